Context: an optimization exercise on an open-source flow, tuned for small area, a short achievable clock period and few clock cycles per item. The choices shown serve that exercise and are no tape-out recipe.
Only simulation tests tie the RTL to the original design; equivalence was not proved.
Runs are listed by start time; runs that overlapped did not see each other's results, and the first one shown may already differ from the original design.
The series may have gaps, and a smaller design here may also do less where the tests do not look.

==> design/flow/design.v <==
package aes_pkg;
    localparam int unsigned AES_BLOCK_W = 128;
    localparam int unsigned AES_BYTES   = 16;
    typedef logic [7:0] aes_byte_t;
    typedef enum logic [1:0] {IDLE, BUSY, DONE} sb_state_e;
    function automatic aes_byte_t gf_mul(input aes_byte_t a, input aes_byte_t b);
        aes_byte_t p;
        aes_byte_t s;
        p = 8'h00;
        s = a;
        for (int i = 0; i < 8; i++) begin
            if (b[i]) p = p ^ s;
            s = {s[6:0], 1'b0} ^ (s[7] ? 8'h1b : 8'h00);
        end
        gf_mul = p;
    endfunction
    function automatic aes_byte_t gf_inv(input aes_byte_t a);
        aes_byte_t sq;
        aes_byte_t r;
        sq = a;
        r  = 8'h01;
        for (int i = 1; i < 8; i++) begin
            sq = gf_mul(sq, sq);
            r  = gf_mul(r, sq);
        end
        gf_inv = r;
    endfunction
    function automatic aes_byte_t sbox_fwd(input aes_byte_t a);
        aes_byte_t b;
        b = gf_inv(a);
        sbox_fwd = b ^ {b[6:0], b[7]} ^ {b[5:0], b[7:6]} ^ {b[4:0], b[7:5]} ^ {b[3:0], b[7:4]}
               ^ 8'h63;
    endfunction
    function automatic aes_byte_t sbox_inv(input aes_byte_t s);
        aes_byte_t b;
        b = {s[6:0], s[7]} ^ {s[4:0], s[7:5]} ^ {s[1:0], s[7:2]} ^ 8'h05;
        sbox_inv = gf_inv(b);
    endfunction
endpackage
module sbox
(
    input  logic [3:0] x,
    input  logic [3:0] y,
    output aes_pkg::aes_byte_t sbout
);
    assign sbout = aes_pkg::sbox_fwd({y, x});
endmodule
module inv_sbox
(
    input  logic [3:0] x,
    input  logic [3:0] y,
    output aes_pkg::aes_byte_t sbout
);
    assign sbout = aes_pkg::sbox_inv({y, x});
endmodule
module sub_bytes_iter #(
    parameter int unsigned LANES = 4
) (
    input  logic                   clk_i,
    input  logic                   rst_n_i,
    input  logic                   valid_i,
    output logic                   ready_o,
    input  logic [aes_pkg::AES_BLOCK_W-1:0] data_i,
    input  logic                   inv_i,
    output logic                   valid_o,
    input  logic                   ready_i,
    output logic [aes_pkg::AES_BLOCK_W-1:0] data_o
);
    localparam int unsigned BEATS = aes_pkg::AES_BYTES / LANES;
    localparam int unsigned CNT_W = (BEATS > 1) ? $clog2(BEATS) : 1;
    localparam logic [CNT_W-1:0] LAST_BEAT = CNT_W'(BEATS - 1);
    if (LANES != 1 && LANES != 2 && LANES != 4 && LANES != 8 && LANES != 16) begin : g_bad_lanes
        $error("sub_bytes_iter: LANES must be 1, 2, 4, 8 or 16");
    end
    aes_pkg::sb_state_e                   state_q, state_d;
    logic [CNT_W-1:0]            cnt_q, cnt_d;
    aes_pkg::aes_byte_t [aes_pkg::AES_BYTES-1:0]   data_q, data_d;
    logic [3:0]                  lane_idx [LANES];
    aes_pkg::aes_byte_t                   lane_in  [LANES];
    aes_pkg::aes_byte_t                   lane_out [LANES];
    logic                        inv_q, inv_d;
    always_comb begin
        for (int l = 0; l < LANES; l++) begin
            lane_idx[l] = 4'(32'(cnt_q) * LANES + 32'(l));
            lane_in[l]  = data_q[lane_idx[l]];
        end
    end
    for (genvar l = 0; l < LANES; l++) begin : g_lane
        aes_pkg::aes_byte_t fwd_out;
        sbox u_sbox (
            .x     (lane_in[l][3:0]),
            .y     (lane_in[l][7:4]),
            .sbout (fwd_out)
        );
        aes_pkg::aes_byte_t inv_out;
        inv_sbox u_inv_sbox (
            .x     (lane_in[l][3:0]),
            .y     (lane_in[l][7:4]),
            .sbout (inv_out)
        );
        assign lane_out[l] = inv_q ? inv_out : fwd_out;
    end
    always_ff @(posedge clk_i or negedge rst_n_i) begin
        if (!rst_n_i) begin
            state_q <= aes_pkg::IDLE;
            cnt_q   <= '0;
            data_q  <= '0;
            inv_q   <= 1'b0;
        end else begin
            state_q <= state_d;
            cnt_q   <= cnt_d;
            data_q  <= data_d;
            inv_q   <= inv_d;
        end
    end
    always_comb begin
        state_d = state_q;
        cnt_d   = cnt_q;
        data_d  = data_q;
        inv_d   = inv_q;
        unique case (state_q)
            aes_pkg::IDLE: begin
                if (valid_i) begin
                    state_d = aes_pkg::BUSY;
                    cnt_d   = '0;
                    data_d  = data_i;
                    inv_d   = inv_i;
                end
            end
            aes_pkg::BUSY: begin
                for (int l = 0; l < LANES; l++) begin
                    data_d[lane_idx[l]] = lane_out[l];
                end
                if (cnt_q == LAST_BEAT) state_d = aes_pkg::DONE;
                else                    cnt_d   = cnt_q + 1'b1;
            end
            aes_pkg::DONE: begin
                if (ready_i) state_d = aes_pkg::IDLE;
            end
            default: state_d = aes_pkg::IDLE;
        endcase
    end
    always_comb begin
        ready_o = (state_q == aes_pkg::IDLE);
        valid_o = (state_q == aes_pkg::DONE);
        data_o  = data_q;
    end
endmodule
==> design/flow/run.sh <==
#!/bin/bash
# synth_recipe.tcl (not shown) runs the flow's synth.tcl, then flattens the netlist and writes it again
# the make line also repeats each setting of config.mk as NAME=value (left out here)
make -C /OpenROAD-flow-scripts/flow DESIGN_CONFIG=/design/flow/config.mk WORK_HOME=/design/flow/orfs CLKGATE_MAP_FILE= SYNTH_SCRIPT=/design/flow/synth_recipe.tcl finish
==> design/flow/config.mk <==
export PLATFORM = sky130hd
export DESIGN_NAME = sub_bytes_iter
export DESIGN_NICKNAME = sub_bytes_iter
export VERILOG_FILES = /design/flow/design.v
export SDC_FILE = /design/flow/constraint.sdc
export NUM_CORES = 4
export LEC_CHECK = 0
export CAP_MARGIN = 20
export CORE_MARGIN = 2
export CORE_UTILIZATION = 40
export SLEW_MARGIN = 20
==> design/flow/constraint.sdc <==
create_clock -name core_clock -period 17.0 [get_ports {clk_i}]
set_input_delay 3.4000 -clock core_clock [delete_from_list [all_inputs] [get_ports {clk_i}]]
set_output_delay 3.4000 -clock core_clock [all_outputs]
set_load 0.01 [all_outputs]
==> impl_metrics.ini, run 1 <==
[timing]
fin_ws_ps = 699
slew-limit-headroom = 0.191
worstMarginPinSlew_ps = 1210
hold_violations = 0
rsz0062_at_grt = yes
maxSlewViolCount = 0
fin_skew_ps = 30.1
period_needed_ps = 16300
fmax_mhz = 61.3
timing.final.crit_share = 0.959
finalSetupViolCount = 0

[hold_path]
hold_end = data_q[123]
holdPathStages = 2
min-delay-start = data_q[123]
hp-class = reg2reg

[synth]
syn_area_um2 = 118000
postSynth.asyncResetShare = 1.00
netlist_instances = 15500
synth.ff_latch_count = 133
synthFlopType = dfrtp_1
synthesis.nets = 15700
yosysWarningCount = 9
synth_cell_types = 134
synth.avg_cell_area_um2 = 7.61
synth_edf_count = 0
synth_seq_area_share = 0.0282

[clock_tree]
cts_made_buffers = 25
clockBufferDepth = 3
clock-root-buffer = clkbuf_16
htreeDepth = 4
clock_latency_ps = 540
clock-sinks = 133
cts_tree = built
path_clk_slew_ps = 70

[setup_path]
r2r-end = data_q[3]
timing.rr.start = cnt_q[0]
crit_type = reg2reg
cp_num_buf_inv = 3
end_kind = register
slowest_delay_ps = 660
crit_required_ps = 17430
reg2reg_slack_ps = 700
ff2ff_path_depth = 53
cp-start-kind = register
critical-path-top-delay-family = XOR/XNOR gates
crit_slowest_cell = xnor2_1
critPathMaxFanout = 14
crit_arrival_ps = 16730

[detailed_routing]
drt_iter0_drc = 9771
num_vias = 110000
drt_first_pass_iters = 7
wl_per_cell_um = 19.9
drc = 0
drt-total-wl_mm = 392
viasPerCell = 5.58
postRouteAntennaNets = 0

[global_route]
grt_pass1_vias = 102000
antenna_found_initial = 14
gr-total-overflow = 0
grt_max_degree = 85
track_usage = 0.249
grt_pass1_wl_mm = 608

[cells_and_area]
layout_common_cells = 2957 x xnor2_1, 2259 x nor2_1, 1609 x nand2_1, 1011 x buf_4, 830 x xor2_1
finalNonFillerCells = 19800
fin_nets = 16000
drive_above_1_share = 0.127
layout_commonest_cell = xnor2_1
areaGrowthSynthToFinish_pct = 11.6

[placement]
post-place-ws_ps = -494
hpwl_mm = 296
place_congestion = 0.958
placedCellCount = 19600
port_buffers = 262

[die]
die_height_um = 548
top_level_ports = 263
die_area_um2 = 300000
core_region_area_um2 = 294000
rows = 199
dieWidth_um = 548
start_util = 0.402

[run]
cap_violations = 0

[status]
outcome = no timing/DRC/antenna violations
## metrics by stage
step / area, um^2 / util / TNS [ps] / hold slack (ps)
after floorplan: 118000 / - / 0 / 530
after CTS: 130000 / 0.441 / 0 / 521
after global placement: 129000 / 0.438 / -2770 / 497
after global routing: 132000 / 0.449 / -692 / 547
after detailed placement: 129000 / 0.438 / -3500 / 500
final: 132000 / 0.449 / 0 / 520
## synth_stat cells (37+ instances only)
master    instances  area, um^2
a211oi_1        128         961
a21o_1           42         315
a21oi_1         726        3630
a221o_1          37         370
a221oi_1        100         876
a22oi_1         111         833
a31oi_1         111         694
and2_1           87         544
and3_1           76         475
buf_1            71         267
buf_2           233        1170
buf_4            71         533
clkbuf_1        615        2310
dfrtp_1         133        3330
ha_1             59         738
inv_1           199         747
mux2_2           85         957
mux2i_1         441        4410
nand2_1        1611        6050
nand2b_1        125         782
nand3_1         317        1590
nand4_1          37         231
nor2_1         2268        8510
nor2b_1         174        1090
nor3_1          441        2210
o211ai_1        168        1260
o21a_1           46         345
o21ai_0         609        3050
o21ai_1          60         300
o221ai_1         57         499
o22ai_1         205        1280
o31ai_1          42         315
o32ai_1          40         350
or2_2            38         238
or3_1            74         463
xnor2_1        3107       27200
xnor2_2         200        3250
xnor3_1         680       15300
xnor3_2          61        1450
xor2_1          868        7600
xor2_2           73        1190
xor3_1           77        1830
## cell type report
class / instances / area, um^2
repair buffers: 1285 / 10400
clock buffers: 30 / 674
inverters: 233 / 876
multi-input cells: 14100 / 112000
flip-flops and latches: 133 / 3340
fillers: 29500 / 162000
well taps: 3919 / 4900
clock inverters: 2 / 35.0
diodes: 14 / 35.0
## metal layers
layer,vias up,routed length [um],track usage
li1,53900,-,-
met1,52600,172000,0.336
met2,3281,180000,0.403
met3,475,17900,0.0113
met4,2,22300,0.126
met5,-,12,0
## worst max-delay path by stage
stage / start / slack (ps) / cells after the start / endpoint
finish: cnt_q[0] / 700 / 53 / data_q[3]
global route: cnt_q[0] / -80 / 52 / data_q[103]
CTS: cnt_q[0] / 7 / 58 / data_q[68]
detailed placement: cnt_q[0] / -490 / 51 / data_q[76]
global placement: cnt_q[0] / -450 / 51 / data_q[12]
floorplan: cnt_q[0] / 320 / 62 / data_q[103]
## logic make-up (layout without fill, tap and decap cells)
| family | Yosys count | after routing | synth area share |
|---|---|---|---|
| buffers and inverters | 1258 | 1550 | 0.0470 |
| AND/OR/NAND/NOR | 5433 | 5433 | 0.200 |
| other | 0 | 14 | 0 |
| adder cells (fa/ha/maj) | 70 | 70 | 0.00718 |
| flip-flops | 133 | 133 | 0.0282 |
| XOR/XNOR | 5110 | 5110 | 0.500 |
| AO/OA/AOI/OAI | 2948 | 2948 | 0.165 |
| multiplexers | 573 | 574 | 0.0534 |
## flip-flops by register name (all words and copies together), names as in the netlist
register,count
state_q,2
cnt_q,2
inv_q,1
data_q,128
## worst min-delay path: stages (launching register included)
cell,delay [ps]
dfrtp_1,360
a222oi_1,70
inv_1,50
## timing repair
item,4_1_cts,5_1_grt
gates resized for setup,19,239
pin swaps,1,36
endpoints found under the setup margin,37,128
gates cloned,0,1
setup buffers,0,98
hold buffers,0,0
Testbench counts, summed over its fixed seeds: cycles 9,600, items 1,600.
Power of run 1 is left out: the tool's default activity adds up to more than one toggle a clock period on the data nets, which glitch-free logic cannot reach.
==> inputs of run 2 (changes only) <==
==> design/flow/design.v (replaced) <==
package aes_pkg;
    localparam int unsigned AES_BLOCK_W = 128;
    localparam int unsigned AES_BYTES   = 16;
    typedef logic [7:0] aes_byte_t;
    typedef enum logic [1:0] {IDLE, BUSY, DONE} sb_state_e;
    function automatic aes_byte_t gf_mul(input aes_byte_t a, input aes_byte_t b);
        aes_byte_t p;
        aes_byte_t s;
        p = 8'h00;
        s = a;
        for (int i = 0; i < 8; i++) begin
            if (b[i]) p = p ^ s;
            s = {s[6:0], 1'b0} ^ (s[7] ? 8'h1b : 8'h00);
        end
        gf_mul = p;
    endfunction
    function automatic aes_byte_t gf_inv(input aes_byte_t a);
        aes_byte_t sq;
        aes_byte_t r;
        sq = a;
        r  = 8'h01;
        for (int i = 1; i < 8; i++) begin
            sq = gf_mul(sq, sq);
            r  = gf_mul(r, sq);
        end
        gf_inv = r;
    endfunction
    function automatic aes_byte_t sbox_fwd(input aes_byte_t a);
        aes_byte_t b;
        b = gf_inv(a);
        sbox_fwd = b ^ {b[6:0], b[7]} ^ {b[5:0], b[7:6]} ^ {b[4:0], b[7:5]} ^ {b[3:0], b[7:4]}
               ^ 8'h63;
    endfunction
    function automatic aes_byte_t sbox_inv(input aes_byte_t s);
        aes_byte_t b;
        b = {s[6:0], s[7]} ^ {s[4:0], s[7:5]} ^ {s[1:0], s[7:2]} ^ 8'h05;
        sbox_inv = gf_inv(b);
    endfunction
endpackage
module g_xor2 (input logic a, input logic b, output logic y); assign y = a ^ b; endmodule
module g_xnor2 (input logic a, input logic b, output logic y); assign y = ~(a ^ b); endmodule
module g_nand2 (input logic a, input logic b, output logic y); assign y = ~(a & b); endmodule
module g_nor2 (input logic a, input logic b, output logic y); assign y = ~(a | b); endmodule
module g_nor2b (input logic a, input logic bn, output logic y); assign y = ~(a | ~bn); endmodule
module g_mux2i (input logic s, input logic a0, input logic a1, output logic y); assign y = ~(s ? a1 : a0); endmodule
module g_inv (input logic a, output logic y); assign y = ~a; endmodule
module sbox_pre (
    input  logic [7:0] x,
    input  logic       inv,
    output logic [7:0] xp_n
);
    logic n1_w, n2_w, n3_w, n4_w, n5_w, n6_w, n7_w, n8_w;
    logic n9_ai, n10_ai, n11_ai, n12_ai, n13_ai, n14_ai, n15_ai, n16_ai;
    logic n17_xp, n18_xp, n19_xp, n20_xp, n21_xp, n22_xp, n23_xp, n24_xp;
    g_xor2 u0 (.a(x[0]), .b(x[6]), .y(n1_w));
    g_xor2 u1 (.a(x[1]), .b(x[7]), .y(n2_w));
    g_xor2 u2 (.a(x[2]), .b(x[0]), .y(n3_w));
    g_xor2 u3 (.a(x[3]), .b(x[1]), .y(n4_w));
    g_xor2 u4 (.a(x[4]), .b(x[2]), .y(n5_w));
    g_xor2 u5 (.a(x[5]), .b(x[3]), .y(n6_w));
    g_xor2 u6 (.a(x[6]), .b(x[4]), .y(n7_w));
    g_xor2 u7 (.a(x[7]), .b(x[5]), .y(n8_w));
    g_xnor2 u8 (.a(n8_w), .b(x[2]), .y(n9_ai));
    g_xor2 u9 (.a(n1_w), .b(x[3]), .y(n10_ai));
    g_xnor2 u10 (.a(n2_w), .b(x[4]), .y(n11_ai));
    g_xor2 u11 (.a(n3_w), .b(x[5]), .y(n12_ai));
    g_xor2 u12 (.a(n4_w), .b(x[6]), .y(n13_ai));
    g_xor2 u13 (.a(n5_w), .b(x[7]), .y(n14_ai));
    g_xor2 u14 (.a(n6_w), .b(x[0]), .y(n15_ai));
    g_xor2 u15 (.a(n7_w), .b(x[1]), .y(n16_ai));
    g_mux2i u16 (.s(inv), .a0(x[0]), .a1(n9_ai), .y(n17_xp));
    g_mux2i u17 (.s(inv), .a0(x[1]), .a1(n10_ai), .y(n18_xp));
    g_mux2i u18 (.s(inv), .a0(x[2]), .a1(n11_ai), .y(n19_xp));
    g_mux2i u19 (.s(inv), .a0(x[3]), .a1(n12_ai), .y(n20_xp));
    g_mux2i u20 (.s(inv), .a0(x[4]), .a1(n13_ai), .y(n21_xp));
    g_mux2i u21 (.s(inv), .a0(x[5]), .a1(n14_ai), .y(n22_xp));
    g_mux2i u22 (.s(inv), .a0(x[6]), .a1(n15_ai), .y(n23_xp));
    g_mux2i u23 (.s(inv), .a0(x[7]), .a1(n16_ai), .y(n24_xp));
    assign xp_n[0] = n17_xp;
    assign xp_n[1] = n18_xp;
    assign xp_n[2] = n19_xp;
    assign xp_n[3] = n20_xp;
    assign xp_n[4] = n21_xp;
    assign xp_n[5] = n22_xp;
    assign xp_n[6] = n23_xp;
    assign xp_n[7] = n24_xp;
endmodule
module sbox_lane (
    input  logic [7:0] xp_n,
    input  logic       inv,
    output logic [7:0] s
);
    logic n1_T1, n2_T2, n3_T3, n4_T4, n5_T5, n6_T6, n7_T7, n8_T8;
    logic n9_T9, n10_T10, n11_T11, n12_T12, n13_T13, n14_T14, n15_T15, n16_T16;
    logic n17_T17, n18_T18, n19_T19, n20_T20, n21_T21, n22_T22, n23_T23, n24_T24;
    logic n25_T25, n26_T26, n27_T27, n28_M1, n29_M2, n30_M3, n31_M4, n32_M5;
    logic n33_M6, n34_M7, n35_M8, n36_M9, n37_M10, n38_M11, n39_M12, n40_M13;
    logic n41_M14, n42_M15, n43_M16, n44_M17, n45_M18, n46_M19, n47_M20, n48_M21;
    logic n49_M22, n50_M23, n51_M24, n52_M25, n53_M26, n54_M27, n55_M28, n56_M29;
    logic n57_M30, n58_M31, n59_M32, n60_M33, n61_M34, n62_M35, n63_M36, n64_M37;
    logic n65_M38, n66_M39, n67_M40, n68_M41, n69_M42, n70_M43, n71_M44, n72_M45;
    logic n73_M46, n74_M47, n75_M48, n76_M49, n77_M50, n78_M51, n79_M52, n80_M53;
    logic n81_M54, n82_M55, n83_M56, n84_M57, n85_M58, n86_M59, n87_M60, n88_M61;
    logic n89_M62, n90_M63, n91_L0, n92_L1, n93_L2, n94_L3, n95_L4, n96_L5;
    logic n97_L6, n98_L7, n99_L8, n100_L9, n101_L10, n102_L11, n103_L12, n104_L13;
    logic n105_L14, n106_L15, n107_L16, n108_L17, n109_L18, n110_L19, n111_L20, n112_L21;
    logic n113_L22, n114_L23, n115_L24, n116_L25, n117_L26, n118_L27, n119_L28, n120_L29;
    logic n121_S0, n122_S1, n123_S2, n124_S3, n125_S4, n126_S5, n127_S6, n128_S7;
    logic n129_w, n130_w, n131_w, n132_w, n133_w, n134_w, n135_w, n136_w;
    logic n137_ai, n138_ai, n139_ai, n140_ai, n141_ai, n142_ai, n143_ai, n144_ai;
    logic n145_s, n146_s, n147_s, n148_s, n149_s, n150_s, n151_s, n152_s;
    g_xor2 u0 (.a(xp_n[7]), .b(xp_n[4]), .y(n1_T1));
    g_xor2 u1 (.a(xp_n[7]), .b(xp_n[2]), .y(n2_T2));
    g_xor2 u2 (.a(xp_n[7]), .b(xp_n[1]), .y(n3_T3));
    g_xor2 u3 (.a(xp_n[4]), .b(xp_n[2]), .y(n4_T4));
    g_xor2 u4 (.a(xp_n[3]), .b(xp_n[1]), .y(n5_T5));
    g_xor2 u5 (.a(n1_T1), .b(n5_T5), .y(n6_T6));
    g_xor2 u6 (.a(xp_n[6]), .b(xp_n[5]), .y(n7_T7));
    g_xnor2 u7 (.a(xp_n[0]), .b(n6_T6), .y(n8_T8));
    g_xnor2 u8 (.a(xp_n[0]), .b(n7_T7), .y(n9_T9));
    g_xor2 u9 (.a(n6_T6), .b(n7_T7), .y(n10_T10));
    g_xor2 u10 (.a(xp_n[6]), .b(xp_n[2]), .y(n11_T11));
    g_xor2 u11 (.a(xp_n[5]), .b(xp_n[2]), .y(n12_T12));
    g_xor2 u12 (.a(n3_T3), .b(n4_T4), .y(n13_T13));
    g_xor2 u13 (.a(n6_T6), .b(n11_T11), .y(n14_T14));
    g_xor2 u14 (.a(n5_T5), .b(n11_T11), .y(n15_T15));
    g_xor2 u15 (.a(n5_T5), .b(n12_T12), .y(n16_T16));
    g_xor2 u16 (.a(n9_T9), .b(n16_T16), .y(n17_T17));
    g_xor2 u17 (.a(xp_n[4]), .b(xp_n[0]), .y(n18_T18));
    g_xor2 u18 (.a(n7_T7), .b(n18_T18), .y(n19_T19));
    g_xor2 u19 (.a(n1_T1), .b(n19_T19), .y(n20_T20));
    g_xor2 u20 (.a(xp_n[1]), .b(xp_n[0]), .y(n21_T21));
    g_xor2 u21 (.a(n7_T7), .b(n21_T21), .y(n22_T22));
    g_xor2 u22 (.a(n2_T2), .b(n22_T22), .y(n23_T23));
    g_xor2 u23 (.a(n2_T2), .b(n10_T10), .y(n24_T24));
    g_xor2 u24 (.a(n20_T20), .b(n17_T17), .y(n25_T25));
    g_xor2 u25 (.a(n3_T3), .b(n16_T16), .y(n26_T26));
    g_xor2 u26 (.a(n1_T1), .b(n12_T12), .y(n27_T27));
    g_nand2 u27 (.a(n13_T13), .b(n6_T6), .y(n28_M1));
    g_nand2 u28 (.a(n23_T23), .b(n8_T8), .y(n29_M2));
    g_xnor2 u29 (.a(n14_T14), .b(n28_M1), .y(n30_M3));
    g_nor2b u30 (.a(xp_n[0]), .bn(n19_T19), .y(n31_M4));
    g_xnor2 u31 (.a(n31_M4), .b(n28_M1), .y(n32_M5));
    g_nand2 u32 (.a(n3_T3), .b(n16_T16), .y(n33_M6));
    g_nand2 u33 (.a(n22_T22), .b(n9_T9), .y(n34_M7));
    g_xnor2 u34 (.a(n26_T26), .b(n33_M6), .y(n35_M8));
    g_nand2 u35 (.a(n20_T20), .b(n17_T17), .y(n36_M9));
    g_xor2 u36 (.a(n36_M9), .b(n33_M6), .y(n37_M10));
    g_nand2 u37 (.a(n1_T1), .b(n15_T15), .y(n38_M11));
    g_nand2 u38 (.a(n4_T4), .b(n27_T27), .y(n39_M12));
    g_xor2 u39 (.a(n39_M12), .b(n38_M11), .y(n40_M13));
    g_nand2 u40 (.a(n2_T2), .b(n10_T10), .y(n41_M14));
    g_xor2 u41 (.a(n41_M14), .b(n38_M11), .y(n42_M15));
    g_xnor2 u42 (.a(n30_M3), .b(n29_M2), .y(n43_M16));
    g_xor2 u43 (.a(n32_M5), .b(n24_T24), .y(n44_M17));
    g_xnor2 u44 (.a(n35_M8), .b(n34_M7), .y(n45_M18));
    g_xor2 u45 (.a(n37_M10), .b(n42_M15), .y(n46_M19));
    g_xor2 u46 (.a(n43_M16), .b(n40_M13), .y(n47_M20));
    g_xor2 u47 (.a(n44_M17), .b(n42_M15), .y(n48_M21));
    g_xor2 u48 (.a(n45_M18), .b(n40_M13), .y(n49_M22));
    g_xor2 u49 (.a(n46_M19), .b(n25_T25), .y(n50_M23));
    g_xor2 u50 (.a(n49_M22), .b(n50_M23), .y(n51_M24));
    g_nand2 u51 (.a(n49_M22), .b(n47_M20), .y(n52_M25));
    g_xnor2 u52 (.a(n48_M21), .b(n52_M25), .y(n53_M26));
    g_xor2 u53 (.a(n47_M20), .b(n48_M21), .y(n54_M27));
    g_xnor2 u54 (.a(n50_M23), .b(n52_M25), .y(n55_M28));
    g_nand2 u55 (.a(n55_M28), .b(n54_M27), .y(n56_M29));
    g_nand2 u56 (.a(n53_M26), .b(n51_M24), .y(n57_M30));
    g_nand2 u57 (.a(n47_M20), .b(n50_M23), .y(n58_M31));
    g_nor2b u58 (.a(n58_M31), .bn(n54_M27), .y(n59_M32));
    g_xnor2 u59 (.a(n54_M27), .b(n52_M25), .y(n60_M33));
    g_nand2 u60 (.a(n48_M21), .b(n49_M22), .y(n61_M34));
    g_nor2b u61 (.a(n61_M34), .bn(n51_M24), .y(n62_M35));
    g_xnor2 u62 (.a(n51_M24), .b(n52_M25), .y(n63_M36));
    g_xnor2 u63 (.a(n48_M21), .b(n56_M29), .y(n64_M37));
    g_xor2 u64 (.a(n59_M32), .b(n60_M33), .y(n65_M38));
    g_xnor2 u65 (.a(n50_M23), .b(n57_M30), .y(n66_M39));
    g_xor2 u66 (.a(n62_M35), .b(n63_M36), .y(n67_M40));
    g_xor2 u67 (.a(n65_M38), .b(n67_M40), .y(n68_M41));
    g_xor2 u68 (.a(n64_M37), .b(n66_M39), .y(n69_M42));
    g_xor2 u69 (.a(n64_M37), .b(n65_M38), .y(n70_M43));
    g_xor2 u70 (.a(n66_M39), .b(n67_M40), .y(n71_M44));
    g_xor2 u71 (.a(n69_M42), .b(n68_M41), .y(n72_M45));
    g_nand2 u72 (.a(n71_M44), .b(n6_T6), .y(n73_M46));
    g_nand2 u73 (.a(n67_M40), .b(n8_T8), .y(n74_M47));
    g_nor2b u74 (.a(xp_n[0]), .bn(n66_M39), .y(n75_M48));
    g_nand2 u75 (.a(n70_M43), .b(n16_T16), .y(n76_M49));
    g_nand2 u76 (.a(n65_M38), .b(n9_T9), .y(n77_M50));
    g_nand2 u77 (.a(n64_M37), .b(n17_T17), .y(n78_M51));
    g_nand2 u78 (.a(n69_M42), .b(n15_T15), .y(n79_M52));
    g_nand2 u79 (.a(n72_M45), .b(n27_T27), .y(n80_M53));
    g_nand2 u80 (.a(n68_M41), .b(n10_T10), .y(n81_M54));
    g_nand2 u81 (.a(n71_M44), .b(n13_T13), .y(n82_M55));
    g_nand2 u82 (.a(n67_M40), .b(n23_T23), .y(n83_M56));
    g_nand2 u83 (.a(n66_M39), .b(n19_T19), .y(n84_M57));
    g_nand2 u84 (.a(n70_M43), .b(n3_T3), .y(n85_M58));
    g_nand2 u85 (.a(n65_M38), .b(n22_T22), .y(n86_M59));
    g_nand2 u86 (.a(n64_M37), .b(n20_T20), .y(n87_M60));
    g_nand2 u87 (.a(n69_M42), .b(n1_T1), .y(n88_M61));
    g_nand2 u88 (.a(n72_M45), .b(n4_T4), .y(n89_M62));
    g_nand2 u89 (.a(n68_M41), .b(n2_T2), .y(n90_M63));
    g_xor2 u90 (.a(n88_M61), .b(n89_M62), .y(n91_L0));
    g_xor2 u91 (.a(n77_M50), .b(n83_M56), .y(n92_L1));
    g_xnor2 u92 (.a(n73_M46), .b(n75_M48), .y(n93_L2));
    g_xor2 u93 (.a(n74_M47), .b(n82_M55), .y(n94_L3));
    g_xor2 u94 (.a(n81_M54), .b(n85_M58), .y(n95_L4));
    g_xor2 u95 (.a(n76_M49), .b(n88_M61), .y(n96_L5));
    g_xnor2 u96 (.a(n89_M62), .b(n96_L5), .y(n97_L6));
    g_xnor2 u97 (.a(n73_M46), .b(n94_L3), .y(n98_L7));
    g_xor2 u98 (.a(n78_M51), .b(n86_M59), .y(n99_L8));
    g_xor2 u99 (.a(n79_M52), .b(n80_M53), .y(n100_L9));
    g_xnor2 u100 (.a(n80_M53), .b(n95_L4), .y(n101_L10));
    g_xnor2 u101 (.a(n87_M60), .b(n93_L2), .y(n102_L11));
    g_xnor2 u102 (.a(n75_M48), .b(n78_M51), .y(n103_L12));
    g_xnor2 u103 (.a(n77_M50), .b(n91_L0), .y(n104_L13));
    g_xor2 u104 (.a(n79_M52), .b(n88_M61), .y(n105_L14));
    g_xnor2 u105 (.a(n82_M55), .b(n92_L1), .y(n106_L15));
    g_xnor2 u106 (.a(n83_M56), .b(n91_L0), .y(n107_L16));
    g_xnor2 u107 (.a(n84_M57), .b(n92_L1), .y(n108_L17));
    g_xnor2 u108 (.a(n85_M58), .b(n99_L8), .y(n109_L18));
    g_xnor2 u109 (.a(n90_M63), .b(n95_L4), .y(n110_L19));
    g_xor2 u110 (.a(n91_L0), .b(n92_L1), .y(n111_L20));
    g_xor2 u111 (.a(n92_L1), .b(n98_L7), .y(n112_L21));
    g_xor2 u112 (.a(n94_L3), .b(n103_L12), .y(n113_L22));
    g_xor2 u113 (.a(n109_L18), .b(n93_L2), .y(n114_L23));
    g_xor2 u114 (.a(n106_L15), .b(n100_L9), .y(n115_L24));
    g_xor2 u115 (.a(n97_L6), .b(n101_L10), .y(n116_L25));
    g_xor2 u116 (.a(n98_L7), .b(n100_L9), .y(n117_L26));
    g_xor2 u117 (.a(n99_L8), .b(n101_L10), .y(n118_L27));
    g_xor2 u118 (.a(n102_L11), .b(n105_L14), .y(n119_L28));
    g_xor2 u119 (.a(n102_L11), .b(n108_L17), .y(n120_L29));
    g_xnor2 u120 (.a(n97_L6), .b(n115_L24), .y(n121_S0));
    g_xor2 u121 (.a(n107_L16), .b(n117_L26), .y(n122_S1));
    g_xor2 u122 (.a(n110_L19), .b(n119_L28), .y(n123_S2));
    g_xnor2 u123 (.a(n97_L6), .b(n112_L21), .y(n124_S3));
    g_xnor2 u124 (.a(n111_L20), .b(n113_L22), .y(n125_S4));
    g_xnor2 u125 (.a(n116_L25), .b(n120_L29), .y(n126_S5));
    g_xor2 u126 (.a(n104_L13), .b(n118_L27), .y(n127_S6));
    g_xor2 u127 (.a(n97_L6), .b(n114_L23), .y(n128_S7));
    g_xor2 u128 (.a(n128_S7), .b(n122_S1), .y(n129_w));
    g_xor2 u129 (.a(n127_S6), .b(n121_S0), .y(n130_w));
    g_xor2 u130 (.a(n126_S5), .b(n128_S7), .y(n131_w));
    g_xor2 u131 (.a(n125_S4), .b(n127_S6), .y(n132_w));
    g_xor2 u132 (.a(n124_S3), .b(n126_S5), .y(n133_w));
    g_xor2 u133 (.a(n123_S2), .b(n125_S4), .y(n134_w));
    g_xor2 u134 (.a(n122_S1), .b(n124_S3), .y(n135_w));
    g_xor2 u135 (.a(n121_S0), .b(n123_S2), .y(n136_w));
    g_xnor2 u136 (.a(n136_w), .b(n126_S5), .y(n137_ai));
    g_xor2 u137 (.a(n129_w), .b(n125_S4), .y(n138_ai));
    g_xnor2 u138 (.a(n130_w), .b(n124_S3), .y(n139_ai));
    g_xor2 u139 (.a(n131_w), .b(n123_S2), .y(n140_ai));
    g_xor2 u140 (.a(n132_w), .b(n122_S1), .y(n141_ai));
    g_xor2 u141 (.a(n133_w), .b(n121_S0), .y(n142_ai));
    g_xor2 u142 (.a(n134_w), .b(n128_S7), .y(n143_ai));
    g_xor2 u143 (.a(n135_w), .b(n127_S6), .y(n144_ai));
    g_mux2i u144 (.s(inv), .a0(n128_S7), .a1(n137_ai), .y(n145_s));
    g_mux2i u145 (.s(inv), .a0(n127_S6), .a1(n138_ai), .y(n146_s));
    g_mux2i u146 (.s(inv), .a0(n126_S5), .a1(n139_ai), .y(n147_s));
    g_mux2i u147 (.s(inv), .a0(n125_S4), .a1(n140_ai), .y(n148_s));
    g_mux2i u148 (.s(inv), .a0(n124_S3), .a1(n141_ai), .y(n149_s));
    g_mux2i u149 (.s(inv), .a0(n123_S2), .a1(n142_ai), .y(n150_s));
    g_mux2i u150 (.s(inv), .a0(n122_S1), .a1(n143_ai), .y(n151_s));
    g_mux2i u151 (.s(inv), .a0(n121_S0), .a1(n144_ai), .y(n152_s));
    assign s[0] = n145_s;
    assign s[1] = n146_s;
    assign s[2] = n147_s;
    assign s[3] = n148_s;
    assign s[4] = n149_s;
    assign s[5] = n150_s;
    assign s[6] = n151_s;
    assign s[7] = n152_s;
endmodule
module inv_sbox
(
    input  logic [3:0] x,
    input  logic [3:0] y,
    output aes_pkg::aes_byte_t sbout
);
    assign sbout = aes_pkg::sbox_inv({y, x});
endmodule
module sub_bytes_iter #(
    parameter int unsigned LANES = 16
) (
    input  logic                   clk_i,
    input  logic                   rst_n_i,
    input  logic                   valid_i,
    output logic                   ready_o,
    input  logic [aes_pkg::AES_BLOCK_W-1:0] data_i,
    input  logic                   inv_i,
    output logic                   valid_o,
    input  logic                   ready_i,
    output logic [aes_pkg::AES_BLOCK_W-1:0] data_o
);
    localparam int unsigned W = aes_pkg::AES_BLOCK_W;
    logic         in_inv;
    assign in_inv = inv_i;
    logic         s_v, a_v, b_v;
    logic         s_inv, a_inv;
    logic [W-1:0] xp_n, s_d, a_d, b_d, sb;
    for (genvar k = 0; k < aes_pkg::AES_BYTES; k++) begin : g_byte
        sbox_pre u_pre (
            .x    (data_i[8*k +: 8]),
            .inv  (in_inv),
            .xp_n (xp_n[8*k +: 8])
        );
        sbox_lane u_lane (
            .xp_n (a_d[8*k +: 8]),
            .inv  (a_inv),
            .s    (sb[8*k +: 8])
        );
    end
    logic b_free, a_free, in_fire;
    assign b_free  = !b_v || ready_i;
    assign a_free  = !a_v || b_free;
    assign in_fire = valid_i && !s_v;
    assign ready_o = !s_v;
    assign valid_o = b_v;
    assign data_o  = b_d;
    always_ff @(posedge clk_i or negedge rst_n_i) begin
        if (!rst_n_i) begin
            s_v <= 1'b0;
            a_v <= 1'b0;
            b_v <= 1'b0;
        end else begin
            if (b_free) b_v <= a_v;
            if (a_free) a_v <= s_v || in_fire;
            s_v <= s_v ? !a_free : (in_fire && !a_free);
        end
    end
    always_ff @(posedge clk_i) begin
        if (!s_v) begin
            s_d   <= xp_n;
            s_inv <= in_inv;
        end
        if (a_free) begin
            a_d   <= s_v ? s_d : xp_n;
            a_inv <= s_v ? s_inv : in_inv;
        end
        if (b_free) b_d <= sb;
    end
endmodule
--- a/design/flow/config.mk
+++ b/design/flow/config.mk
@@ -10,2 +10,3 @@
 export CORE_UTILIZATION = 40
 export SLEW_MARGIN = 20
+export SYNTH_HIERARCHICAL = 1
==> impl_metrics.ini, run 2 <==
[clock_tree]
cts.hold.buffers_added = 0
cts_made_buffers = 45
clockBufferDepth = 3
cts_tree = built
clock_latency_ps = 600
clock-root-buffer = clkbuf_16
clock-sinks = 389
htreeDepth = 2
post_cts_buffers = 0
post_cts_resized = 0
path_clk_slew_ps = 70

[run]
cap_violations = 0

[synth]
synth_cell_types = 18
syn_area_um2 = 37200
synth_top_area_frac = 0.351
synthesis.nets = 3745
synth.ff_latch_count = 389
synthTopCellsByArea = xor2_1 35%, edfxtp_1 21%, xnor2_1 12%
yosysMostFrequentCell = xor2_1
postSynth.asyncResetShare = 0.00771
yosysWarningCount = 7
synth_seq_area_share = 0.279
synth_edf_count = 257
netlist_instances = 3612
yosys.area.top_type = xor2_1
synthFlopType = edfxtp_1
synth.avg_cell_area_um2 = 10.3
synth_common_cells = 1488 x xor2_1, 528 x xnor2_1, 481 x nand2_1

[placement]
place_congestion = 0.819
port_buffers = 262
placed_cell_area_um2 = 39400
hpwl_mm = 53.8

[detailed_routing]
wl_per_cell_um = 13.9
viasPerCell = 4.40
drt-total-wl_mm = 68.7
drt_first_pass_iters = 5
num_vias = 21700
postRouteAntennaNets = 0
drc = 0
drt_iter0_drc = 782

[cells_and_area]
drive_above_1_share = 0.0766
antenna_cells = 0
layout_commonest_cell = xor2_1
fin_area_um2 = 40900
areaGrowthSynthToFinish_pct = 10.2
fin_nets = 3792
layout_common_cells = 1488 x xor2_1, 528 x xnor2_1, 481 x nand2_1, 261 x clkdlybuf4s50_1, 257 x edfxtp_1
top_regs = a_d x128, b_d x128, s_d x128

[setup_path]
cp-start-kind = register
ff2ff_path_depth = 19
timing.rr.start = a_d[44]
crit_required_ps = 17310
r2r-end = b_d[45]
critPathMaxFanout = 5
crit_arrival_ps = 6390
crit_type = reg2reg
end_kind = register
reg2reg_slack_ps = 10920

[global_route]
antenna_found_initial = 8
grt_max_degree = 130
gr-total-overflow = 0
grt_pass1_vias = 22200
grt_pass1_wl_mm = 113
track_usage = 0.144

[die]
start_util = 0.405
top_level_ports = 263
dieWidth_um = 309
die_area_um2 = 95400
die_height_um = 309
core_region_area_um2 = 91800
rows = 111

[timing]
timing.final.crit_share = 0.357
hold_violations = 0
finalSetupViolCount = 0
period_needed_ps = 6080
slew-limit-headroom = 0.323
worstMarginPinSlew_ps = 1020
fin_skew_ps = 16.9
fmax_mhz = 165
fin_tns_setup_ps = 0
maxSlewViolCount = 0
rsz0062_at_grt = no

[status]
outcome = no timing/DRC/antenna violations

[hold_path]
hp-class = reg2reg
min-delay-start = a_v
hold_end = b_v
holdPathStages = 1
-- run 2: cell count changes after synthesis, moves of 615 or more --
cell      delta
a21oi_1    -726
xnor3_1    -680
xnor2_1   -2579
xor2_1     +620
nand2_1   -1130
nor2_1    -2266
clkbuf_1   -615
-- run 2: per-stage QoR --
stage	setup WS [ps]	hold WS [ps]	utilization	instances
5_1_grt	10180	477	0.446	4939
4_1_cts	10880	468	0.446	4939
3_5_place_dp	10790	452	0.429	4855
2_1_floorplan	9240	435	-	3612
6_report	10920	467	0.446	4939
3_3_place_gp	10820	444	0.429	4855
-- run 2: cells by family (layout without fill, tap and decap cells) --
kind of cell  count (synthesis)  in the layout  share of synthesized area
xor+xnor                   2016           2016                      0.475
buf+inv                     272            356                     0.0558
flops                       389            389                      0.279
mux                         385            385                      0.117
simple gates                550            550                     0.0730
-- run 2: routing by layer --
layer	vias up	wire [um]	global-route usage
met4	16	1390	0.0397
met5	-	113	0
met1	9935	32900	0.190
li1	11400	-	-
met2	257	31800	0.240
met3	89	2590	0.0258
-- run 2: layout make-up --
cell class / count / area (um^2)
clock inverter: 28 / 352
inverter: 1 / 3.75
clock buffer: 56 / 1230
sequential: 389 / 10400
timing repair buffer: 271 / 2710
fill: 8812 / 50900
tap: 1243 / 1560
multi-input combinational: 2951 / 24700
-- run 2: critical path, stage by stage, from the launching register on --
cell,delay [ps]
edfxtp_1,460
xor2_1,460
xor2_1,510
xor2_1,330
nand2_1,100
xor2_1,270
xor2_1,200
xor2_1,400
xor2_1,290
nand2_1,100
xnor2_1,400
xor2_1,320
nand2_1,180
xor2_1,220
xnor2_1,460
xor2_1,150
xnor2_1,430
xor2_1,220
xor2_1,160
mux2i_1,100
-- run 2: per-module statistics from Yosys, one instance, submodules excluded --
module	cells inside	area (um^2)	flops+latches
sbox_pre	8	60.1	0
g_nand2	1	3.75	0
g_xor2	1	8.76	0
sub_bytes_iter	540	12300	389
g_nor2b	1	13.8	0
g_mux2i	1	10.0	0
g_xnor2	1	8.76	0
sbox_lane	8	60.1	0
-- run 2: how the worst max path moves through the flow --
stage                    to  cells past startpoint  startpoint
floorplan            a_d[0]                      1     ready_i
global placement    b_d[99]                      4     ready_i
detailed placement  b_d[99]                      4     ready_i
CTS                 b_d[45]                     19     a_d[44]
global route        b_d[45]                     19     a_d[44]
finish              b_d[45]                     19     a_d[44]
Testbench counts for the RTL of run 2, summed over its fixed seeds: cycles 1,616, items 1,600.
Power of run 2 is left out for the same reason.
==> inputs of run 3 (changes only) <==
==> design/flow/design.v (replaced) <==
package aes_pkg;
    localparam int unsigned AES_BLOCK_W = 128;
    localparam int unsigned AES_BYTES   = 16;
    typedef logic [7:0] aes_byte_t;
    typedef enum logic [1:0] {IDLE, BUSY, DONE} sb_state_e;
    function automatic aes_byte_t gf_mul(input aes_byte_t a, input aes_byte_t b);
        aes_byte_t p;
        aes_byte_t s;
        p = 8'h00;
        s = a;
        for (int i = 0; i < 8; i++) begin
            if (b[i]) p = p ^ s;
            s = {s[6:0], 1'b0} ^ (s[7] ? 8'h1b : 8'h00);
        end
        gf_mul = p;
    endfunction
    function automatic aes_byte_t gf_inv(input aes_byte_t a);
        aes_byte_t sq;
        aes_byte_t r;
        sq = a;
        r  = 8'h01;
        for (int i = 1; i < 8; i++) begin
            sq = gf_mul(sq, sq);
            r  = gf_mul(r, sq);
        end
        gf_inv = r;
    endfunction
    function automatic aes_byte_t sbox_fwd(input aes_byte_t a);
        aes_byte_t b;
        b = gf_inv(a);
        sbox_fwd = b ^ {b[6:0], b[7]} ^ {b[5:0], b[7:6]} ^ {b[4:0], b[7:5]} ^ {b[3:0], b[7:4]}
               ^ 8'h63;
    endfunction
    function automatic aes_byte_t sbox_inv(input aes_byte_t s);
        aes_byte_t b;
        b = {s[6:0], s[7]} ^ {s[4:0], s[7:5]} ^ {s[1:0], s[7:2]} ^ 8'h05;
        sbox_inv = gf_inv(b);
    endfunction
endpackage
module g_xor2 (input logic a, input logic b, output logic y); assign y = a ^ b; endmodule
module g_xnor2 (input logic a, input logic b, output logic y); assign y = ~(a ^ b); endmodule
module g_nand2 (input logic a, input logic b, output logic y); assign y = ~(a & b); endmodule
module g_nor2 (input logic a, input logic b, output logic y); assign y = ~(a | b); endmodule
module g_nor2b (input logic a, input logic bn, output logic y); assign y = ~(a | ~bn); endmodule
module g_mux2i (input logic s, input logic a0, input logic a1, output logic y); assign y = ~(s ? a1 : a0); endmodule
module g_inv (input logic a, output logic y); assign y = ~a; endmodule
module sbox_pre (
    input  logic [7:0] x,
    input  logic       inv,
    output logic [7:0] y_n
);
    logic n1_l, n2_l, n3_l, n4_l, n5_l, n6_l, n7_l, n8_l;
    logic n9_l, n10_l, n11_l, n12_l, n13_l, n14_l, n15_l, n16_l;
    logic n17_l, n18_l, n19_l, n20_l, n21_l, n22_i, n23_y, n24_i;
    logic n25_y, n26_i, n27_y, n28_i, n29_y, n30_y, n31_i, n32_y;
    logic n33_i, n34_y, n35_y;
    g_xor2 u0 (.a(x[6]), .b(x[0]), .y(n1_l));
    g_xor2 u1 (.a(x[3]), .b(x[1]), .y(n2_l));
    g_xor2 u2 (.a(x[5]), .b(n1_l), .y(n3_l));
    g_xor2 u3 (.a(x[4]), .b(n2_l), .y(n4_l));
    g_xor2 u4 (.a(x[0]), .b(n4_l), .y(n5_l));
    g_xor2 u5 (.a(x[4]), .b(n3_l), .y(n6_l));
    g_xor2 u6 (.a(x[7]), .b(n3_l), .y(n7_l));
    g_xor2 u7 (.a(x[3]), .b(n1_l), .y(n8_l));
    g_xor2 u8 (.a(x[7]), .b(x[2]), .y(n9_l));
    g_xor2 u9 (.a(n5_l), .b(n7_l), .y(n10_l));
    g_xor2 u10 (.a(x[2]), .b(n4_l), .y(n11_l));
    g_xor2 u11 (.a(x[5]), .b(x[4]), .y(n12_l));
    g_xor2 u12 (.a(x[1]), .b(n8_l), .y(n13_l));
    g_xor2 u13 (.a(x[7]), .b(n8_l), .y(n14_l));
    g_xor2 u14 (.a(x[7]), .b(x[1]), .y(n15_l));
    g_xor2 u15 (.a(n9_l), .b(n12_l), .y(n16_l));
    g_xor2 u16 (.a(n4_l), .b(n8_l), .y(n17_l));
    g_xor2 u17 (.a(x[1]), .b(n5_l), .y(n18_l));
    g_xor2 u18 (.a(n5_l), .b(n6_l), .y(n19_l));
    g_xor2 u19 (.a(x[7]), .b(x[6]), .y(n20_l));
    g_xor2 u20 (.a(n11_l), .b(n12_l), .y(n21_l));
    g_inv u21 (.a(n18_l), .y(n22_i));
    g_mux2i u22 (.s(inv), .a0(n3_l), .a1(n22_i), .y(n23_y));
    g_inv u23 (.a(n20_l), .y(n24_i));
    g_mux2i u24 (.s(inv), .a0(n9_l), .a1(n24_i), .y(n25_y));
    g_inv u25 (.a(n19_l), .y(n26_i));
    g_mux2i u26 (.s(inv), .a0(n21_l), .a1(n26_i), .y(n27_y));
    g_inv u27 (.a(n17_l), .y(n28_i));
    g_mux2i u28 (.s(inv), .a0(n6_l), .a1(n28_i), .y(n29_y));
    g_mux2i u29 (.s(inv), .a0(n10_l), .a1(n14_l), .y(n30_y));
    g_inv u30 (.a(n11_l), .y(n31_i));
    g_mux2i u31 (.s(inv), .a0(n16_l), .a1(n31_i), .y(n32_y));
    g_inv u32 (.a(n13_l), .y(n33_i));
    g_mux2i u33 (.s(inv), .a0(n7_l), .a1(n33_i), .y(n34_y));
    g_mux2i u34 (.s(inv), .a0(n15_l), .a1(n5_l), .y(n35_y));
    assign y_n[0] = n23_y;
    assign y_n[1] = n25_y;
    assign y_n[2] = n27_y;
    assign y_n[3] = n29_y;
    assign y_n[4] = n30_y;
    assign y_n[5] = n32_y;
    assign y_n[6] = n34_y;
    assign y_n[7] = n35_y;
endmodule
module sbox_core (
    input  logic [7:0] y_n,
    output logic [7:0] s_n
);
    logic n1_l, n2_l, n3_l, n4_l, n5_l, n6_l, n7_l, n8_l;
    logic n9_l, n10_l, n11_l, n12_l, n13_l, n14_l, n15_l, n16_l;
    logic n17_l, n18_M1, n19_M2, n20_M3, n21_M4, n22_M5, n23_M6, n24_M7;
    logic n25_M8, n26_M9, n27_M10, n28_M11, n29_M12, n30_M13, n31_M14, n32_M15;
    logic n33_M16, n34_M17, n35_M18, n36_M19, n37_M20, n38_M21, n39_M22, n40_M23;
    logic n41_M24, n42_M25, n43_M26, n44_M27, n45_M28, n46_M29, n47_M30, n48_M31;
    logic n49_M32, n50_M33, n51_M34, n52_M35, n53_M36, n54_M37, n55_M38, n56_M39;
    logic n57_M40, n58_M41, n59_M42, n60_M43, n61_M44, n62_M45, n63_M46, n64_M47;
    logic n65_M48, n66_M49, n67_M50, n68_M51, n69_M52, n70_M53, n71_M54, n72_M55;
    logic n73_M56, n74_M57, n75_M58, n76_M59, n77_M60, n78_M61, n79_M62, n80_M63;
    logic n81_L0, n82_L1, n83_L2, n84_L3, n85_L4, n86_L5, n87_L6, n88_L7;
    logic n89_L8, n90_L9, n91_L10, n92_L11, n93_L12, n94_L13, n95_L14, n96_L15;
    logic n97_L16, n98_L17, n99_L18, n100_L19, n101_L20, n102_L21, n103_L22, n104_L23;
    logic n105_L24, n106_L25, n107_L26, n108_L27, n109_L28, n110_L29, n111_S0, n112_S1;
    logic n113_S2, n114_S3, n115_S4, n116_S5, n117_S6, n118_S7;
    g_xnor2 u0 (.a(y_n[3]), .b(y_n[6]), .y(n1_l));
    g_xnor2 u1 (.a(y_n[4]), .b(y_n[5]), .y(n2_l));
    g_xnor2 u2 (.a(y_n[0]), .b(y_n[2]), .y(n3_l));
    g_xnor2 u3 (.a(y_n[6]), .b(y_n[7]), .y(n4_l));
    g_xnor2 u4 (.a(y_n[1]), .b(n4_l), .y(n5_l));
    g_xnor2 u5 (.a(n1_l), .b(n2_l), .y(n6_l));
    g_xnor2 u6 (.a(n2_l), .b(n3_l), .y(n7_l));
    g_xnor2 u7 (.a(y_n[1]), .b(n1_l), .y(n8_l));
    g_xnor2 u8 (.a(y_n[2]), .b(y_n[7]), .y(n9_l));
    g_xnor2 u9 (.a(y_n[2]), .b(y_n[5]), .y(n10_l));
    g_xnor2 u10 (.a(y_n[6]), .b(n3_l), .y(n11_l));
    g_xnor2 u11 (.a(y_n[0]), .b(y_n[4]), .y(n12_l));
    g_xnor2 u12 (.a(y_n[1]), .b(y_n[4]), .y(n13_l));
    g_xnor2 u13 (.a(y_n[3]), .b(n10_l), .y(n14_l));
    g_xnor2 u14 (.a(y_n[1]), .b(n3_l), .y(n15_l));
    g_xnor2 u15 (.a(y_n[1]), .b(y_n[3]), .y(n16_l));
    g_xnor2 u16 (.a(n4_l), .b(n16_l), .y(n17_l));
    g_nor2 u17 (.a(n17_l), .b(n10_l), .y(n18_M1));
    g_nor2 u18 (.a(n5_l), .b(n12_l), .y(n19_M2));
    g_xor2 u19 (.a(n6_l), .b(n18_M1), .y(n20_M3));
    g_nor2 u20 (.a(y_n[3]), .b(n7_l), .y(n21_M4));
    g_xnor2 u21 (.a(n21_M4), .b(n18_M1), .y(n22_M5));
    g_nor2 u22 (.a(y_n[7]), .b(y_n[2]), .y(n23_M6));
    g_nor2 u23 (.a(n4_l), .b(y_n[0]), .y(n24_M7));
    g_xor2 u24 (.a(n9_l), .b(n23_M6), .y(n25_M8));
    g_nor2 u25 (.a(y_n[6]), .b(n3_l), .y(n26_M9));
    g_xnor2 u26 (.a(n26_M9), .b(n23_M6), .y(n27_M10));
    g_nor2 u27 (.a(n1_l), .b(n2_l), .y(n28_M11));
    g_nor2 u28 (.a(n8_l), .b(y_n[5]), .y(n29_M12));
    g_xnor2 u29 (.a(n29_M12), .b(n28_M11), .y(n30_M13));
    g_nor2 u30 (.a(y_n[1]), .b(y_n[4]), .y(n31_M14));
    g_xnor2 u31 (.a(n31_M14), .b(n28_M11), .y(n32_M15));
    g_xor2 u32 (.a(n20_M3), .b(n19_M2), .y(n33_M16));
    g_xnor2 u33 (.a(n22_M5), .b(n13_l), .y(n34_M17));
    g_xor2 u34 (.a(n25_M8), .b(n24_M7), .y(n35_M18));
    g_xnor2 u35 (.a(n27_M10), .b(n32_M15), .y(n36_M19));
    g_xnor2 u36 (.a(n33_M16), .b(n30_M13), .y(n37_M20));
    g_xnor2 u37 (.a(n34_M17), .b(n32_M15), .y(n38_M21));
    g_xnor2 u38 (.a(n35_M18), .b(n30_M13), .y(n39_M22));
    g_xnor2 u39 (.a(n36_M19), .b(n11_l), .y(n40_M23));
    g_xnor2 u40 (.a(n39_M22), .b(n40_M23), .y(n41_M24));
    g_nor2 u41 (.a(n39_M22), .b(n37_M20), .y(n42_M25));
    g_xor2 u42 (.a(n38_M21), .b(n42_M25), .y(n43_M26));
    g_xnor2 u43 (.a(n37_M20), .b(n38_M21), .y(n44_M27));
    g_xor2 u44 (.a(n40_M23), .b(n42_M25), .y(n45_M28));
    g_nor2 u45 (.a(n45_M28), .b(n44_M27), .y(n46_M29));
    g_nor2 u46 (.a(n43_M26), .b(n41_M24), .y(n47_M30));
    g_nor2 u47 (.a(n37_M20), .b(n40_M23), .y(n48_M31));
    g_nor2b u48 (.a(n44_M27), .bn(n48_M31), .y(n49_M32));
    g_xor2 u49 (.a(n44_M27), .b(n42_M25), .y(n50_M33));
    g_nor2 u50 (.a(n38_M21), .b(n39_M22), .y(n51_M34));
    g_nor2b u51 (.a(n41_M24), .bn(n51_M34), .y(n52_M35));
    g_xor2 u52 (.a(n41_M24), .b(n42_M25), .y(n53_M36));
    g_xor2 u53 (.a(n38_M21), .b(n46_M29), .y(n54_M37));
    g_xor2 u54 (.a(n49_M32), .b(n50_M33), .y(n55_M38));
    g_xor2 u55 (.a(n40_M23), .b(n47_M30), .y(n56_M39));
    g_xor2 u56 (.a(n52_M35), .b(n53_M36), .y(n57_M40));
    g_xnor2 u57 (.a(n55_M38), .b(n57_M40), .y(n58_M41));
    g_xnor2 u58 (.a(n54_M37), .b(n56_M39), .y(n59_M42));
    g_xnor2 u59 (.a(n54_M37), .b(n55_M38), .y(n60_M43));
    g_xnor2 u60 (.a(n56_M39), .b(n57_M40), .y(n61_M44));
    g_xnor2 u61 (.a(n59_M42), .b(n58_M41), .y(n62_M45));
    g_nor2 u62 (.a(n61_M44), .b(n10_l), .y(n63_M46));
    g_nor2 u63 (.a(n57_M40), .b(n12_l), .y(n64_M47));
    g_nor2 u64 (.a(n56_M39), .b(n7_l), .y(n65_M48));
    g_nor2 u65 (.a(n60_M43), .b(y_n[2]), .y(n66_M49));
    g_nor2 u66 (.a(n55_M38), .b(y_n[0]), .y(n67_M50));
    g_nor2 u67 (.a(n54_M37), .b(n3_l), .y(n68_M51));
    g_nor2 u68 (.a(n59_M42), .b(n2_l), .y(n69_M52));
    g_nor2 u69 (.a(n62_M45), .b(y_n[5]), .y(n70_M53));
    g_nor2 u70 (.a(n58_M41), .b(y_n[4]), .y(n71_M54));
    g_nor2 u71 (.a(n61_M44), .b(n17_l), .y(n72_M55));
    g_nor2 u72 (.a(n57_M40), .b(n5_l), .y(n73_M56));
    g_nor2 u73 (.a(n56_M39), .b(y_n[3]), .y(n74_M57));
    g_nor2 u74 (.a(n60_M43), .b(y_n[7]), .y(n75_M58));
    g_nor2 u75 (.a(n55_M38), .b(n4_l), .y(n76_M59));
    g_nor2 u76 (.a(n54_M37), .b(y_n[6]), .y(n77_M60));
    g_nor2 u77 (.a(n59_M42), .b(n1_l), .y(n78_M61));
    g_nor2 u78 (.a(n62_M45), .b(n8_l), .y(n79_M62));
    g_nor2 u79 (.a(n58_M41), .b(y_n[1]), .y(n80_M63));
    g_xnor2 u80 (.a(n78_M61), .b(n79_M62), .y(n81_L0));
    g_xnor2 u81 (.a(n67_M50), .b(n73_M56), .y(n82_L1));
    g_xnor2 u82 (.a(n63_M46), .b(n65_M48), .y(n83_L2));
    g_xnor2 u83 (.a(n64_M47), .b(n72_M55), .y(n84_L3));
    g_xnor2 u84 (.a(n71_M54), .b(n75_M58), .y(n85_L4));
    g_xnor2 u85 (.a(n66_M49), .b(n78_M61), .y(n86_L5));
    g_xor2 u86 (.a(n79_M62), .b(n86_L5), .y(n87_L6));
    g_xor2 u87 (.a(n63_M46), .b(n84_L3), .y(n88_L7));
    g_xnor2 u88 (.a(n68_M51), .b(n76_M59), .y(n89_L8));
    g_xnor2 u89 (.a(n69_M52), .b(n70_M53), .y(n90_L9));
    g_xor2 u90 (.a(n70_M53), .b(n85_L4), .y(n91_L10));
    g_xor2 u91 (.a(n77_M60), .b(n83_L2), .y(n92_L11));
    g_xnor2 u92 (.a(n65_M48), .b(n68_M51), .y(n93_L12));
    g_xor2 u93 (.a(n67_M50), .b(n81_L0), .y(n94_L13));
    g_xnor2 u94 (.a(n69_M52), .b(n78_M61), .y(n95_L14));
    g_xor2 u95 (.a(n72_M55), .b(n82_L1), .y(n96_L15));
    g_xor2 u96 (.a(n73_M56), .b(n81_L0), .y(n97_L16));
    g_xor2 u97 (.a(n74_M57), .b(n82_L1), .y(n98_L17));
    g_xor2 u98 (.a(n75_M58), .b(n89_L8), .y(n99_L18));
    g_xor2 u99 (.a(n80_M63), .b(n85_L4), .y(n100_L19));
    g_xnor2 u100 (.a(n81_L0), .b(n82_L1), .y(n101_L20));
    g_xnor2 u101 (.a(n82_L1), .b(n88_L7), .y(n102_L21));
    g_xnor2 u102 (.a(n84_L3), .b(n93_L12), .y(n103_L22));
    g_xnor2 u103 (.a(n99_L18), .b(n83_L2), .y(n104_L23));
    g_xnor2 u104 (.a(n96_L15), .b(n90_L9), .y(n105_L24));
    g_xnor2 u105 (.a(n87_L6), .b(n91_L10), .y(n106_L25));
    g_xnor2 u106 (.a(n88_L7), .b(n90_L9), .y(n107_L26));
    g_xnor2 u107 (.a(n89_L8), .b(n91_L10), .y(n108_L27));
    g_xnor2 u108 (.a(n92_L11), .b(n95_L14), .y(n109_L28));
    g_xnor2 u109 (.a(n92_L11), .b(n98_L17), .y(n110_L29));
    g_xnor2 u110 (.a(n87_L6), .b(n105_L24), .y(n111_S0));
    g_xor2 u111 (.a(n97_L16), .b(n107_L26), .y(n112_S1));
    g_xor2 u112 (.a(n100_L19), .b(n109_L28), .y(n113_S2));
    g_xnor2 u113 (.a(n87_L6), .b(n102_L21), .y(n114_S3));
    g_xnor2 u114 (.a(n101_L20), .b(n103_L22), .y(n115_S4));
    g_xnor2 u115 (.a(n106_L25), .b(n110_L29), .y(n116_S5));
    g_xor2 u116 (.a(n94_L13), .b(n108_L27), .y(n117_S6));
    g_xor2 u117 (.a(n87_L6), .b(n104_L23), .y(n118_S7));
    assign s_n[0] = n118_S7;
    assign s_n[1] = n117_S6;
    assign s_n[2] = n116_S5;
    assign s_n[3] = n115_S4;
    assign s_n[4] = n114_S3;
    assign s_n[5] = n113_S2;
    assign s_n[6] = n112_S1;
    assign s_n[7] = n111_S0;
endmodule
module sbox_post (
    input  logic [7:0] b_n,
    input  logic       inv_n,
    output logic [7:0] s
);
    logic n1_w, n2_w, n3_w, n4_w, n5_w, n6_w, n7_w, n8_w;
    logic n9_ai, n10_ai, n11_ai, n12_ai, n13_ai, n14_ai, n15_ai, n16_ai;
    logic n17_s, n18_s, n19_s, n20_s, n21_s, n22_s, n23_s, n24_s;
    g_xor2 u0 (.a(b_n[0]), .b(b_n[6]), .y(n1_w));
    g_xor2 u1 (.a(b_n[1]), .b(b_n[7]), .y(n2_w));
    g_xor2 u2 (.a(b_n[2]), .b(b_n[0]), .y(n3_w));
    g_xor2 u3 (.a(b_n[3]), .b(b_n[1]), .y(n4_w));
    g_xor2 u4 (.a(b_n[4]), .b(b_n[2]), .y(n5_w));
    g_xor2 u5 (.a(b_n[5]), .b(b_n[3]), .y(n6_w));
    g_xor2 u6 (.a(b_n[6]), .b(b_n[4]), .y(n7_w));
    g_xor2 u7 (.a(b_n[7]), .b(b_n[5]), .y(n8_w));
    g_xnor2 u8 (.a(n8_w), .b(b_n[2]), .y(n9_ai));
    g_xor2 u9 (.a(n1_w), .b(b_n[3]), .y(n10_ai));
    g_xnor2 u10 (.a(n2_w), .b(b_n[4]), .y(n11_ai));
    g_xor2 u11 (.a(n3_w), .b(b_n[5]), .y(n12_ai));
    g_xor2 u12 (.a(n4_w), .b(b_n[6]), .y(n13_ai));
    g_xor2 u13 (.a(n5_w), .b(b_n[7]), .y(n14_ai));
    g_xor2 u14 (.a(n6_w), .b(b_n[0]), .y(n15_ai));
    g_xor2 u15 (.a(n7_w), .b(b_n[1]), .y(n16_ai));
    g_mux2i u16 (.s(inv_n), .a0(n9_ai), .a1(b_n[0]), .y(n17_s));
    g_mux2i u17 (.s(inv_n), .a0(n10_ai), .a1(b_n[1]), .y(n18_s));
    g_mux2i u18 (.s(inv_n), .a0(n11_ai), .a1(b_n[2]), .y(n19_s));
    g_mux2i u19 (.s(inv_n), .a0(n12_ai), .a1(b_n[3]), .y(n20_s));
    g_mux2i u20 (.s(inv_n), .a0(n13_ai), .a1(b_n[4]), .y(n21_s));
    g_mux2i u21 (.s(inv_n), .a0(n14_ai), .a1(b_n[5]), .y(n22_s));
    g_mux2i u22 (.s(inv_n), .a0(n15_ai), .a1(b_n[6]), .y(n23_s));
    g_mux2i u23 (.s(inv_n), .a0(n16_ai), .a1(b_n[7]), .y(n24_s));
    assign s[0] = n17_s;
    assign s[1] = n18_s;
    assign s[2] = n19_s;
    assign s[3] = n20_s;
    assign s[4] = n21_s;
    assign s[5] = n22_s;
    assign s[6] = n23_s;
    assign s[7] = n24_s;
endmodule
module inv_sbox
(
    input  logic [3:0] x,
    input  logic [3:0] y,
    output aes_pkg::aes_byte_t sbout
);
    assign sbout = aes_pkg::sbox_inv({y, x});
endmodule
module sub_bytes_iter #(
    parameter int unsigned LANES = 16
) (
    input  logic                   clk_i,
    input  logic                   rst_n_i,
    input  logic                   valid_i,
    output logic                   ready_o,
    input  logic [aes_pkg::AES_BLOCK_W-1:0] data_i,
    input  logic                   inv_i,
    output logic                   valid_o,
    input  logic                   ready_i,
    output logic [aes_pkg::AES_BLOCK_W-1:0] data_o
);
    localparam int unsigned W     = aes_pkg::AES_BLOCK_W;
    localparam int unsigned NBYTE = aes_pkg::AES_BYTES;
    localparam int unsigned NINV  = 8;     
    logic         in_inv;
    assign in_inv = inv_i;
    logic            s_v, a_v, b_v;
    logic            s_inv, a_inv;
    logic [NINV-1:0] b_inv_n, a_inv_n;
    logic [W-1:0]    y_n, s_d, a_d, b_d, sb_n;
    for (genvar k = 0; k < NBYTE; k++) begin : g_byte
        sbox_pre u_pre (
            .x   (data_i[8*k +: 8]),
            .inv (in_inv),
            .y_n (y_n[8*k +: 8])
        );
        sbox_core u_core (
            .y_n (a_d[8*k +: 8]),
            .s_n (sb_n[8*k +: 8])
        );
        sbox_post u_post (
            .b_n (b_d[8*k +: 8]),
            .inv_n (b_inv_n[k / (NBYTE / NINV)]),
            .s   (data_o[8*k +: 8])
        );
    end
    for (genvar c = 0; c < NINV; c++) begin : g_inv_copy
        g_inv u_inv (.a(a_inv), .y(a_inv_n[c]));
    end
    logic b_free, a_free, in_fire;
    assign b_free  = !b_v || ready_i;
    assign a_free  = !a_v || b_free;
    assign in_fire = valid_i && !s_v;
    assign ready_o = !s_v;
    assign valid_o = b_v;
    always_ff @(posedge clk_i or negedge rst_n_i) begin
        if (!rst_n_i) begin
            s_v <= 1'b0;
            a_v <= 1'b0;
            b_v <= 1'b0;
        end else begin
            if (b_free) b_v <= a_v;
            if (a_free) a_v <= s_v || in_fire;
            s_v <= s_v ? !a_free : (in_fire && !a_free);
        end
    end
    always_ff @(posedge clk_i) begin
        if (!s_v) begin
            s_d   <= y_n;
            s_inv <= in_inv;
        end
        if (a_free) begin
            a_d   <= s_v ? s_d : y_n;
            a_inv <= s_v ? s_inv : in_inv;
        end
        if (b_free) begin
            b_d   <= sb_n;
            b_inv_n <= a_inv_n;
        end
    end
endmodule
==> design/flow/flow/run.sh (new file) <==
#!/bin/bash
# Own layout flow: the standard layout (standard.sh, unchanged synthesis),
# with timing repair aimed at a 5.5 ns cycle instead of the 17 ns clock, and
# buf_4 cells as the port buffers.  The SDC, clock and constraints are the standard flow's.
set -euo pipefail
cd "$(dirname "${BASH_SOURCE[0]}")/.."
bash standard.sh SETUP_SLACK_MARGIN=11.5 "BUFFER_PORTS_ARGS=-buffer_cell sky130_fd_sc_hd__buf_4" finish \
    > flow_make.log 2>&1
==> design/flow/standard.sh (new file) <==
#!/bin/bash
# synth_recipe.tcl (not shown) runs the flow's synth.tcl, then flattens the netlist and writes it again
# the make line also repeats each setting of config.mk as NAME=value (left out here)
make -C /OpenROAD-flow-scripts/flow DESIGN_CONFIG=/design/flow/config.mk WORK_HOME=/design/flow/orfs CLKGATE_MAP_FILE= SYNTH_SCRIPT=/design/flow/synth_recipe.tcl "${@:-finish}"
--- a/design/flow/config.mk
+++ b/design/flow/config.mk
@@ -8,5 +8,5 @@
 export CAP_MARGIN = 20
 export CORE_MARGIN = 2
-export CORE_UTILIZATION = 40
+export CORE_UTILIZATION = 60
 export SLEW_MARGIN = 20
 export SYNTH_HIERARCHICAL = 1
removed: design/flow/run.sh
==> impl_metrics.ini, run 3 <==
[setup_path]
cp_num_buf_inv = 1
cp-start-kind = register
slowest_delay_ps = 910
path_cells = mux2i_1, buf_4
crit_arrival_ps = 2010
crit_slowest_cell = edfxtp_1
reg2reg_slack_ps = 12390
timing.rr.start = a_d[74]
crit_type = reg2out
ff2ff_path_depth = 15
critical-path-top-delay-family = flip-flops
critPathMaxFanout = 16
r2r-end = b_d[74]
end_kind = output pin
crit_required_ps = 13600
path_depth = 2
endpoint = data_o[27]
startpoint = b_inv_n[1]

[global_route]
grt_pass1_vias = 22800
gr-total-overflow = 0
antenna_found_initial = 2
track_usage = 0.209
grt_pass1_wl_mm = 111
grt_max_degree = 82

[status]
outcome = no timing/DRC/antenna violations

[synth]
synthFlopType = edfxtp_1
synth.ff_latch_count = 397
netlist_instances = 3740
synth_seq_area_share = 0.283
synthTopCellsByArea = xor2_1 23%, xnor2_1 22%, edfxtp_1 21%
synth_comb_area_leader = XOR/XNOR gates
synth.avg_cell_area_um2 = 10.0
synth_compound_area_frac = 0
yosys.area_share.simple = 0.0639
synth_edf_count = 265
yosysWarningCount = 7
synth_cell_types = 18
synth_mux_area_frac = 0.116
synthesis.nets = 3873
yosysMostFrequentCell = xor2_1
synth_top_area_frac = 0.228
yosys.area.top_type = xor2_1
synthAdderAreaFrac = 0
yosys.area_share.xor_xnor = 0.445
synth_common_cells = 976 x xor2_1, 928 x xnor2_1, 514 x nor2_1
syn_area_um2 = 37500
postSynth.asyncResetShare = 0.00756

[clock_tree]
cts_tree = built
path_clk_slew_ps = 60
post_cts_resized = 0
clock_latency_ps = 580
cts_made_buffers = 45
htreeDepth = 2
clock-sinks = 397
clock-root-buffer = clkbuf_16
clockBufferDepth = 3

[timing]
worstMarginPinSlew_ps = 1040
maxSlewViolCount = 0
fmax_mhz = 185
fin_tns_setup_ps = 0
finalSetupViolCount = 0
period_needed_ps = 5410
timing.final.crit_share = 0.318
slew-limit-headroom = 0.308
fin_skew_ps = 22.2
hold_violations = 0
rsz0062_at_grt = no

[cells_and_area]
drive_above_1_share = 0.139
areaGrowthSynthToFinish_pct = 4.61
finalNonFillerCells = 4538
top_regs = a_d x128, b_d x128, s_d x128
post-route-util = 0.635
layout_commonest_cell = xor2_1
fin_nets = 3800
antenna_cells = 0
layout_common_cells = 976 x xor2_1, 928 x xnor2_1, 514 x nor2_1, 270 x buf_4, 265 x edfxtp_1

[die]
start_util = 0.607
dieWidth_um = 254
die_height_um = 254
rows = 91
core_region_area_um2 = 61700
die_area_um2 = 64400
top_level_ports = 263

[detailed_routing]
drc = 0
drt_iter0_drc = 1022
num_vias = 22200
drt-total-wl_mm = 67.6
viasPerCell = 4.89
wl_per_cell_um = 14.9
postRouteAntennaNets = 0
drt_first_pass_iters = 5

[hold_path]
hp-class = reg2reg
holdPathStages = 1

[placement]
place_congestion = 0.901
port_buffers = 262
placedCellCount = 4446
hpwl_mm = 53.0

[run]
cap_violations = 0
-- run 3: cell types whose count changed after synthesis, sizes merged, moves of 32 or more --
cell	previous run	this run
buf	271	399
inv	1	105
nand2	481	1
nor2b	64	32
xor2	1488	976
nor2	2	514
xnor2	528	928
-- run 3: worst min path at each step --
stage | to | start
floorplan | b_v | a_v
global placement | s_inv | s_inv
detailed placement | s_d[68] | s_d[68]
CTS | s_d[96] | s_d[96]
global route | s_d[30] | s_d[30]
finish | s_d[17] | s_d[17]
-- run 3: cell families (layout without fill, tap and decap cells) --
kind of cell              Yosys count  in the layout
xor gates and xnor gates         1904           1904
buffers and inverters             504            465
DFF                               397            397
muxes                             385            385
and+or+nand+nor                   550            550
-- run 3: metrics by stage --
| step | setup slack [ps] | hold WS, ps | instance area [um^2] |
|---|---|---|---|
| after global placement | 11240 | 451 | 37500 |
| after CTS | 11510 | 473 | 39100 |
| final | 11590 | 469 | 39200 |
| after global routing | 11520 | 483 | 39200 |
| after detailed placement | 11190 | 453 | 37500 |
| after floorplan | 9240 | 435 | 37500 |
-- run 3: worst reg2reg max path: cells and delay by family (launching register included) --
family / cells / cell delay [ps]
xor+xnor: 13 / 3470
flops: 1 / 520
simple gates: 2 / 370
-- run 3: layer usage --
layer / global-route usage / part of all wire
met5: 0 / 0.00040
met4: 0.0482 / 0.019
met3: 0.0290 / 0.035
met2: 0.371 / 0.49
met1: 0.268 / 0.46
-- run 3: timing repair --
item / in CTS / in global routing
setup endpoints to repair: 28 / 2
endpoints found under the hold margin: 0 / 0
setup buffers: 5 / 6
hold buffers: 0 / 0
-- run 3: area by class of cell --
cell class	count	area, um^2
Multi-Input combinational cell	2839	23400
Inverter	105	394
Clock buffer	58	1270
Tap cell	837	1050
Fill cell	5040	22500
Clock inverter	23	231
Timing Repair Buffer	279	2200
Sequential cell	397	10600
-- run 3: Yosys stat by module (local to each module, per instance) --
module	area, um^2	cells inside	times used
g_nor2	3.75	1	512
g_nor2b	13.8	1	32
g_mux2i	10.0	1	256
sbox_pre	60.1	8	16
g_inv	3.75	1	104
sbox_post	60.1	8	16
sbox_core	60.1	8	16
g_xor2	8.76	1	976
g_xnor2	8.76	1	928
sub_bytes_iter	12600	548	1
Testbench counts for the RTL of run 3, summed over its fixed seeds: cycles 1,616, items 1,600.
Power of run 3 is left out for the same reason.
==> inputs of run 4 (changes only) <==
==> design/flow/design.v (replaced) <==
package aes_pkg;
    localparam int unsigned AES_BLOCK_W = 128;
    localparam int unsigned AES_BYTES   = 16;
    typedef logic [7:0] aes_byte_t;
    typedef enum logic [1:0] {IDLE, BUSY, DONE} sb_state_e;
    function automatic aes_byte_t gf_mul(input aes_byte_t a, input aes_byte_t b);
        aes_byte_t p;
        aes_byte_t s;
        p = 8'h00;
        s = a;
        for (int i = 0; i < 8; i++) begin
            if (b[i]) p = p ^ s;
            s = {s[6:0], 1'b0} ^ (s[7] ? 8'h1b : 8'h00);
        end
        gf_mul = p;
    endfunction
    function automatic aes_byte_t gf_inv(input aes_byte_t a);
        aes_byte_t sq;
        aes_byte_t r;
        sq = a;
        r  = 8'h01;
        for (int i = 1; i < 8; i++) begin
            sq = gf_mul(sq, sq);
            r  = gf_mul(r, sq);
        end
        gf_inv = r;
    endfunction
    function automatic aes_byte_t sbox_fwd(input aes_byte_t a);
        aes_byte_t b;
        b = gf_inv(a);
        sbox_fwd = b ^ {b[6:0], b[7]} ^ {b[5:0], b[7:6]} ^ {b[4:0], b[7:5]} ^ {b[3:0], b[7:4]}
               ^ 8'h63;
    endfunction
    function automatic aes_byte_t sbox_inv(input aes_byte_t s);
        aes_byte_t b;
        b = {s[6:0], s[7]} ^ {s[4:0], s[7:5]} ^ {s[1:0], s[7:2]} ^ 8'h05;
        sbox_inv = gf_inv(b);
    endfunction
endpackage
module g_xor2 (input logic a, input logic b, output logic y); assign y = a ^ b; endmodule
module g_xnor2 (input logic a, input logic b, output logic y); assign y = ~(a ^ b); endmodule
module g_nand2 (input logic a, input logic b, output logic y); assign y = ~(a & b); endmodule
module g_nor2 (input logic a, input logic b, output logic y); assign y = ~(a | b); endmodule
module g_nor2b (input logic a, input logic bn, output logic y); assign y = ~(a | ~bn); endmodule
module g_mux2i (input logic s, input logic a0, input logic a1, output logic y); assign y = ~(s ? a1 : a0); endmodule
module g_inv (input logic a, output logic y); assign y = ~a; endmodule
module g_mux2 (input logic s, input logic a0, input logic a1, output logic y); assign y = s ? a1 : a0; endmodule
module sbox_pre (
    input  logic [7:0] x,
    input  logic       inv,
    output logic [7:0] y_n
);
    logic n1_l, n2_l, n3_l, n4_l, n5_l, n6_l, n7_l, n8_l;
    logic n9_l, n10_l, n11_l, n12_l, n13_l, n14_l, n15_l, n16_l;
    logic n17_l, n18_l, n19_y, n20_i, n21_y, n22_i, n23_y, n24_i;
    logic n25_y, n26_i, n27_y, n28_i, n29_y, n30_i, n31_y, n32_i;
    logic n33_y;
    g_xor2 u0 (.a(x[6]), .b(x[0]), .y(n1_l));
    g_xor2 u1 (.a(x[1]), .b(n1_l), .y(n2_l));
    g_xor2 u2 (.a(x[7]), .b(x[6]), .y(n3_l));
    g_xor2 u3 (.a(x[4]), .b(n3_l), .y(n4_l));
    g_xor2 u4 (.a(x[3]), .b(n2_l), .y(n5_l));
    g_xor2 u5 (.a(x[7]), .b(x[2]), .y(n6_l));
    g_xor2 u6 (.a(x[5]), .b(n6_l), .y(n7_l));
    g_xor2 u7 (.a(x[5]), .b(n2_l), .y(n8_l));
    g_xor2 u8 (.a(x[2]), .b(n5_l), .y(n9_l));
    g_xor2 u9 (.a(x[4]), .b(n8_l), .y(n10_l));
    g_xor2 u10 (.a(x[6]), .b(x[4]), .y(n11_l));
    g_xor2 u11 (.a(x[4]), .b(n7_l), .y(n12_l));
    g_xor2 u12 (.a(x[3]), .b(n4_l), .y(n13_l));
    g_xor2 u13 (.a(x[4]), .b(x[2]), .y(n14_l));
    g_xor2 u14 (.a(n1_l), .b(n14_l), .y(n15_l));
    g_xor2 u15 (.a(n5_l), .b(n15_l), .y(n16_l));
    g_xor2 u16 (.a(n12_l), .b(n15_l), .y(n17_l));
    g_xor2 u17 (.a(n2_l), .b(n13_l), .y(n18_l));
    g_mux2i u18 (.s(inv), .a0(n9_l), .a1(n10_l), .y(n19_y));
    g_inv u19 (.a(n3_l), .y(n20_i));
    g_mux2i u20 (.s(inv), .a0(n6_l), .a1(n20_i), .y(n21_y));
    g_inv u21 (.a(n11_l), .y(n22_i));
    g_mux2i u22 (.s(inv), .a0(n8_l), .a1(n22_i), .y(n23_y));
    g_inv u23 (.a(n5_l), .y(n24_i));
    g_mux2i u24 (.s(inv), .a0(n17_l), .a1(n24_i), .y(n25_y));
    g_inv u25 (.a(n16_l), .y(n26_i));
    g_mux2i u26 (.s(inv), .a0(n12_l), .a1(n26_i), .y(n27_y));
    g_inv u27 (.a(n13_l), .y(n28_i));
    g_mux2i u28 (.s(inv), .a0(n14_l), .a1(n28_i), .y(n29_y));
    g_inv u29 (.a(n4_l), .y(n30_i));
    g_mux2i u30 (.s(inv), .a0(n18_l), .a1(n30_i), .y(n31_y));
    g_inv u31 (.a(n7_l), .y(n32_i));
    g_mux2i u32 (.s(inv), .a0(x[0]), .a1(n32_i), .y(n33_y));
    assign y_n[0] = n19_y;
    assign y_n[1] = n21_y;
    assign y_n[2] = n23_y;
    assign y_n[3] = n25_y;
    assign y_n[4] = n27_y;
    assign y_n[5] = n29_y;
    assign y_n[6] = n31_y;
    assign y_n[7] = n33_y;
endmodule
module sbox_core (
    input  logic [7:0] y_n,
    output logic [7:0] s_n
);
    logic n1_l, n2_l, n3_l, n4_l, n5_l, n6_l, n7_l, n8_l;
    logic n9_l, n10_l, n11_l, n12_l, n13_l, n14_l, n15_M1, n16_M2;
    logic n17_M3, n18_M4, n19_M5, n20_M6, n21_M7, n22_M8, n23_M9, n24_M10;
    logic n25_M11, n26_M12, n27_M13, n28_M14, n29_M15, n30_M16, n31_M17, n32_M18;
    logic n33_M19, n34_M20, n35_M21, n36_M22, n37_M23, n38_M24, n39_M25, n40_M26;
    logic n41_M27, n42_M28, n43_M29, n44_M30, n45_M31, n46_M32, n47_M33, n48_M34;
    logic n49_M35, n50_M36, n51_M37, n52_M38, n53_M39, n54_M40, n55_M41, n56_M42;
    logic n57_M43, n58_M44, n59_M45, n60_M46, n61_M47, n62_M48, n63_M49, n64_M50;
    logic n65_M51, n66_M52, n67_M53, n68_M54, n69_M55, n70_M56, n71_M57, n72_M58;
    logic n73_M59, n74_M60, n75_M61, n76_M62, n77_M63, n78_L0, n79_L1, n80_L2;
    logic n81_L3, n82_L4, n83_L5, n84_L6, n85_L7, n86_L8, n87_L9, n88_L10;
    logic n89_L11, n90_L12, n91_L13, n92_L14, n93_L15, n94_L16, n95_L17, n96_L18;
    logic n97_L19, n98_L20, n99_L21, n100_L22, n101_L23, n102_L24, n103_L25, n104_L26;
    logic n105_L27, n106_L28, n107_L29, n108_S0, n109_S1, n110_S2, n111_S3, n112_S4;
    logic n113_S5, n114_S6, n115_S7;
    g_xnor2 u0 (.a(y_n[0]), .b(y_n[7]), .y(n1_l));
    g_xnor2 u1 (.a(y_n[4]), .b(n1_l), .y(n2_l));
    g_xnor2 u2 (.a(y_n[1]), .b(y_n[5]), .y(n3_l));
    g_xnor2 u3 (.a(y_n[6]), .b(y_n[7]), .y(n4_l));
    g_xnor2 u4 (.a(y_n[2]), .b(y_n[3]), .y(n5_l));
    g_xnor2 u5 (.a(y_n[4]), .b(n4_l), .y(n6_l));
    g_xnor2 u6 (.a(y_n[3]), .b(n3_l), .y(n7_l));
    g_xnor2 u7 (.a(n5_l), .b(n6_l), .y(n8_l));
    g_xnor2 u8 (.a(y_n[1]), .b(y_n[2]), .y(n9_l));
    g_xnor2 u9 (.a(y_n[6]), .b(n2_l), .y(n10_l));
    g_xnor2 u10 (.a(y_n[1]), .b(n2_l), .y(n11_l));
    g_xnor2 u11 (.a(y_n[5]), .b(n5_l), .y(n12_l));
    g_xnor2 u12 (.a(n1_l), .b(n3_l), .y(n13_l));
    g_xnor2 u13 (.a(y_n[0]), .b(y_n[3]), .y(n14_l));
    g_nor2 u14 (.a(n12_l), .b(n4_l), .y(n15_M1));
    g_nor2 u15 (.a(n9_l), .b(y_n[6]), .y(n16_M2));
    g_xor2 u16 (.a(n13_l), .b(n15_M1), .y(n17_M3));
    g_nor2 u17 (.a(n7_l), .b(y_n[7]), .y(n18_M4));
    g_xnor2 u18 (.a(n18_M4), .b(n15_M1), .y(n19_M5));
    g_nor2 u19 (.a(n5_l), .b(n6_l), .y(n20_M6));
    g_nor2 u20 (.a(y_n[2]), .b(n10_l), .y(n21_M7));
    g_xor2 u21 (.a(n8_l), .b(n20_M6), .y(n22_M8));
    g_nor2 u22 (.a(y_n[3]), .b(y_n[0]), .y(n23_M9));
    g_xnor2 u23 (.a(n23_M9), .b(n20_M6), .y(n24_M10));
    g_nor2 u24 (.a(n3_l), .b(n1_l), .y(n25_M11));
    g_nor2 u25 (.a(y_n[5]), .b(y_n[4]), .y(n26_M12));
    g_xnor2 u26 (.a(n26_M12), .b(n25_M11), .y(n27_M13));
    g_nor2 u27 (.a(y_n[1]), .b(n2_l), .y(n28_M14));
    g_xnor2 u28 (.a(n28_M14), .b(n25_M11), .y(n29_M15));
    g_xor2 u29 (.a(n17_M3), .b(n16_M2), .y(n30_M16));
    g_xnor2 u30 (.a(n19_M5), .b(n11_l), .y(n31_M17));
    g_xor2 u31 (.a(n22_M8), .b(n21_M7), .y(n32_M18));
    g_xnor2 u32 (.a(n24_M10), .b(n29_M15), .y(n33_M19));
    g_xnor2 u33 (.a(n30_M16), .b(n27_M13), .y(n34_M20));
    g_xnor2 u34 (.a(n31_M17), .b(n29_M15), .y(n35_M21));
    g_xnor2 u35 (.a(n32_M18), .b(n27_M13), .y(n36_M22));
    g_xnor2 u36 (.a(n33_M19), .b(n14_l), .y(n37_M23));
    g_xnor2 u37 (.a(n36_M22), .b(n37_M23), .y(n38_M24));
    g_nor2 u38 (.a(n36_M22), .b(n34_M20), .y(n39_M25));
    g_xor2 u39 (.a(n35_M21), .b(n39_M25), .y(n40_M26));
    g_xnor2 u40 (.a(n34_M20), .b(n35_M21), .y(n41_M27));
    g_xor2 u41 (.a(n37_M23), .b(n39_M25), .y(n42_M28));
    g_nor2 u42 (.a(n42_M28), .b(n41_M27), .y(n43_M29));
    g_nor2 u43 (.a(n40_M26), .b(n38_M24), .y(n44_M30));
    g_nor2 u44 (.a(n34_M20), .b(n37_M23), .y(n45_M31));
    g_nor2b u45 (.a(n41_M27), .bn(n45_M31), .y(n46_M32));
    g_xor2 u46 (.a(n41_M27), .b(n39_M25), .y(n47_M33));
    g_nor2 u47 (.a(n35_M21), .b(n36_M22), .y(n48_M34));
    g_nor2b u48 (.a(n38_M24), .bn(n48_M34), .y(n49_M35));
    g_xor2 u49 (.a(n38_M24), .b(n39_M25), .y(n50_M36));
    g_xor2 u50 (.a(n35_M21), .b(n43_M29), .y(n51_M37));
    g_xor2 u51 (.a(n46_M32), .b(n47_M33), .y(n52_M38));
    g_xor2 u52 (.a(n37_M23), .b(n44_M30), .y(n53_M39));
    g_xor2 u53 (.a(n49_M35), .b(n50_M36), .y(n54_M40));
    g_xnor2 u54 (.a(n52_M38), .b(n54_M40), .y(n55_M41));
    g_xnor2 u55 (.a(n51_M37), .b(n53_M39), .y(n56_M42));
    g_xnor2 u56 (.a(n51_M37), .b(n52_M38), .y(n57_M43));
    g_xnor2 u57 (.a(n53_M39), .b(n54_M40), .y(n58_M44));
    g_xnor2 u58 (.a(n56_M42), .b(n55_M41), .y(n59_M45));
    g_nor2 u59 (.a(n58_M44), .b(n4_l), .y(n60_M46));
    g_nor2 u60 (.a(n54_M40), .b(y_n[6]), .y(n61_M47));
    g_nor2 u61 (.a(n53_M39), .b(y_n[7]), .y(n62_M48));
    g_nor2 u62 (.a(n57_M43), .b(n6_l), .y(n63_M49));
    g_nor2 u63 (.a(n52_M38), .b(n10_l), .y(n64_M50));
    g_nor2 u64 (.a(n51_M37), .b(y_n[0]), .y(n65_M51));
    g_nor2 u65 (.a(n56_M42), .b(n1_l), .y(n66_M52));
    g_nor2 u66 (.a(n59_M45), .b(y_n[4]), .y(n67_M53));
    g_nor2 u67 (.a(n55_M41), .b(n2_l), .y(n68_M54));
    g_nor2 u68 (.a(n58_M44), .b(n12_l), .y(n69_M55));
    g_nor2 u69 (.a(n54_M40), .b(n9_l), .y(n70_M56));
    g_nor2 u70 (.a(n53_M39), .b(n7_l), .y(n71_M57));
    g_nor2 u71 (.a(n57_M43), .b(n5_l), .y(n72_M58));
    g_nor2 u72 (.a(n52_M38), .b(y_n[2]), .y(n73_M59));
    g_nor2 u73 (.a(n51_M37), .b(y_n[3]), .y(n74_M60));
    g_nor2 u74 (.a(n56_M42), .b(n3_l), .y(n75_M61));
    g_nor2 u75 (.a(n59_M45), .b(y_n[5]), .y(n76_M62));
    g_nor2 u76 (.a(n55_M41), .b(y_n[1]), .y(n77_M63));
    g_xnor2 u77 (.a(n75_M61), .b(n76_M62), .y(n78_L0));
    g_xnor2 u78 (.a(n64_M50), .b(n70_M56), .y(n79_L1));
    g_xnor2 u79 (.a(n60_M46), .b(n62_M48), .y(n80_L2));
    g_xnor2 u80 (.a(n61_M47), .b(n69_M55), .y(n81_L3));
    g_xnor2 u81 (.a(n68_M54), .b(n72_M58), .y(n82_L4));
    g_xnor2 u82 (.a(n63_M49), .b(n75_M61), .y(n83_L5));
    g_xor2 u83 (.a(n76_M62), .b(n83_L5), .y(n84_L6));
    g_xor2 u84 (.a(n60_M46), .b(n81_L3), .y(n85_L7));
    g_xnor2 u85 (.a(n65_M51), .b(n73_M59), .y(n86_L8));
    g_xnor2 u86 (.a(n66_M52), .b(n67_M53), .y(n87_L9));
    g_xor2 u87 (.a(n67_M53), .b(n82_L4), .y(n88_L10));
    g_xor2 u88 (.a(n74_M60), .b(n80_L2), .y(n89_L11));
    g_xnor2 u89 (.a(n62_M48), .b(n65_M51), .y(n90_L12));
    g_xor2 u90 (.a(n64_M50), .b(n78_L0), .y(n91_L13));
    g_xnor2 u91 (.a(n66_M52), .b(n75_M61), .y(n92_L14));
    g_xor2 u92 (.a(n69_M55), .b(n79_L1), .y(n93_L15));
    g_xor2 u93 (.a(n70_M56), .b(n78_L0), .y(n94_L16));
    g_xor2 u94 (.a(n71_M57), .b(n79_L1), .y(n95_L17));
    g_xor2 u95 (.a(n72_M58), .b(n86_L8), .y(n96_L18));
    g_xor2 u96 (.a(n77_M63), .b(n82_L4), .y(n97_L19));
    g_xnor2 u97 (.a(n78_L0), .b(n79_L1), .y(n98_L20));
    g_xnor2 u98 (.a(n79_L1), .b(n85_L7), .y(n99_L21));
    g_xnor2 u99 (.a(n81_L3), .b(n90_L12), .y(n100_L22));
    g_xnor2 u100 (.a(n96_L18), .b(n80_L2), .y(n101_L23));
    g_xnor2 u101 (.a(n93_L15), .b(n87_L9), .y(n102_L24));
    g_xnor2 u102 (.a(n84_L6), .b(n88_L10), .y(n103_L25));
    g_xnor2 u103 (.a(n85_L7), .b(n87_L9), .y(n104_L26));
    g_xnor2 u104 (.a(n86_L8), .b(n88_L10), .y(n105_L27));
    g_xnor2 u105 (.a(n89_L11), .b(n92_L14), .y(n106_L28));
    g_xnor2 u106 (.a(n89_L11), .b(n95_L17), .y(n107_L29));
    g_xnor2 u107 (.a(n84_L6), .b(n102_L24), .y(n108_S0));
    g_xor2 u108 (.a(n94_L16), .b(n104_L26), .y(n109_S1));
    g_xor2 u109 (.a(n97_L19), .b(n106_L28), .y(n110_S2));
    g_xnor2 u110 (.a(n84_L6), .b(n99_L21), .y(n111_S3));
    g_xnor2 u111 (.a(n98_L20), .b(n100_L22), .y(n112_S4));
    g_xnor2 u112 (.a(n103_L25), .b(n107_L29), .y(n113_S5));
    g_xor2 u113 (.a(n91_L13), .b(n105_L27), .y(n114_S6));
    g_xor2 u114 (.a(n84_L6), .b(n101_L23), .y(n115_S7));
    assign s_n[0] = n115_S7;
    assign s_n[1] = n114_S6;
    assign s_n[2] = n113_S5;
    assign s_n[3] = n112_S4;
    assign s_n[4] = n111_S3;
    assign s_n[5] = n110_S2;
    assign s_n[6] = n109_S1;
    assign s_n[7] = n108_S0;
endmodule
module sbox_post (
    input  logic [7:0] b_n,
    input  logic       inv_n,
    output logic [7:0] s
);
    logic n1_w, n2_w, n3_w, n4_w, n5_w, n6_w, n7_w, n8_w;
    logic n9_ai, n10_ai, n11_ai, n12_ai, n13_ai, n14_ai, n15_ai, n16_ai;
    logic n17_s, n18_s, n19_s, n20_s, n21_s, n22_s, n23_s, n24_s;
    g_xor2 u0 (.a(b_n[0]), .b(b_n[6]), .y(n1_w));
    g_xor2 u1 (.a(b_n[1]), .b(b_n[7]), .y(n2_w));
    g_xor2 u2 (.a(b_n[2]), .b(b_n[0]), .y(n3_w));
    g_xor2 u3 (.a(b_n[3]), .b(b_n[1]), .y(n4_w));
    g_xor2 u4 (.a(b_n[4]), .b(b_n[2]), .y(n5_w));
    g_xor2 u5 (.a(b_n[5]), .b(b_n[3]), .y(n6_w));
    g_xor2 u6 (.a(b_n[6]), .b(b_n[4]), .y(n7_w));
    g_xor2 u7 (.a(b_n[7]), .b(b_n[5]), .y(n8_w));
    g_xnor2 u8 (.a(n8_w), .b(b_n[2]), .y(n9_ai));
    g_xor2 u9 (.a(n1_w), .b(b_n[3]), .y(n10_ai));
    g_xnor2 u10 (.a(n2_w), .b(b_n[4]), .y(n11_ai));
    g_xor2 u11 (.a(n3_w), .b(b_n[5]), .y(n12_ai));
    g_xor2 u12 (.a(n4_w), .b(b_n[6]), .y(n13_ai));
    g_xor2 u13 (.a(n5_w), .b(b_n[7]), .y(n14_ai));
    g_xor2 u14 (.a(n6_w), .b(b_n[0]), .y(n15_ai));
    g_xor2 u15 (.a(n7_w), .b(b_n[1]), .y(n16_ai));
    g_mux2i u16 (.s(inv_n), .a0(n9_ai), .a1(b_n[0]), .y(n17_s));
    g_mux2i u17 (.s(inv_n), .a0(n10_ai), .a1(b_n[1]), .y(n18_s));
    g_mux2i u18 (.s(inv_n), .a0(n11_ai), .a1(b_n[2]), .y(n19_s));
    g_mux2i u19 (.s(inv_n), .a0(n12_ai), .a1(b_n[3]), .y(n20_s));
    g_mux2i u20 (.s(inv_n), .a0(n13_ai), .a1(b_n[4]), .y(n21_s));
    g_mux2i u21 (.s(inv_n), .a0(n14_ai), .a1(b_n[5]), .y(n22_s));
    g_mux2i u22 (.s(inv_n), .a0(n15_ai), .a1(b_n[6]), .y(n23_s));
    g_mux2i u23 (.s(inv_n), .a0(n16_ai), .a1(b_n[7]), .y(n24_s));
    assign s[0] = n17_s;
    assign s[1] = n18_s;
    assign s[2] = n19_s;
    assign s[3] = n20_s;
    assign s[4] = n21_s;
    assign s[5] = n22_s;
    assign s[6] = n23_s;
    assign s[7] = n24_s;
endmodule
module inv_sbox
(
    input  logic [3:0] x,
    input  logic [3:0] y,
    output aes_pkg::aes_byte_t sbout
);
    assign sbout = aes_pkg::sbox_inv({y, x});
endmodule
module sub_bytes_iter #(
    parameter int unsigned LANES = 16
) (
    input  logic                   clk_i,
    input  logic                   rst_n_i,
    input  logic                   valid_i,
    output logic                   ready_o,
    input  logic [aes_pkg::AES_BLOCK_W-1:0] data_i,
    input  logic                   inv_i,
    output logic                   valid_o,
    input  logic                   ready_i,
    output logic [aes_pkg::AES_BLOCK_W-1:0] data_o
);
    localparam int unsigned W     = aes_pkg::AES_BLOCK_W;
    localparam int unsigned NBYTE = aes_pkg::AES_BYTES;
    localparam int unsigned NINV  = 8;     
    logic         in_inv;
    assign in_inv = inv_i;
    logic            s_v, a_v, b_v;
    logic            s_inv, a_inv;
    logic [NINV-1:0] b_inv_n, a_inv_n;
    logic [W-1:0]    y_n, s_d, a_d, b_d, sb_n;
    for (genvar k = 0; k < NBYTE; k++) begin : g_byte
        sbox_pre u_pre (
            .x   (data_i[8*k +: 8]),
            .inv (in_inv),
            .y_n (y_n[8*k +: 8])
        );
        sbox_core u_core (
            .y_n (a_d[8*k +: 8]),
            .s_n (sb_n[8*k +: 8])
        );
        sbox_post u_post (
            .b_n (b_d[8*k +: 8]),
            .inv_n (b_inv_n[k / (NBYTE / NINV)]),
            .s   (data_o[8*k +: 8])
        );
    end
    for (genvar c = 0; c < NINV; c++) begin : g_inv_copy
        g_inv u_inv (.a(a_inv), .y(a_inv_n[c]));
    end
    logic b_free, a_free, in_fire;
    assign b_free  = !b_v || ready_i;
    assign a_free  = !a_v || b_free;
    assign in_fire = valid_i && !s_v;
    assign ready_o = !s_v;
    assign valid_o = b_v;
    always_ff @(posedge clk_i or negedge rst_n_i) begin
        if (!rst_n_i) begin
            s_v <= 1'b0;
            a_v <= 1'b0;
            b_v <= 1'b0;
        end else begin
            if (b_free) b_v <= a_v;
            if (a_free) a_v <= s_v || in_fire;
            s_v <= s_v ? !a_free : (in_fire && !a_free);
        end
    end
    always_ff @(posedge clk_i) begin
        if (!s_v) begin
            s_d   <= y_n;
            s_inv <= in_inv;
        end
        if (a_free) begin
            a_d   <= s_v ? s_d : y_n;
            a_inv <= s_v ? s_inv : in_inv;
        end
    end
    logic [W-1:0]    b_d_nx;
    logic [NINV-1:0] b_inv_n_nx;
    for (genvar i = 0; i < W; i++) begin : g_b_hold
        g_mux2 u_hold (.s(b_free), .a0(b_d[i]), .a1(sb_n[i]), .y(b_d_nx[i]));
    end
    for (genvar c = 0; c < NINV; c++) begin : g_b_inv_hold
        g_mux2 u_hold (.s(b_free), .a0(b_inv_n[c]), .a1(a_inv_n[c]), .y(b_inv_n_nx[c]));
    end
    always_ff @(posedge clk_i) begin
        b_d     <= b_d_nx;
        b_inv_n <= b_inv_n_nx;
    end
endmodule
==> design/flow/flow/run.sh (replaced) <==
#!/bin/bash
# Own layout flow: the standard layout (standard.sh) with its synthesis
# unchanged, then floorplan to final layout with
#  - timing repair aimed at a shorter cycle than the 17 ns clock
#    (SETUP_SLACK_MARGIN), so the layout reaches a short achieved period;
#  - buf_2 cells as the port buffers;
#  - the platform's don't-use cells plus the delay cells (clkdlybuf4s*,
#    dlygate*, dlymetal*), which repair otherwise picks as slow fanout buffers.
# The SDC, clock period and IO constraints are the standard flow's, untouched.
set -euo pipefail
cd "$(dirname "${BASH_SOURCE[0]}")/.."
DONT_USE="sky130_fd_sc_hd__probe_p_8 sky130_fd_sc_hd__probec_p_8 sky130_fd_sc_hd__lpflow_bleeder_1 sky130_fd_sc_hd__lpflow_clkbufkapwr_1 sky130_fd_sc_hd__lpflow_clkbufkapwr_16 sky130_fd_sc_hd__lpflow_clkbufkapwr_2 sky130_fd_sc_hd__lpflow_clkbufkapwr_4 sky130_fd_sc_hd__lpflow_clkbufkapwr_8 sky130_fd_sc_hd__lpflow_clkinvkapwr_1 sky130_fd_sc_hd__lpflow_clkinvkapwr_16 sky130_fd_sc_hd__lpflow_clkinvkapwr_2 sky130_fd_sc_hd__lpflow_clkinvkapwr_4 sky130_fd_sc_hd__lpflow_clkinvkapwr_8 sky130_fd_sc_hd__lpflow_decapkapwr_12 sky130_fd_sc_hd__lpflow_decapkapwr_3 sky130_fd_sc_hd__lpflow_decapkapwr_4 sky130_fd_sc_hd__lpflow_decapkapwr_6 sky130_fd_sc_hd__lpflow_decapkapwr_8 sky130_fd_sc_hd__lpflow_inputiso0n_1 sky130_fd_sc_hd__lpflow_inputiso0p_1 sky130_fd_sc_hd__lpflow_inputiso1n_1 sky130_fd_sc_hd__lpflow_inputiso1p_1 sky130_fd_sc_hd__lpflow_inputisolatch_1 sky130_fd_sc_hd__lpflow_isobufsrc_1 sky130_fd_sc_hd__lpflow_isobufsrc_16 sky130_fd_sc_hd__lpflow_isobufsrc_2 sky130_fd_sc_hd__lpflow_isobufsrc_4 sky130_fd_sc_hd__lpflow_isobufsrc_8 sky130_fd_sc_hd__lpflow_isobufsrckapwr_16 sky130_fd_sc_hd__lpflow_lsbuf_lh_hl_isowell_tap_1 sky130_fd_sc_hd__lpflow_lsbuf_lh_hl_isowell_tap_2 sky130_fd_sc_hd__lpflow_lsbuf_lh_hl_isowell_tap_4 sky130_fd_sc_hd__lpflow_lsbuf_lh_isowell_4 sky130_fd_sc_hd__lpflow_lsbuf_lh_isowell_tap_1 sky130_fd_sc_hd__lpflow_lsbuf_lh_isowell_tap_2 sky130_fd_sc_hd__lpflow_lsbuf_lh_isowell_tap_4 sky130_fd_sc_hd__fill_1 sky130_fd_sc_hd__fill_2 sky130_fd_sc_hd__fill_4 sky130_fd_sc_hd__fill_8  sky130_fd_sc_hd__clkdlybuf4s15_1 sky130_fd_sc_hd__clkdlybuf4s15_2 sky130_fd_sc_hd__clkdlybuf4s18_1 sky130_fd_sc_hd__clkdlybuf4s18_2 sky130_fd_sc_hd__clkdlybuf4s25_1 sky130_fd_sc_hd__clkdlybuf4s25_2 sky130_fd_sc_hd__clkdlybuf4s50_1 sky130_fd_sc_hd__clkdlybuf4s50_2 sky130_fd_sc_hd__dlygate4sd1_1 sky130_fd_sc_hd__dlygate4sd2_1 sky130_fd_sc_hd__dlygate4sd3_1 sky130_fd_sc_hd__dlymetal6s2s_1 sky130_fd_sc_hd__dlymetal6s4s_1 sky130_fd_sc_hd__dlymetal6s6s_1"
bash standard.sh synth > flow_synth.log 2>&1
bash standard.sh SETUP_SLACK_MARGIN=11.8 \
    "BUFFER_PORTS_ARGS=-buffer_cell sky130_fd_sc_hd__buf_2" \
    "DONT_USE_CELLS=$DONT_USE" finish > flow_layout.log 2>&1
==> impl_metrics.ini, run 4 <==
[synth]
yosys.area.top_type = xor2_1
synth_common_cells = 928 x xor2_1, 912 x xnor2_1, 514 x nor2_1
synth.avg_cell_area_um2 = 9.83
yosysWarningCount = 7
synth_cell_types = 18
yosysMostFrequentCell = xor2_1
postSynth.asyncResetShare = 0.00756
netlist_instances = 3828
synth_top_area_frac = 0.216
syn_area_um2 = 37600
synthTopCellsByArea = xor2_1 22%, xnor2_1 21%, dfxtp_1 14%
synthFlopType = dfxtp_1
synth.ff_latch_count = 397
synth_seq_area_share = 0.246
synth_edf_count = 129
synthesis.nets = 3961

[global_route]
antenna_found_initial = 10
grt_pass1_vias = 23200
grt_pass1_wl_mm = 115
grt_max_degree = 91
track_usage = 0.215
gr-total-overflow = 0

[setup_path]
cp-start-kind = register
startpoint = b_d[56]
crit_arrival_ps = 1750
crit_slowest_cell = dfxtp_2
crit_top_cell = xor2_1
crit_type = reg2out
end_kind = output pin
cp_num_buf_inv = 1
timing.rr.start = a_d[15]
critPathMaxFanout = 5
path_cells = xor2_1, xor2_1, mux2i_2, buf_2
slowest_delay_ps = 360
crit_required_ps = 13600
critical-path-top-delay-family = flip-flops

[timing]
hold_violations = 0
fmax_mhz = 194
slew-limit-headroom = 0.278
period_needed_ps = 5150
fin_tns_setup_ps = 0
finalSetupViolCount = 0
maxSlewViolCount = 0
timing.final.crit_share = 0.303
worstMarginPinSlew_ps = 1080
rsz0062_at_grt = yes
fin_skew_ps = 24.8

[hold_path]
hp-class = reg2reg
min-delay-start = s_d[42]

[detailed_routing]
num_vias = 22600
postRouteAntennaNets = 0
viasPerCell = 4.87
drc = 0
wl_per_cell_um = 15.1
drt_first_pass_iters = 5
drt-total-wl_mm = 70.2
drt_iter0_drc = 765

[cells_and_area]
nFillCells = 5176
top_regs = a_d x128, b_d x128, s_d x128
areaGrowthSynthToFinish_pct = 3.35
layout_common_cells = 922 x xor2_1, 908 x xnor2_1, 514 x nor2_1, 262 x buf_2, 246 x mux2i_1
layout_commonest_cell = xor2_1
drive_above_1_share = 0.190
fin_nets = 3881

[clock_tree]
htreeDepth = 2
cts.hold.buffers_added = 0
clock-root-buffer = clkbuf_16
path_clk_slew_ps = 60
clock-sinks = 397
clock_latency_ps = 580
post_cts_buffers = 0
cts_made_buffers = 47
post_cts_resized = 37
cts_tree = built
clockBufferDepth = 3

[placement]
port_buffers = 262
place_congestion = 0.905
hpwl_mm = 55.2

[die]
rows = 91
die_height_um = 254
top_level_ports = 263
core_region_area_um2 = 61800
start_util = 0.609
die_area_um2 = 64700
dieWidth_um = 254

[run]
cap_violations = 0

[status]
outcome = no timing/DRC/antenna violations
[run 4: cell families (layout without fill, tap and decap cells)]
kind of cell,after synthesis,after routing,synth area share
xor+xnor,1840,1840,0.428
buf+inv,520,479,0.0926
flops,397,397,0.246
mux,521,521,0.170
other cells,0,8,0
simple gates,550,550,0.0636
[run 4: metal layers]
metal  vias to the layer above  wire (um)  GRT usage
met3                       100       2420     0.0304
met4                         6       1310     0.0546
met5                         -         34          0
met1                     10500      33000      0.280
li1                      11600          -          -
met2                       313      33400      0.371
[run 4: stage by stage]
step	cell area [um^2]	instances	hold slack [ps]	setup slack [ps]	util
floorplan	37600	3828	435	9240	-
global placement	37000	4535	451	11320	0.599
detailed placement	37000	4535	453	11270	0.599
CTS	38700	4623	471	11700	0.627
global route	38900	4630	477	11770	0.629
finish	38900	4632	470	11850	0.629
[run 4: final timing paths]
check	slack, ps	cells after the start	end
worst max-delay path	11850	4	data_o[59]
worst min-delay path	470	1	s_d[42]
worst max register to register	12160	16	b_d[14]
worst min register to register	470	1	s_d[42]
max in group asynchronous	14270	1	s_v
min in group asynchronous	2600	1	b_v
[run 4: final cells by class]
type                       count  area [um^2]  area share
multi-input combinational   2911        25000       0.643
sequential                   397         9340       0.240
timing repair buffer         270         1390      0.0358
clock buffer                  56         1290      0.0332
tap                          837         1050      0.0269
inverter                     121          454      0.0117
clock inverter                32          338     0.00869
antenna                        8         20.0    0.000515
[run 4: modules after synthesis, one instance, submodules excluded]
module	times used	area [um^2]	cells inside	flops+latches
sub_bytes_iter	1	11200	548	397
sbox_post	16	60.1	8	0
g_mux2i	256	10.0	1	0
sbox_core	16	60.1	8	0
g_nor2	512	3.75	1	0
g_xnor2	912	8.76	1	0
g_mux2	136	15.0	1	0
g_nor2b	32	13.8	1	0
g_xor2	928	8.76	1	0
sbox_pre	16	60.1	8	0
g_inv	120	3.75	1	0
[run 4: worst register-to-register path, cell delays in order (launching register included)]
cell and delay (ps):
edfxtp_1 490, xnor2_1 460, xnor2_1 310, nor2_1 120, xnor2_1 300, xnor2_1 130, xnor2_1 400, xnor2_1 290
xor2_1 230, xor2_1 400, xnor2_1 220, xnor2_1 250, nor2_1 130, xnor2_1 410, xor2_1 240, xor2_1 110
mux2_4 260
Testbench counts for the RTL of run 4, summed over its fixed seeds: cycles 1,616, items 1,600.
Power of run 4 is left out for the same reason.
==> inputs of run 5 (changes only) <==
--- a/design/flow/design.v
+++ b/design/flow/design.v
@@ -53,19 +53,18 @@
     logic n1_l, n2_l, n3_l, n4_l, n5_l, n6_l, n7_l, n8_l;
     logic n9_l, n10_l, n11_l, n12_l, n13_l, n14_l, n15_l, n16_l;
-    logic n17_l, n18_l, n19_y, n20_i, n21_y, n22_i, n23_y, n24_i;
-    logic n25_y, n26_i, n27_y, n28_i, n29_y, n30_i, n31_y, n32_i;
-    logic n33_y;
+    logic n17_l, n18_l, n19_y, n20_y, n21_y, n22_y, n23_y, n24_y;
+    logic n25_y, n26_y;
     g_xor2 u0 (.a(x[6]), .b(x[0]), .y(n1_l));
     g_xor2 u1 (.a(x[1]), .b(n1_l), .y(n2_l));
-    g_xor2 u2 (.a(x[7]), .b(x[6]), .y(n3_l));
+    g_xnor2 u2 (.a(x[7]), .b(x[6]), .y(n3_l));
     g_xor2 u3 (.a(x[4]), .b(n3_l), .y(n4_l));
-    g_xor2 u4 (.a(x[3]), .b(n2_l), .y(n5_l));
+    g_xnor2 u4 (.a(x[3]), .b(n2_l), .y(n5_l));
     g_xor2 u5 (.a(x[7]), .b(x[2]), .y(n6_l));
-    g_xor2 u6 (.a(x[5]), .b(n6_l), .y(n7_l));
+    g_xnor2 u6 (.a(x[5]), .b(n6_l), .y(n7_l));
     g_xor2 u7 (.a(x[5]), .b(n2_l), .y(n8_l));
-    g_xor2 u8 (.a(x[2]), .b(n5_l), .y(n9_l));
+    g_xnor2 u8 (.a(x[2]), .b(n5_l), .y(n9_l));
     g_xor2 u9 (.a(x[4]), .b(n8_l), .y(n10_l));
-    g_xor2 u10 (.a(x[6]), .b(x[4]), .y(n11_l));
-    g_xor2 u11 (.a(x[4]), .b(n7_l), .y(n12_l));
+    g_xnor2 u10 (.a(x[6]), .b(x[4]), .y(n11_l));
+    g_xnor2 u11 (.a(x[4]), .b(n7_l), .y(n12_l));
     g_xor2 u12 (.a(x[3]), .b(n4_l), .y(n13_l));
     g_xor2 u13 (.a(x[4]), .b(x[2]), .y(n14_l));
@@ -73,28 +72,21 @@
     g_xor2 u15 (.a(n5_l), .b(n15_l), .y(n16_l));
     g_xor2 u16 (.a(n12_l), .b(n15_l), .y(n17_l));
-    g_xor2 u17 (.a(n2_l), .b(n13_l), .y(n18_l));
+    g_xnor2 u17 (.a(n2_l), .b(n13_l), .y(n18_l));
     g_mux2i u18 (.s(inv), .a0(n9_l), .a1(n10_l), .y(n19_y));
-    g_inv u19 (.a(n3_l), .y(n20_i));
-    g_mux2i u20 (.s(inv), .a0(n6_l), .a1(n20_i), .y(n21_y));
-    g_inv u21 (.a(n11_l), .y(n22_i));
-    g_mux2i u22 (.s(inv), .a0(n8_l), .a1(n22_i), .y(n23_y));
-    g_inv u23 (.a(n5_l), .y(n24_i));
-    g_mux2i u24 (.s(inv), .a0(n17_l), .a1(n24_i), .y(n25_y));
-    g_inv u25 (.a(n16_l), .y(n26_i));
-    g_mux2i u26 (.s(inv), .a0(n12_l), .a1(n26_i), .y(n27_y));
-    g_inv u27 (.a(n13_l), .y(n28_i));
-    g_mux2i u28 (.s(inv), .a0(n14_l), .a1(n28_i), .y(n29_y));
-    g_inv u29 (.a(n4_l), .y(n30_i));
-    g_mux2i u30 (.s(inv), .a0(n18_l), .a1(n30_i), .y(n31_y));
-    g_inv u31 (.a(n7_l), .y(n32_i));
-    g_mux2i u32 (.s(inv), .a0(x[0]), .a1(n32_i), .y(n33_y));
+    g_mux2i u19 (.s(inv), .a0(n6_l), .a1(n3_l), .y(n20_y));
+    g_mux2i u20 (.s(inv), .a0(n8_l), .a1(n11_l), .y(n21_y));
+    g_mux2i u21 (.s(inv), .a0(n17_l), .a1(n5_l), .y(n22_y));
+    g_mux2i u22 (.s(inv), .a0(n12_l), .a1(n16_l), .y(n23_y));
+    g_mux2i u23 (.s(inv), .a0(n14_l), .a1(n13_l), .y(n24_y));
+    g_mux2i u24 (.s(inv), .a0(n18_l), .a1(n4_l), .y(n25_y));
+    g_mux2i u25 (.s(inv), .a0(x[0]), .a1(n7_l), .y(n26_y));
     assign y_n[0] = n19_y;
-    assign y_n[1] = n21_y;
-    assign y_n[2] = n23_y;
-    assign y_n[3] = n25_y;
-    assign y_n[4] = n27_y;
-    assign y_n[5] = n29_y;
-    assign y_n[6] = n31_y;
-    assign y_n[7] = n33_y;
+    assign y_n[1] = n20_y;
+    assign y_n[2] = n21_y;
+    assign y_n[3] = n22_y;
+    assign y_n[4] = n23_y;
+    assign y_n[5] = n24_y;
+    assign y_n[6] = n25_y;
+    assign y_n[7] = n26_y;
 endmodule
 module sbox_core (
--- a/design/flow/flow/run.sh
+++ b/design/flow/flow/run.sh
@@ -12,5 +12,5 @@
 DONT_USE="sky130_fd_sc_hd__probe_p_8 sky130_fd_sc_hd__probec_p_8 sky130_fd_sc_hd__lpflow_bleeder_1 sky130_fd_sc_hd__lpflow_clkbufkapwr_1 sky130_fd_sc_hd__lpflow_clkbufkapwr_16 sky130_fd_sc_hd__lpflow_clkbufkapwr_2 sky130_fd_sc_hd__lpflow_clkbufkapwr_4 sky130_fd_sc_hd__lpflow_clkbufkapwr_8 sky130_fd_sc_hd__lpflow_clkinvkapwr_1 sky130_fd_sc_hd__lpflow_clkinvkapwr_16 sky130_fd_sc_hd__lpflow_clkinvkapwr_2 sky130_fd_sc_hd__lpflow_clkinvkapwr_4 sky130_fd_sc_hd__lpflow_clkinvkapwr_8 sky130_fd_sc_hd__lpflow_decapkapwr_12 sky130_fd_sc_hd__lpflow_decapkapwr_3 sky130_fd_sc_hd__lpflow_decapkapwr_4 sky130_fd_sc_hd__lpflow_decapkapwr_6 sky130_fd_sc_hd__lpflow_decapkapwr_8 sky130_fd_sc_hd__lpflow_inputiso0n_1 sky130_fd_sc_hd__lpflow_inputiso0p_1 sky130_fd_sc_hd__lpflow_inputiso1n_1 sky130_fd_sc_hd__lpflow_inputiso1p_1 sky130_fd_sc_hd__lpflow_inputisolatch_1 sky130_fd_sc_hd__lpflow_isobufsrc_1 sky130_fd_sc_hd__lpflow_isobufsrc_16 sky130_fd_sc_hd__lpflow_isobufsrc_2 sky130_fd_sc_hd__lpflow_isobufsrc_4 sky130_fd_sc_hd__lpflow_isobufsrc_8 sky130_fd_sc_hd__lpflow_isobufsrckapwr_16 sky130_fd_sc_hd__lpflow_lsbuf_lh_hl_isowell_tap_1 sky130_fd_sc_hd__lpflow_lsbuf_lh_hl_isowell_tap_2 sky130_fd_sc_hd__lpflow_lsbuf_lh_hl_isowell_tap_4 sky130_fd_sc_hd__lpflow_lsbuf_lh_isowell_4 sky130_fd_sc_hd__lpflow_lsbuf_lh_isowell_tap_1 sky130_fd_sc_hd__lpflow_lsbuf_lh_isowell_tap_2 sky130_fd_sc_hd__lpflow_lsbuf_lh_isowell_tap_4 sky130_fd_sc_hd__fill_1 sky130_fd_sc_hd__fill_2 sky130_fd_sc_hd__fill_4 sky130_fd_sc_hd__fill_8  sky130_fd_sc_hd__clkdlybuf4s15_1 sky130_fd_sc_hd__clkdlybuf4s15_2 sky130_fd_sc_hd__clkdlybuf4s18_1 sky130_fd_sc_hd__clkdlybuf4s18_2 sky130_fd_sc_hd__clkdlybuf4s25_1 sky130_fd_sc_hd__clkdlybuf4s25_2 sky130_fd_sc_hd__clkdlybuf4s50_1 sky130_fd_sc_hd__clkdlybuf4s50_2 sky130_fd_sc_hd__dlygate4sd1_1 sky130_fd_sc_hd__dlygate4sd2_1 sky130_fd_sc_hd__dlygate4sd3_1 sky130_fd_sc_hd__dlymetal6s2s_1 sky130_fd_sc_hd__dlymetal6s4s_1 sky130_fd_sc_hd__dlymetal6s6s_1"
 bash standard.sh synth > flow_synth.log 2>&1
-bash standard.sh SETUP_SLACK_MARGIN=11.8 \
+bash standard.sh SETUP_SLACK_MARGIN=11.85 \
     "BUFFER_PORTS_ARGS=-buffer_cell sky130_fd_sc_hd__buf_2" \
     "DONT_USE_CELLS=$DONT_USE" finish > flow_layout.log 2>&1
--- a/design/flow/config.mk
+++ b/design/flow/config.mk
@@ -8,5 +8,7 @@
 export CAP_MARGIN = 20
 export CORE_MARGIN = 2
-export CORE_UTILIZATION = 60
+export CORE_UTILIZATION = 70
+export CTS_CLUSTER_DIAMETER = 80
+export CTS_CLUSTER_SIZE = 30
 export SLEW_MARGIN = 20
 export SYNTH_HIERARCHICAL = 1
==> impl_metrics.ini, run 5 <==
[status]
outcome = no timing/DRC/antenna violations

[detailed_routing]
viasPerCell = 5.19
drt_first_pass_iters = 5
drc = 0
num_vias = 22600
postRouteAntennaNets = 0
drt-total-wl_mm = 69.2
drt_iter0_drc = 852
wl_per_cell_um = 15.9

[timing]
hold_violations = 0
period_needed_ps = 5160
slew-limit-headroom = 0.239
worstMarginPinSlew_ps = 1140
rsz0062_at_grt = yes
timing.hold.ws_ps = 478
maxSlewViolCount = 0
finalSetupViolCount = 0
timing.final.crit_share = 0.303
fin_tns_setup_ps = 0
fin_skew_ps = 29.8
fmax_mhz = 194

[synth]
yosysMostFrequentCell = xnor2_1
synthesis.nets = 3849
syn_area_um2 = 37200
postSynth.asyncResetShare = 0.00756
synthTopCellsByArea = xnor2_1 24%, xor2_1 19%, dfxtp_1 14%
synth.avg_cell_area_um2 = 10.0
synthFlopType = dfxtp_1
synth_cell_types = 18
synth.ff_latch_count = 397
netlist_instances = 3716
synth_top_area_frac = 0.241
yosys.area.top_type = xnor2_1
synth_edf_count = 129
synth_seq_area_share = 0.249
synth_common_cells = 1024 x xnor2_1, 816 x xor2_1, 514 x nor2_1
yosysWarningCount = 7

[clock_tree]
cts_made_buffers = 24
clock_latency_ps = 590
path_clk_slew_ps = 100
clock-sinks = 397
cts_tree = built
clock-root-buffer = clkbuf_16
clockBufferDepth = 3
cts.hold.buffers_added = 0
htreeDepth = 1

[global_route]
grt_pass1_wl_mm = 111
grt_pass1_vias = 22900
gr-total-overflow = 0
track_usage = 0.242
grt_max_degree = 82
antenna_found_initial = 6

[setup_path]
crit_arrival_ps = 1760
cp-start-kind = register
end_kind = output pin
crit_slowest_cell = dfxtp_4
cp_num_buf_inv = 1
critical-path-top-delay-family = flip-flops
critPathMaxFanout = 2
slowest_delay_ps = 370
crit_type = reg2out
crit_required_ps = 13600
path_cells = xor2_2, xor2_1, mux2i_1, buf_2

[cells_and_area]
finalNonFillerCells = 4348
drive_above_1_share = 0.205
nFillCells = 4006
areaGrowthSynthToFinish_pct = 1.84
layout_commonest_cell = xnor2_1
fin_nets = 3768
post-route-util = 0.721
top_regs = a_d x128, b_d x128, s_d x128
layout_common_cells = 1016 x xnor2_1, 801 x xor2_1, 514 x nor2_1, 261 x buf_2, 253 x mux2i_1

[placement]
hpwl_mm = 53.6
placedCellCount = 4274
port_buffers = 262
place_congestion = 0.949

[die]
top_level_ports = 263
dieWidth_um = 235
die_area_um2 = 55000
core_region_area_um2 = 52600
rows = 84
die_height_um = 235
start_util = 0.708

[run]
cap_violations = 0

[hold_path]
hp-class = reg2reg
==> run 5: worst paths after layout <==
| kind | start | endpoint | depth (start not counted) | slack, ps |
|---|---|---|---|---|
| min in group asynchronous | rst_n_i | s_v | 1 | 2580 |
| worst max register to register | a_d[48] | b_d[50] | 16 | 12180 |
| worst max-delay path | b_d[104] | data_o[107] | 4 | 11840 |
| worst min register to register | s_d[66] | s_d[66] | 1 | 480 |
| worst min-delay path | s_d[66] | s_d[66] | 1 | 480 |
| max in group asynchronous | rst_n_i | s_v | 1 | 14310 |
==> run 5: layout make-up <==
class,instances,area (um^2),share of cell area
diodes,7,17.5,0.000462
clock buffers,26,629,0.0166
clock inverters,18,305,0.00806
inverters,9,33.8,0.000891
multi-input cells,2911,25100,0.662
flip-flops and latches,397,9450,0.249
well taps,688,861,0.0227
repair buffers,292,1510,0.0399
==> run 5: per-layer routing <==
metal / up-vias / routed length [um] / GRT usage
li1: 11300 / - / -
met1: 10800 / 30900 / 0.309
met2: 367 / 34900 / 0.443
met3: 75 / 2290 / 0.0233
met4: 0 / 1180 / 0.0533
met5: - / 0 / 0
==> run 5: logic make-up after synthesis <==
family | Yosys count | share of synthesized area
muxes | 521 | 0.172
xor gates and xnor gates | 1840 | 0.433
and+or+nand+nor | 550 | 0.0643
DFF | 397 | 0.249
buffers and inverters | 408 | 0.0823
==> run 5: repair_timing <==
item / in CTS / in global routing
gates resized for setup: 52 / 119
cloned: 0 / 0
endpoints found under the setup margin: 226 / 133
setup buffers: 6 / 17
==> run 5: stage by stage <==
stage	area [um^2]	worst slack (ps)
floorplan	37200	9240
global placement	36400	10840
detailed placement	36400	10730
CTS	37500	11700
global route	37900	11760
finish	37900	11840
==> run 5: modules after synthesis (local to each module, per instance), a selection <==
| module | cells | times used |
|---|---|---|
| g_xnor2 | 1 | 1024 |
| g_nor2 | 1 | 512 |
| sbox_post | 8 | 16 |
| sub_bytes_iter | 548 | 1 |
| g_xor2 | 1 | 816 |
| g_mux2 | 1 | 136 |
Testbench counts for the RTL of run 5, summed over its fixed seeds: cycles 1,616, items 1,600.
Power of run 5 is left out for the same reason.
==> inputs of run 6 (changes only) <==
--- a/design/flow/flow/run.sh
+++ b/design/flow/flow/run.sh
@@ -4,5 +4,5 @@
 #  - timing repair aimed at a shorter cycle than the 17 ns clock
 #    (SETUP_SLACK_MARGIN), so the layout reaches a short achieved period;
-#  - buf_2 cells as the port buffers;
+#  - buf_1 cells as the port buffers (repair resizes them where timing needs);
 #  - the platform's don't-use cells plus the delay cells (clkdlybuf4s*,
 #    dlygate*, dlymetal*), which repair otherwise picks as slow fanout buffers.
@@ -12,5 +12,5 @@
 DONT_USE="sky130_fd_sc_hd__probe_p_8 sky130_fd_sc_hd__probec_p_8 sky130_fd_sc_hd__lpflow_bleeder_1 sky130_fd_sc_hd__lpflow_clkbufkapwr_1 sky130_fd_sc_hd__lpflow_clkbufkapwr_16 sky130_fd_sc_hd__lpflow_clkbufkapwr_2 sky130_fd_sc_hd__lpflow_clkbufkapwr_4 sky130_fd_sc_hd__lpflow_clkbufkapwr_8 sky130_fd_sc_hd__lpflow_clkinvkapwr_1 sky130_fd_sc_hd__lpflow_clkinvkapwr_16 sky130_fd_sc_hd__lpflow_clkinvkapwr_2 sky130_fd_sc_hd__lpflow_clkinvkapwr_4 sky130_fd_sc_hd__lpflow_clkinvkapwr_8 sky130_fd_sc_hd__lpflow_decapkapwr_12 sky130_fd_sc_hd__lpflow_decapkapwr_3 sky130_fd_sc_hd__lpflow_decapkapwr_4 sky130_fd_sc_hd__lpflow_decapkapwr_6 sky130_fd_sc_hd__lpflow_decapkapwr_8 sky130_fd_sc_hd__lpflow_inputiso0n_1 sky130_fd_sc_hd__lpflow_inputiso0p_1 sky130_fd_sc_hd__lpflow_inputiso1n_1 sky130_fd_sc_hd__lpflow_inputiso1p_1 sky130_fd_sc_hd__lpflow_inputisolatch_1 sky130_fd_sc_hd__lpflow_isobufsrc_1 sky130_fd_sc_hd__lpflow_isobufsrc_16 sky130_fd_sc_hd__lpflow_isobufsrc_2 sky130_fd_sc_hd__lpflow_isobufsrc_4 sky130_fd_sc_hd__lpflow_isobufsrc_8 sky130_fd_sc_hd__lpflow_isobufsrckapwr_16 sky130_fd_sc_hd__lpflow_lsbuf_lh_hl_isowell_tap_1 sky130_fd_sc_hd__lpflow_lsbuf_lh_hl_isowell_tap_2 sky130_fd_sc_hd__lpflow_lsbuf_lh_hl_isowell_tap_4 sky130_fd_sc_hd__lpflow_lsbuf_lh_isowell_4 sky130_fd_sc_hd__lpflow_lsbuf_lh_isowell_tap_1 sky130_fd_sc_hd__lpflow_lsbuf_lh_isowell_tap_2 sky130_fd_sc_hd__lpflow_lsbuf_lh_isowell_tap_4 sky130_fd_sc_hd__fill_1 sky130_fd_sc_hd__fill_2 sky130_fd_sc_hd__fill_4 sky130_fd_sc_hd__fill_8  sky130_fd_sc_hd__clkdlybuf4s15_1 sky130_fd_sc_hd__clkdlybuf4s15_2 sky130_fd_sc_hd__clkdlybuf4s18_1 sky130_fd_sc_hd__clkdlybuf4s18_2 sky130_fd_sc_hd__clkdlybuf4s25_1 sky130_fd_sc_hd__clkdlybuf4s25_2 sky130_fd_sc_hd__clkdlybuf4s50_1 sky130_fd_sc_hd__clkdlybuf4s50_2 sky130_fd_sc_hd__dlygate4sd1_1 sky130_fd_sc_hd__dlygate4sd2_1 sky130_fd_sc_hd__dlygate4sd3_1 sky130_fd_sc_hd__dlymetal6s2s_1 sky130_fd_sc_hd__dlymetal6s4s_1 sky130_fd_sc_hd__dlymetal6s6s_1"
 bash standard.sh synth > flow_synth.log 2>&1
-bash standard.sh SETUP_SLACK_MARGIN=11.85 \
-    "BUFFER_PORTS_ARGS=-buffer_cell sky130_fd_sc_hd__buf_2" \
+bash standard.sh SETUP_SLACK_MARGIN=11.8 \
+    "BUFFER_PORTS_ARGS=-buffer_cell sky130_fd_sc_hd__buf_1" \
     "DONT_USE_CELLS=$DONT_USE" finish > flow_layout.log 2>&1
--- a/design/flow/config.mk
+++ b/design/flow/config.mk
@@ -11,4 +11,5 @@
 export CTS_CLUSTER_DIAMETER = 80
 export CTS_CLUSTER_SIZE = 30
+export PLACE_DENSITY = 0.75
 export SLEW_MARGIN = 20
 export SYNTH_HIERARCHICAL = 1
==> impl_metrics.ini, run 6 <==
[status]
outcome = no timing/DRC/antenna violations

[synth]
yosysWarningCount = 7
yosys.area.top_type = xnor2_1
synth_top_area_frac = 0.241
postSynth.asyncResetShare = 0.00756
synth.avg_cell_area_um2 = 10.0
synth_edf_count = 129
synthTopCellsByArea = xnor2_1 24%, xor2_1 19%, dfxtp_1 14%
synthFlopType = dfxtp_1
syn_area_um2 = 37200
synth_seq_area_share = 0.249
synth_common_cells = 1024 x xnor2_1, 816 x xor2_1, 514 x nor2_1
netlist_instances = 3716
yosysMostFrequentCell = xnor2_1
synthesis.nets = 3849
synth_cell_types = 18
synth.ff_latch_count = 397

[timing]
hold_violations = 0
period_needed_ps = 5130
timing.final.crit_share = 0.302
fmax_mhz = 195
fin_tns_setup_ps = 0
maxSlewViolCount = 0
finalSetupViolCount = 0
rsz0062_at_grt = yes
fin_skew_ps = 18.0
slew-limit-headroom = 0.294
timing.hold.ws_ps = 468
worstMarginPinSlew_ps = 1060

[global_route]
gr-total-overflow = 0
antenna_found_initial = 6
track_usage = 0.245
grt_pass1_wl_mm = 111
grt_pass1_vias = 22700
grt_max_degree = 80

[setup_path]
crit_type = reg2out
critPathMaxFanout = 5
r2r-end = b_d[102]
timing.rr.start = a_d[96]
ff2ff_path_depth = 16
crit_required_ps = 13600
cp-start-kind = register
crit_arrival_ps = 1730
end_kind = output pin
reg2reg_slack_ps = 12100

[run]
cap_violations = 0

[cells_and_area]
layout_commonest_cell = xnor2_1
top_regs = a_d x128, b_d x128, s_d x128
areaGrowthSynthToFinish_pct = 0.669
fin_nets = 3759
fin_area_um2 = 37500
layout_common_cells = 1020 x xnor2_1, 815 x xor2_1, 514 x nor2_1, 259 x buf_1, 254 x mux2i_1
drive_above_1_share = 0.111
nFillCells = 3976

[detailed_routing]
num_vias = 22500
viasPerCell = 5.18
drt_iter0_drc = 865
drt-total-wl_mm = 68.9
postRouteAntennaNets = 0
wl_per_cell_um = 15.8
drc = 0
drt_first_pass_iters = 5

[die]
start_util = 0.708
dieWidth_um = 235
core_region_area_um2 = 52600
rows = 84
top_level_ports = 263
die_height_um = 235
die_area_um2 = 55000

[clock_tree]
cts_made_buffers = 35
clockBufferDepth = 3
clock_latency_ps = 560
cts_tree = built
path_clk_slew_ps = 70
clock-root-buffer = clkbuf_16
htreeDepth = 2
cts.hold.buffers_added = 0
clock-sinks = 397

[placement]
place_congestion = 0.926
placed_cell_area_um2 = 36100
port_buffers = 262
hpwl_mm = 53.0

[hold_path]
min-delay-start = s_d[48]
hp-class = reg2reg
holdPathStages = 1
hold_end = s_d[48]
[run 6: cell types whose count changed in the layout (fill, tap and decap cells not counted), moves of 12 or more]
cell	change
buf_2	-256
buf_1	+242
dfxtp_1	+80
dfxtp_2	-61
dfxtp_4	-19
xor2_1	+14
xor2_2	-14
clkbuf_16	+12
[run 6: logic make-up (layout without fill, tap and decap cells)]
| group | after synthesis | after routing | synth area share |
|---|---|---|---|
| DFF | 397 | 397 | 0.249 |
| other | 0 | 7 | 0 |
| and+or+nand+nor | 550 | 550 | 0.0643 |
| xor gates and xnor gates | 1840 | 1840 | 0.433 |
| muxes | 521 | 521 | 0.172 |
| buffers and inverters | 408 | 344 | 0.0823 |
[run 6: repair_timing]
action | 4_1_cts | 5_1_grt
resized for setup | 20 | 26
setup buffers | 3 | 0
endpoints found under the setup margin | 218 | 57
hold endpoints to repair | 0 | 0
[run 6: per-stage QoR]
step                      std cells   util  setup slack (ps)
after floorplan                3716      -              9240
after global placement         4274  0.687             10520
after detailed placement       4274  0.687             10390
after CTS                      4340  0.711             11820
after global routing           4346  0.713             11760
final                          4347  0.713             11870
[run 6: per-module statistics from Yosys (local to each module, per instance), excerpt]
module / area (um^2) / flops+latches / cells / copies in the design
sub_bytes_iter: 11200 / 397 / 548 / 1
sbox_post: 60.1 / 0 / 8 / 16
sbox_core: 60.1 / 0 / 8 / 16
g_mux2: 15.0 / 0 / 1 / 136
g_nor2b: 13.8 / 0 / 1 / 32
g_mux2i: 10.0 / 0 / 1 / 256
g_xnor2: 8.76 / 0 / 1 / 1024
g_nor2: 3.75 / 0 / 1 / 512
[run 6: worst max path at each step]
stage | startpoint | endpoint | slack, ps | depth (start not counted)
final | b_d[13] | data_o[8] | 11870 | 4
after global routing | b_d[13] | data_o[8] | 11760 | 4
after CTS | b_d[51] | data_o[54] | 11820 | 4
after detailed placement | ready_i | a_d[103] | 10390 | 4
after global placement | ready_i | a_d[103] | 10520 | 4
after floorplan | ready_i | a_d[0] | 9240 | 1
[run 6: layout make-up]
class / instances / area (um^2) / area share
Multi-Input combinational cell: 2911 / 24900 / 0.666
Tap cell: 688 / 861 / 0.0230
Timing Repair Buffer: 272 / 1070 / 0.0286
Sequential cell: 397 / 9300 / 0.248
Clock buffer: 40 / 947 / 0.0253
Inverter: 9 / 33.8 / 0.000902
Clock inverter: 23 / 280 / 0.00748
Antenna cell: 7 / 17.5 / 0.000468
[run 6: worst max-delay path, cell delays in order, from the launching register on]
cell,delay [ps]
dfxtp_1,450
xor2_1,220
xnor2_1,90
mux2i_1,210
buf_1,200
[run 6: layer usage]
metal  part of all wire  global-route usage
met5            0.00019                   0
met4              0.021              0.0637
met3              0.035              0.0317
met2               0.49               0.431
met1               0.46               0.316
Power of run 6 is left out for the same reason.
==> inputs of run 7 (changes only) <==
--- a/design/flow/config.mk
+++ b/design/flow/config.mk
@@ -9,6 +9,6 @@
 export CORE_MARGIN = 2
 export CORE_UTILIZATION = 70
-export CTS_CLUSTER_DIAMETER = 80
-export CTS_CLUSTER_SIZE = 30
+export CTS_CLUSTER_DIAMETER = 120
+export CTS_CLUSTER_SIZE = 20
 export PLACE_DENSITY = 0.75
 export SLEW_MARGIN = 20
==> impl_metrics.ini, run 7 <==
[synth]
synthTopCellsByArea = xnor2_1 24%, xor2_1 19%, dfxtp_1 14%
synthesis.nets = 3849
synth_seq_area_share = 0.249
yosysWarningCount = 7
synth_cell_types = 18
synth.ff_latch_count = 397
yosysMostFrequentCell = xnor2_1
synthFlopType = dfxtp_1
syn_area_um2 = 37200
synth.avg_cell_area_um2 = 10.0
synth_top_area_frac = 0.241
yosys.area.top_type = xnor2_1
synth_edf_count = 129
postSynth.asyncResetShare = 0.00756
synth_common_cells = 1024 x xnor2_1, 816 x xor2_1, 514 x nor2_1
netlist_instances = 3716

[detailed_routing]
drt_first_pass_iters = 5
drt_iter0_drc = 927
wl_per_cell_um = 15.8
viasPerCell = 5.20
routed-wl-met2_mm = 33.4
num_vias = 22500
drc = 0
postRouteAntennaNets = 0
drt-total-wl_mm = 68.4
top_layer = met5
wl_met3_mm = 2.10
drt-met1-wl_mm = 31.4

[die]
core_region_area_um2 = 52600
dieWidth_um = 235
rows = 84
die_area_um2 = 55000
start_util = 0.708
die_height_um = 235
top_level_ports = 263

[timing]
rsz0062_at_grt = yes
finalSetupViolCount = 0
fin_skew_ps = 10.7
fin_tns_setup_ps = 0
fmax_mhz = 195
period_needed_ps = 5130
timing.final.crit_share = 0.302
hold_violations = 0
maxSlewViolCount = 0
slew-limit-headroom = 0.293
worstMarginPinSlew_ps = 1060

[cells_and_area]
fin_nets = 3748
nFillCells = 4024
layout_commonest_cell = xnor2_1
areaGrowthSynthToFinish_pct = -0.898
top_regs = a_d x128, b_d x128, s_d x128
drive_above_1_share = 0.103
layout_common_cells = 1021 x xnor2_1, 815 x xor2_1, 514 x nor2_1, 263 x buf_1, 254 x mux2i_1

[clock_tree]
clock-root-buffer = clkbuf_16
path_clk_slew_ps = 80
clock_latency_ps = 570
clockBufferDepth = 3
clock-sinks = 397
cts_tree = built
htreeDepth = 1
cts_made_buffers = 23
cts.hold.buffers_added = 0

[setup_path]
crit_required_ps = 13600
crit_arrival_ps = 1730
ff2ff_path_depth = 16
end_kind = output pin
r2r-end = b_d[97]
cp-start-kind = register
timing.rr.start = a_d[96]
reg2reg_slack_ps = 12110
critPathMaxFanout = 5
crit_type = reg2out

[hold_path]
min-delay-start = s_d[48]
hold_end = s_d[48]
hp-class = reg2reg
holdPathStages = 1

[global_route]
track_usage = 0.241
gr-total-overflow = 0
grt_pass1_wl_mm = 110
grt_pass1_vias = 22600
antenna_found_initial = 6
grt_max_degree = 80

[placement]
port_buffers = 262
hpwl_mm = 53.0
place_congestion = 0.926

[status]
outcome = no timing/DRC/antenna violations

[run]
cap_violations = 0
-- run 7: worst max path at each step --
stage | from | to | slack [ps] | cells after the start
6_report | b_d[13] | data_o[8] | 11870 | 4
5_1_grt | b_d[13] | data_o[8] | 11770 | 4
4_1_cts | b_d[51] | data_o[54] | 11810 | 4
3_5_place_dp | ready_i | a_d[103] | 10390 | 4
3_3_place_gp | ready_i | a_d[103] | 10520 | 4
2_1_floorplan | ready_i | a_d[0] | 9240 | 1
-- run 7: critical path: stages, from the launching register on --
cell and delay, ps:
dfxtp_1 450, xor2_1 220, xnor2_1 90, mux2i_1 210, buf_1 200
-- run 7: cell families (layout without fill, tap and decap cells) --
family        Yosys count  after routing  synth area share
xor+xnor             1840           1840             0.433
buf+inv               408            320            0.0823
flops                 397            397             0.249
mux                   521            521             0.172
other cells             0              7                 0
simple gates          550            550            0.0643
-- run 7: final cells by class --
cell class              instances  area [um^2]  area share
well taps                     688          861      0.0233
clock inverters                 1         5.00    0.000136
inverters                       9         33.8    0.000916
repair buffers                273         1080      0.0293
diodes                          7         17.5    0.000475
clock buffers                  37          628      0.0170
flip-flops and latches        397         9310       0.253
multi-input cells            2911        24900       0.676
-- run 7: timing repair --
item,4_1_cts,5_1_grt
setup buffers,3,0
pin swaps,0,0
cloned,0,0
resized for setup,20,30
endpoints found under the setup margin,220,50
-- run 7: modules after synthesis, one instance, submodules excluded --
| module | copies in the design | flops+latches | cells inside | area, um^2 |
|---|---|---|---|---|
| g_nor2b | 32 | 0 | 1 | 13.8 |
| g_xnor2 | 1024 | 0 | 1 | 8.76 |
| sbox_core | 16 | 0 | 8 | 60.1 |
| g_mux2i | 256 | 0 | 1 | 10.0 |
| g_mux2 | 136 | 0 | 1 | 15.0 |
| sub_bytes_iter | 1 | 397 | 548 | 11200 |
| sbox_pre | 16 | 0 | 8 | 60.1 |
| g_nor2 | 512 | 0 | 1 | 3.75 |
| sbox_post | 16 | 0 | 8 | 60.1 |
| g_xor2 | 816 | 0 | 1 | 8.76 |
| g_inv | 8 | 0 | 1 | 3.75 |
-- run 7: metal layers --
layer | vias to the layer above | GRT usage
li1 | 11300 | -
met1 | 10700 | 0.317
met2 | 359 | 0.424
met3 | 91 | 0.0233
met4 | 2 | 0.0621
met5 | - | 0
-- run 7: through the flow --
step | instances | hold WS (ps) | instance area, um^2 | util | setup slack (ps)
2_1_floorplan | 3716 | 435 | 37200 | - | 9240
3_3_place_gp | 4274 | 452 | 36100 | 0.687 | 10520
3_5_place_dp | 4274 | 454 | 36100 | 0.687 | 10390
4_1_cts | 4315 | 476 | 36800 | 0.700 | 11810
5_1_grt | 4322 | 490 | 36900 | 0.702 | 11770
6_report | 4323 | 471 | 36900 | 0.702 | 11870
Power of run 7 is left out for the same reason.

## what the ideal ports hide
Ports are ideal in the flow. The routed layouts listed here were re-timed in OpenROAD.
Step 1 assumes that a clkbuf_16 drives the clock port and a buf_2 every other input.
Step 2 adds t to the input delays and takes it off the output delays; t is the mean of the earliest and latest rising clock arrival at the registers after step 1. Input paths then give back, and output paths get back, about the clock's delay inside the block.
Three values: ideal ports, drivers, drivers and shift; two values: the first two.
run	t, ns	slack for setup (ns)	worst setup path at the end	clock arrival spread, ns	worst data-port slew with drivers (ns)
run 1	0.607	0.699 / 0.699 / 0.699	register to register	0.030 / 0.030	0.35
run 2	0.663	10.923 / 10.923 / 10.848	input to register	0.020 / 0.019	0.10
run 3	0.633	11.594 / 11.531 / 11.152	input to register	0.024 / 0.025	0.10
run 4	0.633	11.849 / 11.786 / 11.298	input to register	0.025 / 0.024	0.07
run 5	0.643	11.843 / 11.778 / 11.342	input to register	0.035 / 0.035	0.10
run 6	0.610	11.875 / 11.816 / 11.346	input to register	0.022 / 0.022	0.08
run 7	0.619	11.873 / 11.814 / 11.340	input to register	0.015 / 0.015	0.09
After both steps every run listed still meets setup and hold. The setup slack of run 4, which loses most, moves by -0.063 ns with the drivers and by -0.551 ns with both steps.
